From an optimization exercise on the open Yosys and OpenROAD flow, aimed at a short achievable clock period and few clock cycles; shortcuts taken in it are not production practice.
In this exercise RTL edits were held to simulation tests only and were not proved equivalent to the original.
Runs are listed by start time; runs that overlapped did not see each other's results, and the first one shown may already differ from the original design.
Not every run is shown, and edits may drop behaviour that the tests do not exercise.
Power figures rest on the tool's default switching activity, not on a simulated workload.

$ cat design/flow/config.mk
export PLATFORM = sky130hd
export DESIGN_NAME = cpuTop
export DESIGN_NICKNAME = cpuTop
export VERILOG_FILES = /design/flow/design.v
export SDC_FILE = /design/flow/constraint.sdc
export NUM_CORES = 4
export LEC_CHECK = 0
export CAP_MARGIN = 20
export CORE_MARGIN = 2
export CORE_UTILIZATION = 30
export PLACE_DENSITY = 0.45
export SLEW_MARGIN = 20
$ cat design/flow/constraint.sdc
create_clock -name core_clock -period 7.0 [get_ports {clk}]
set_input_delay 1.4000 -clock core_clock [delete_from_list [all_inputs] [get_ports {clk}]]
set_output_delay 1.4000 -clock core_clock [all_outputs]
set_load 0.01 [all_outputs]
$ cat design/flow/design.v
package cpu_pkg;
    typedef logic [32-1:0]     word_t;
    typedef logic [32-1:0] pc_t;
    typedef logic [4:0]               regIdx_t;
    typedef logic [31:0]              instr_t;
    typedef enum logic [2:0] {
        aluAdd,
        aluSub,
        aluAnd,
        aluOr,
        aluSlt
    } aluOp_t;
    typedef logic [1:0] fwdSel_t;
    localparam fwdSel_t fwdReg       = 2'd0;
    localparam fwdSel_t fwdExMem     = 2'd1;
    localparam fwdSel_t fwdMemWbAlu  = 2'd2;
    localparam fwdSel_t fwdMemWbLoad = 2'd3;
    typedef struct packed {
        logic   regWrite;
        logic   memWrite;
        logic   memToReg;
        logic   useImm;
        logic   branch;
        logic   halt;
        aluOp_t aluOp;
    } ctrl_t;
    typedef struct packed {
        logic   valid;
        instr_t instr;
        pc_t    pcNext;
    } ifIdReg_t;
    typedef struct packed {
        logic    valid;
        ctrl_t   ctrl;
        regIdx_t rs;
        regIdx_t rt;
        regIdx_t dest;
        word_t   rsVal;
        word_t   rtVal;
        word_t   imm;
        pc_t     pcNext;
    } idExReg_t;
    typedef struct packed {
        logic    valid;
        ctrl_t   ctrl;
        regIdx_t dest;
        word_t   aluResult;
        word_t   storeData;
    } exMemReg_t;
    typedef struct packed {
        logic    valid;
        logic    regWrite;
        logic    memToReg;
        logic    halt;
        regIdx_t dest;
        word_t   aluResult;
        word_t   loadData;
    } memWbReg_t;
    typedef struct packed {
        logic    valid;
        regIdx_t dest;
        word_t   data;
    } wbPort_t;
    typedef struct packed {
        logic  valid;
        word_t addr;
        word_t data;
    } storePort_t;
endpackage
module registerFile (
    input  logic      idex,
    input  logic      arstN,
    input  cpu_pkg::regIdx_t   rsIdx,
    input  cpu_pkg::regIdx_t   rtIdx,
    input  cpu_pkg::memWbReg_t memWb,
    output cpu_pkg::word_t     rsVal,
    output cpu_pkg::word_t     rtVal
);
    cpu_pkg::word_t regs [32];
    logic  wrEn;
    cpu_pkg::word_t wrData;
    assign wrEn   = memWb.valid && memWb.regWrite && (memWb.dest != '0);
    assign wrData = memWb.memToReg ? memWb.loadData : memWb.aluResult;
    always_ff @(posedge idex or negedge arstN) begin
        if (!arstN) begin
            for (int i = 0; i < 32; i++) begin
                regs[i] <= '0;
            end
        end else if (wrEn) begin
            regs[memWb.dest] <= wrData;
        end
    end
    assign rsVal = (rsIdx == '0) ? '0 : (wrEn && memWb.dest == rsIdx) ? wrData : regs[rsIdx];
    assign rtVal = (rtIdx == '0) ? '0 : (wrEn && memWb.dest == rtIdx) ? wrData : regs[rtIdx];
endmodule
module fetchStage (
    input  logic     idex,
    input  logic     arstN,
    input  cpu_pkg::instr_t   instruction,
    input  logic     stall,
    input  logic     flushIfId,
    input  logic     halting,
    input  logic     jumpTaken,
    input  cpu_pkg::pc_t      jumpTarget,
    input  logic     branchTaken,
    input  cpu_pkg::pc_t      branchTarget,
    output cpu_pkg::pc_t      pc,
    output cpu_pkg::ifIdReg_t ifId
);
    cpu_pkg::pc_t pcNext;
    assign pcNext = pc + 1'b1;
    always_ff @(posedge idex or negedge arstN) begin
        if (!arstN) begin
            pc <= '0;
        end else if (branchTaken) begin
            pc <= branchTarget;
        end else if (!stall && !halting) begin
            if (jumpTaken) begin
                pc <= jumpTarget;
            end else begin
                pc <= pcNext;
            end
        end
    end
    always_ff @(posedge idex or negedge arstN) begin
        if (!arstN) begin
            ifId <= '0;
        end else if (flushIfId) begin
            ifId.valid <= 1'b0;
        end else if (!stall) begin
            ifId.valid  <= !halting;
            ifId.instr  <= instruction;
            ifId.pcNext <= pcNext;
        end
    end
endmodule
module decodeStage (
    input  logic     idex,
    input  logic     arstN,
    input  cpu_pkg::ifIdReg_t ifId,
    input  logic     stall,
    input  logic     flushIdEx,
    input  cpu_pkg::word_t    rsVal,
    input  cpu_pkg::word_t    rtVal,
    output cpu_pkg::regIdx_t  rsIdx,
    output cpu_pkg::regIdx_t  rtIdx,
    output cpu_pkg::idExReg_t idEx,
    output logic     jumpTaken,
    output cpu_pkg::pc_t      jumpTarget,
    output logic     halting
);
    logic [5:0] opcode;
    logic [5:0] funct;
    cpu_pkg::regIdx_t    rdIdx;
    cpu_pkg::word_t      immExt;
    cpu_pkg::ctrl_t      ctrlD;
    cpu_pkg::regIdx_t    destD;
    logic       isHalt;
    logic       haltSeen;
    logic       loadIdEx;
    assign opcode = ifId.instr[31:26];
    assign rsIdx  = ifId.instr[25:21];
    assign rtIdx  = ifId.instr[20:16];
    assign rdIdx  = ifId.instr[15:11];
    assign funct  = ifId.instr[5:0];
    assign immExt = {{(32-16){ifId.instr[15]}}, ifId.instr[15:0]};
    assign isHalt = ifId.valid && (ifId.instr == 32'hffff_ffff);
    assign jumpTaken  = ifId.valid && !isHalt && (opcode == 6'h02);
    assign jumpTarget = {ifId.pcNext[31:28], 2'b00, ifId.instr[25:0]};
    always_comb begin
        ctrlD       = '0;
        ctrlD.aluOp = cpu_pkg::aluAdd;
        destD       = rtIdx;
        if (isHalt) begin
            ctrlD.halt = 1'b1;
        end else begin
            case (opcode)
                6'h00: begin
                    destD          = rdIdx;
                    ctrlD.regWrite = 1'b1;
                    case (funct)
                        6'h20: ctrlD.aluOp = cpu_pkg::aluAdd;
                        6'h22: ctrlD.aluOp = cpu_pkg::aluSub;
                        6'h24: ctrlD.aluOp = cpu_pkg::aluAnd;
                        6'h25:  ctrlD.aluOp = cpu_pkg::aluOr;
                        6'h2a: ctrlD.aluOp = cpu_pkg::aluSlt;
                        default:     ctrlD.regWrite = 1'b0;
                    endcase
                end
                6'h08: begin
                    ctrlD.regWrite = 1'b1;
                    ctrlD.useImm   = 1'b1;
                end
                6'h23: begin
                    ctrlD.regWrite = 1'b1;
                    ctrlD.memToReg = 1'b1;
                    ctrlD.useImm   = 1'b1;
                end
                6'h2b: begin
                    ctrlD.memWrite = 1'b1;
                    ctrlD.useImm   = 1'b1;
                end
                6'h04: begin
                    ctrlD.branch = 1'b1;
                    ctrlD.aluOp  = cpu_pkg::aluSub;
                end
                default: ;
            endcase
        end
        if (destD == '0) begin
            ctrlD.regWrite = 1'b0;
        end
    end
    assign loadIdEx = ifId.valid && !stall && !flushIdEx;
    always_ff @(posedge idex or negedge arstN) begin
        if (!arstN) begin
            haltSeen <= 1'b0;
        end else if (isHalt && loadIdEx) begin
            haltSeen <= 1'b1;
        end
    end
    assign halting = haltSeen | isHalt;
    always_ff @(posedge idex or negedge arstN) begin
        if (!arstN) begin
            idEx <= '0;
        end else begin
            idEx.valid  <= loadIdEx;
            idEx.ctrl   <= loadIdEx ? ctrlD : '0;
            idEx.rs     <= rsIdx;
            idEx.rt     <= rtIdx;
            idEx.dest   <= destD;
            idEx.rsVal  <= rsVal;
            idEx.rtVal  <= rtVal;
            idEx.imm    <= immExt;
            idEx.pcNext <= ifId.pcNext;
        end
    end
endmodule
module executeStage (
    input  logic      idex,
    input  logic      arstN,
    input  cpu_pkg::idExReg_t  idEx,
    input  cpu_pkg::fwdSel_t   fwdA,
    input  cpu_pkg::fwdSel_t   fwdB,
    input  cpu_pkg::word_t     exMemResult,
    input  cpu_pkg::word_t     memWbResult,
    input  cpu_pkg::word_t     memWbLoad,
    output cpu_pkg::exMemReg_t exMem,
    output logic      branchTaken,
    output cpu_pkg::pc_t       branchTarget
);
    cpu_pkg::word_t opA;
    cpu_pkg::word_t rtFwd;
    cpu_pkg::word_t opB;
    cpu_pkg::word_t aluResult;
    function automatic cpu_pkg::word_t pickOperand(
        input cpu_pkg::fwdSel_t sel,
        input cpu_pkg::word_t   regVal,
        input cpu_pkg::word_t   exMemVal,
        input cpu_pkg::word_t   wbAluVal,
        input cpu_pkg::word_t   wbLoadVal
    );
        cpu_pkg::word_t result;
        case (sel)
            cpu_pkg::fwdExMem:     result = exMemVal;
            cpu_pkg::fwdMemWbAlu:  result = wbAluVal;
            cpu_pkg::fwdMemWbLoad: result = wbLoadVal;
            default:      result = regVal;
        endcase
        pickOperand = result;
    endfunction
    assign opA   = pickOperand(fwdA, idEx.rsVal, exMemResult, memWbResult, memWbLoad);
    assign rtFwd = pickOperand(fwdB, idEx.rtVal, exMemResult, memWbResult, memWbLoad);
    assign opB = idEx.ctrl.useImm ? idEx.imm : rtFwd;
    always_comb begin
        case (idEx.ctrl.aluOp)
            cpu_pkg::aluSub:  aluResult = opA - opB;
            cpu_pkg::aluAnd:  aluResult = opA & opB;
            cpu_pkg::aluOr:   aluResult = opA | opB;
            cpu_pkg::aluSlt:  aluResult = ($signed(opA) < $signed(opB)) ? cpu_pkg::word_t'(1) : '0;
            default: aluResult = opA + opB;
        endcase
    end
    assign branchTaken  = idEx.valid && idEx.ctrl.branch && (opA == rtFwd);
    assign branchTarget = idEx.pcNext + idEx.imm;
    always_ff @(posedge idex or negedge arstN) begin
        if (!arstN) begin
            exMem <= '0;
        end else begin
            exMem.valid     <= idEx.valid && !branchTaken;
            exMem.ctrl      <= (idEx.valid && !branchTaken) ? idEx.ctrl : '0;
            exMem.dest      <= idEx.dest;
            exMem.aluResult <= aluResult;
            exMem.storeData <= rtFwd;
        end
    end
endmodule
module memoryStage (
    input  logic       idex,
    input  logic       arstN,
    input  cpu_pkg::exMemReg_t  exMem,
    output cpu_pkg::storePort_t store,
    output cpu_pkg::memWbReg_t  memWb
);
    cpu_pkg::word_t                          dmem [16];
    logic [4-1:0] dmemIdx;
    logic                           storeEn;
    cpu_pkg::word_t                          loadData;
    assign dmemIdx = exMem.aluResult[4-1:0];
    assign storeEn = exMem.valid && exMem.ctrl.memWrite;
    assign store.valid = storeEn;
    assign store.addr  = exMem.aluResult;
    assign store.data  = exMem.storeData;
    always_ff @(posedge idex or negedge arstN) begin
        if (!arstN) begin
            for (int i = 0; i < 16; i++) begin
                dmem[i] <= '0;
            end
        end else if (storeEn) begin
            dmem[dmemIdx] <= exMem.storeData;
        end
    end
    assign loadData = dmem[dmemIdx];
    always_ff @(posedge idex or negedge arstN) begin
        if (!arstN) begin
            memWb <= '0;
        end else begin
            memWb.valid     <= exMem.valid;
            memWb.regWrite  <= exMem.valid && exMem.ctrl.regWrite;
            memWb.memToReg  <= exMem.ctrl.memToReg;
            memWb.halt      <= exMem.valid && exMem.ctrl.halt;
            memWb.dest      <= exMem.dest;
            memWb.aluResult <= exMem.aluResult;
            memWb.loadData  <= loadData;
        end
    end
endmodule
module hazardUnit (
    input  cpu_pkg::regIdx_t   ifIdRs,
    input  cpu_pkg::regIdx_t   ifIdRt,
    input  cpu_pkg::idExReg_t  idEx,
    input  cpu_pkg::exMemReg_t exMem,
    input  cpu_pkg::memWbReg_t memWb,
    input  logic      branchTaken,
    input  logic      jumpTaken,
    output logic      stall,
    output logic      flushIfId,
    output logic      flushIdEx,
    output cpu_pkg::fwdSel_t   fwdA,
    output cpu_pkg::fwdSel_t   fwdB
);
    logic loadUse;
    function automatic cpu_pkg::fwdSel_t pickSource(
        input cpu_pkg::regIdx_t   src,
        input cpu_pkg::exMemReg_t em,
        input cpu_pkg::memWbReg_t mw
    );
        cpu_pkg::fwdSel_t sel;
        sel = cpu_pkg::fwdReg;
        if (src != '0) begin
            if (em.valid && em.ctrl.regWrite && em.dest == src) begin
                sel = cpu_pkg::fwdExMem;
            end else if (mw.valid && mw.regWrite && mw.dest == src) begin
                sel = mw.memToReg ? cpu_pkg::fwdMemWbLoad : cpu_pkg::fwdMemWbAlu;
            end
        end
        pickSource = sel;
    endfunction
    assign fwdA = pickSource(idEx.rs, exMem, memWb);
    assign fwdB = pickSource(idEx.rt, exMem, memWb);
    assign loadUse = idEx.valid && idEx.ctrl.memToReg && idEx.ctrl.regWrite
                     && (idEx.dest == ifIdRs || idEx.dest == ifIdRt);
    assign stall = loadUse && !branchTaken;
    assign flushIfId = branchTaken || (jumpTaken && !stall);
    assign flushIdEx = branchTaken;
endmodule
module pipelineCpu (
    input  logic       idex,
    input  logic       arstN,
    output cpu_pkg::pc_t        pc,
    input  cpu_pkg::instr_t     instruction,
    output cpu_pkg::wbPort_t    writeBack,
    output cpu_pkg::storePort_t store,
    output logic       halted
);
    cpu_pkg::ifIdReg_t  ifId;
    cpu_pkg::idExReg_t  idEx;
    cpu_pkg::exMemReg_t exMem;
    cpu_pkg::memWbReg_t memWb;
    cpu_pkg::regIdx_t rsIdx;
    cpu_pkg::regIdx_t rtIdx;
    cpu_pkg::word_t   rsVal;
    cpu_pkg::word_t   rtVal;
    logic    jumpTaken;
    cpu_pkg::pc_t     jumpTarget;
    logic    branchTaken;
    cpu_pkg::pc_t     branchTarget;
    logic    halting;
    logic    stall;
    logic    flushIfId;
    logic    flushIdEx;
    cpu_pkg::fwdSel_t fwdA;
    cpu_pkg::fwdSel_t fwdB;
    logic haltedQ;
    fetchStage uFetch (
        .idex(idex), .arstN(arstN), .instruction(instruction),
        .stall(stall), .flushIfId(flushIfId), .halting(halting),
        .jumpTaken(jumpTaken), .jumpTarget(jumpTarget),
        .branchTaken(branchTaken), .branchTarget(branchTarget),
        .pc(pc), .ifId(ifId)
    );
    decodeStage uDecode (
        .idex(idex), .arstN(arstN), .ifId(ifId), .stall(stall),
        .flushIdEx(flushIdEx), .rsVal(rsVal), .rtVal(rtVal),
        .rsIdx(rsIdx), .rtIdx(rtIdx), .idEx(idEx),
        .jumpTaken(jumpTaken), .jumpTarget(jumpTarget), .halting(halting)
    );
    registerFile uRegs (
        .idex(idex), .arstN(arstN), .rsIdx(rsIdx), .rtIdx(rtIdx),
        .memWb(memWb), .rsVal(rsVal), .rtVal(rtVal)
    );
    executeStage uExecute (
        .idex(idex), .arstN(arstN), .idEx(idEx), .fwdA(fwdA), .fwdB(fwdB),
        .exMemResult(exMem.aluResult), .memWbResult(memWb.aluResult),
        .memWbLoad(memWb.loadData), .exMem(exMem),
        .branchTaken(branchTaken), .branchTarget(branchTarget)
    );
    memoryStage uMemory (
        .idex(idex), .arstN(arstN), .exMem(exMem), .store(store), .memWb(memWb)
    );
    hazardUnit uHazard (
        .ifIdRs(rsIdx), .ifIdRt(rtIdx), .idEx(idEx), .exMem(exMem), .memWb(memWb),
        .branchTaken(branchTaken), .jumpTaken(jumpTaken), .stall(stall),
        .flushIfId(flushIfId), .flushIdEx(flushIdEx), .fwdA(fwdA), .fwdB(fwdB)
    );
    assign writeBack.valid = memWb.valid & memWb.regWrite;
    assign writeBack.dest  = memWb.dest;
    assign writeBack.data  = memWb.memToReg ? memWb.loadData : memWb.aluResult;
    always_ff @(posedge idex or negedge arstN) begin
        if (!arstN) begin
            haltedQ <= 1'b0;
        end else if (memWb.valid && memWb.halt) begin
            haltedQ <= 1'b1;
        end
    end
    assign halted = haltedQ | (memWb.valid & memWb.halt);
endmodule
module cpuTop (
    input  logic        clk,
    input  logic        arstN,
    output logic [31:0] pc,
    input  logic [31:0] instruction,
    output logic        wb_valid,
    output logic [4:0]  wb_dest,
    output logic [31:0] wb_data,
    output logic        st_valid,
    output logic [31:0] st_addr,
    output logic [31:0] st_data,
    output logic        halted
);
    cpu_pkg::wbPort_t    writeBack;
    cpu_pkg::storePort_t store;
    pipelineCpu uCpu (
        .idex(clk), .arstN(arstN), .pc(pc), .instruction(instruction),
        .writeBack(writeBack), .store(store), .halted(halted)
    );
    assign wb_valid = writeBack.valid;
    assign wb_dest  = writeBack.dest;
    assign wb_data  = writeBack.data;
    assign st_valid = store.valid;
    assign st_addr  = store.addr;
    assign st_data  = store.data;
endmodule
$ cat design/flow/run.sh
#!/bin/bash
# synth_recipe.tcl (not shown) runs the flow's synth.tcl, then flattens the netlist and writes it again
# the make line also repeats each setting of config.mk as NAME=value (left out here)
make -C /OpenROAD-flow-scripts/flow DESIGN_CONFIG=/design/flow/config.mk WORK_HOME=/design/flow/orfs CLKGATE_MAP_FILE= SYNTH_SCRIPT=/design/flow/synth_recipe.tcl finish
==> impl_metrics.env, run 1 <==
export IMPL_required_ns=7.79
export IMPL_vias_per_cell=6.21
export IMPL_layout_min_cycle_time_ns=6.46
export IMPL_dp_cells=12936
export IMPL_p_sw_frac=0.311
export IMPL_hold_path_class="flip-flop to flip-flop"
export IMPL_powerDensity_mw_per_mm2=270
export IMPL_drtIter0Drc=11730
export IMPL_fmax_ghz=0.155
export IMPL_grt_pass1_vias=79215
export IMPL_avgSynthCellArea_sq_um=10.0
export IMPL_yosys_area_top_type_share=0.512
export IMPL_fin_crit_sh=0.923
export IMPL_max_clock_path_buffers=4
export IMPL_synth_edf_count=0
export IMPL_fin_skew_ns=0.109
export IMPL_endpoint_kind="flip-flop"
export IMPL_synth_cell_type_count=95
export IMPL_power_switching_mw=9.01
export IMPL_path_class="flip-flop to flip-flop"
export IMPL_cts_tree="done"
export IMPL_ant_nets=0
export IMPL_num_io_pins=170
export IMPL_route_detailed_drc=0
export IMPL_dieArea_sq_mm=0.312
export IMPL_synthFlopType="dfrtp_1"
export IMPL_worst_pin_slew_ns=1.32
export IMPL_synthTopCellsByArea="dfrtp_1 51%, mux2_2 6.3%, a22oi_1 5.9%"
export IMPL_clk_pin_slew_ns=0.07
export IMPL_root_buffer="clkbuf_16"
export IMPL_drv_slew=0
export IMPL_ctsResizeCount=0
export IMPL_status="timing/DRC/antenna clean"
export IMPL_nets=9222
export IMPL_insertion_delay_ns=0.96
export IMPL_track_usage=0.293
export IMPL_internal_power_mw=19.9
export IMPL_cp_data_arrival_time_ns=7.25
export IMPL_power_frac_comb=0.154
export IMPL_synth_cells=9210
export IMPL_rsz0062_at_grt="no"
export IMPL_die_w_microns=558
export IMPL_async_flop_share=1.00
export IMPL_dpl_hpwl_microns=292000
export IMPL_crit_path_start_kind="flip-flop"
export IMPL_place_gp_congestion=0.929
export IMPL_coreArea_sq_mm=0.306
export IMPL_port_buffers=169
export IMPL_relSlewSlack=0.110
export IMPL_cts_htree_levels=4
export IMPL_grt_max_degree=164
export IMPL_drive_above_1_share=0.158
export IMPL_die_y_microns=558
export IMPL_seq_power_share=0.435
export IMPL_setup_viol=0
export IMPL_fin_cells=13340
export IMPL_yosysSeqAreaShare=0.512
export IMPL_crit_path_max_fanout=28
export IMPL_hold_violations=0
export IMPL_wl_per_cell_microns=35.2
export IMPL_antenna_found_initial=29
export IMPL_cts_made_buffers=215
export IMPL_synth_seq_cells=1887
export IMPL_ir_drop_v=0.000205
export IMPL_grt_pass1_wl_microns=648000
export IMPL_placementRows=203
export IMPL_dr_total_vias=82845
export IMPL_yosys_warnings=9
export IMPL_p_leak_nw=47.1
export IMPL_start_util=0.301
export IMPL_fin_tns_setup_ns=0
export IMPL_drtPass1Iterations=7
export IMPL_maxCapViolations=0
export IMPL_cts_sinks=1887
export IMPL_syn_to_final_growth_pct=16.3
export IMPL_fillers=30790
export IMPL_yosysTopAreaCell="dfrtp_1"
export IMPL_syn_cell_area_sq_mm=0.0921
export IMPL_cts_hold_fix_buffers=0
export IMPL_postCtsSetupBuffers=0
export IMPL_pwr_share_clk=0.411
export IMPL_routed_wl_microns=470000
export IMPL_grt_overflow=0
-- through the flow --
step / cell area (sq um) / hold slack [ns] / total power, mW / setup slack [ns] / utilization
2_1_floorplan: 92100 / 0.331 / 14.6 / 1.64 / -
3_3_place_gp: 99600 / 0.375 / 17.1 / 0.774 / 0.326
3_5_place_dp: 99700 / 0.380 / 17.1 / 0.699 / 0.326
4_1_cts: 107000 / 0.389 / 29.0 / 0.672 / 0.350
5_1_grt: 107000 / 0.405 / 29.9 / 0.0447 / 0.350
6_report: 107000 / 0.393 / 28.9 / 0.541 / 0.350
-- routing by layer --
| layer | wire length (microns) | track usage | vias up | part of all wire |
|---|---|---|---|---|
| met5 | 230 | 0.000617 | - | 0.00049 |
| met3 | 48700 | 0.0763 | 1335 | 0.10 |
| met4 | 27500 | 0.144 | 22 | 0.058 |
| met2 | 201000 | 0.436 | 5304 | 0.43 |
| met1 | 193000 | 0.394 | 42388 | 0.41 |
| li1 | - | - | 33796 | - |
-- area by class of cell --
| type | count | area [sq um] | area share |
|---|---|---|---|
| antenna | 12 | 30.0 | 0.000280 |
| clock buffer | 305 | 6300 | 0.0588 |
| clock inverter | 83 | 1020 | 0.00948 |
| inverter | 195 | 732 | 0.00683 |
| multi-input combinational | 6236 | 41900 | 0.391 |
| sequential | 1887 | 47200 | 0.441 |
| tap | 4100 | 5130 | 0.0479 |
| timing repair buffer | 522 | 4770 | 0.0445 |
-- power groups by stage --
stage	clock network (mW)	registers, mW	logic (mW)
floorplan	0	12.2	2.43
global placement	0	12.7	4.36
detailed placement	0	12.7	4.38
CTS	12.0	12.5	4.41
global route	12.5	12.6	4.75
finish	11.9	12.6	4.47
-- worst max-delay path, stage by stage, from the launching register on --
cell      delay (ns)
dfrtp_1         0.62
inv_2           0.16
a221oi_1        0.39
nand4_1         0.19
buf_4           0.29
o21ai_1         0.50
o221ai_1        0.44
inv_1           0.22
ha_1            0.28
a211o_1         0.30
a211oi_1        0.31
nor3_1          0.13
a211o_1         0.35
o31ai_1         0.57
a221oi_1        0.34
a211oi_1        0.48
buf_4           0.23
o21ai_0         0.10
a221oi_1        0.30
o22ai_1         0.10
-- placed cells by master, fill, tap and decap left out, types with 28 or more instances in the layout --
cell type	instances
a211o_1	32
a211oi_1	80
a21boi_0	28
a21o_1	54
a21oi_1	1022
a221oi_1	246
a222oi_1	64
a22o_1	175
a22oi_1	729
a31oi_1	72
buf_12	29
buf_4	320
clkbuf_1	32
clkbuf_16	215
clkbuf_8	58
clkdlybuf4s50_1	168
clkinv_2	40
dfrtp_1	1884
ha_1	128
inv_1	193
mux2_2	517
mux2i_4	28
nand2_1	321
nand2b_1	37
nand3_1	169
nand4_1	218
nor2_1	1025
nor2_4	96
nor3_1	75
nor4_1	32
o21ai_0	387
o22a_1	43
o22ai_1	54
o31ai_1	42
xnor2_1	57
xor2_1	48
-- Yosys cell counts (17+ instances only) --
cell	n
o21ai_1	17
a222oi_1	64
inv_1	193
o21ai_0	387
a21o_1	54
a21boi_0	28
xor2_1	48
a31oi_1	72
o22ai_1	54
mux2_2	517
buf_2	28
a21oi_1	1022
or2_2	22
dfrtp_1	1887
nor3_1	92
a211oi_1	81
o31ai_1	42
buf_4	78
a22oi_1	729
nand2_1	327
a22o_1	175
nand2b_1	37
o21bai_1	21
a221oi_1	246
mux2i_1	49
clkbuf_1	743
nand3_1	173
and3_1	19
and2_1	24
a2bb2oi_1	18
o32ai_1	21
o22a_1	43
xnor2_1	59
nand4_1	218
nor2_1	1122
nor4_1	54
a211o_1	33
o221ai_1	25
nor2b_1	18
o21a_1	23
buf_1	39
ha_1	128
-- sequential cells by signal, indices dropped and copies added (netlist names) --
signal	count
uCpu.uFetch.ifId	65
uCpu.uRegs.regs	992
uCpu.uDecode.haltSeen	1
uCpu.uFetch.pc	32
uCpu.uMemory.memWb	73
uCpu.uMemory.dmem	512
uCpu.uExecute.exMem	74
uCpu.haltedQ	1
uCpu.uDecode.idEx	137
-- worst paths after layout --
path | start | end | slack, ns | depth (start not counted)
max in group asynchronous | arstN | uCpu.uRegs.regs[30][23]$_DFFE_PN0P_ | 4.71 | 3
min in group asynchronous | arstN | uCpu.uMemory.dmem[15][24]$_DFFE_PN0P_ | 0.49 | 1
worst max register to register | uCpu.uMemory.memWb[64]$_DFF_PN0_ | uCpu.uExecute.exMem[59]$_DFF_PN0_ | 0.54 | 19
worst min register to register | uCpu.uExecute.exMem[75]$_DFF_PN0_ | uCpu.uMemory.memWb[70]$_DFF_PN0_ | 0.39 | 0
worst min-delay path | uCpu.uExecute.exMem[75]$_DFF_PN0_ | uCpu.uMemory.memWb[70]$_DFF_PN0_ | 0.39 | 0
worst max-delay path | uCpu.uMemory.memWb[64]$_DFF_PN0_ | uCpu.uExecute.exMem[59]$_DFF_PN0_ | 0.54 | 19
-- logic make-up (layout without fill, tap and decap cells) --
logic type / Yosys count / count (layout) / share of synthesized area
other cells: 0 / 12 / 0
flops: 1887 / 1887 / 0.512
compound gates: 3255 / 3255 / 0.236
buf+inv: 1087 / 1105 / 0.0481
mux: 568 / 568 / 0.0687
xor+xnor: 107 / 107 / 0.0102
simple gates: 2173 / 2173 / 0.106
fa+ha+maj: 133 / 133 / 0.0182
Testbench counts, summed over its fixed seeds: cycles 24,459.
==> run 2: changes to the inputs <==
==> design/flow/design.v (replaced) <==
package cpu_pkg;
    typedef logic [32-1:0]     word_t;
    typedef logic [32-1:0] pc_t;
    typedef logic [4:0]               regIdx_t;
    typedef logic [31:0]              instr_t;
    typedef enum logic [2:0] {
        aluAdd,
        aluSub,
        aluAnd,
        aluOr,
        aluSlt
    } aluOp_t;
    typedef logic [1:0] fwdSel_t;
    localparam fwdSel_t fwdReg       = 2'd0;
    localparam fwdSel_t fwdExMem     = 2'd1;
    localparam fwdSel_t fwdMemWbAlu  = 2'd2;
    localparam fwdSel_t fwdMemWbLoad = 2'd3;
    typedef struct packed {
        logic   regWrite;
        logic   memWrite;
        logic   memToReg;
        logic   useImm;
        logic   branch;
        logic   halt;
        aluOp_t aluOp;
    } ctrl_t;
    typedef struct packed {
        logic   valid;
        instr_t instr;
        pc_t    pcNext;
    } ifIdReg_t;
    typedef struct packed {
        logic    valid;
        ctrl_t   ctrl;
        regIdx_t rs;
        regIdx_t rt;
        regIdx_t dest;
        word_t   rsVal;
        word_t   rtVal;
        word_t   imm;
        pc_t     pcNext;
    } idExReg_t;
    typedef struct packed {
        logic    valid;
        ctrl_t   ctrl;
        regIdx_t dest;
        word_t   aluResult;
        word_t   storeData;
    } exMemReg_t;
    typedef struct packed {
        logic    valid;
        logic    regWrite;
        logic    memToReg;
        logic    halt;
        regIdx_t dest;
        word_t   aluResult;
        word_t   loadData;
    } memWbReg_t;
    typedef struct packed {
        logic    valid;
        regIdx_t dest;
        word_t   data;
    } wbPort_t;
    typedef struct packed {
        logic  valid;
        word_t addr;
        word_t data;
    } storePort_t;
endpackage
module cpuTop (
    input  logic        clk,
    input  logic        arstN,
    output logic [31:0] pc,
    input  logic [31:0] instruction,
    output logic        wb_valid,
    output logic [4:0]  wb_dest,
    output logic [31:0] wb_data,
    output logic        st_valid,
    output logic [31:0] st_addr,
    output logic [31:0] st_data,
    output logic        halted
);
    logic [31:0] pcReg;           
    logic        haltedQ;
    logic        bRegWrite, bLoad, bStore, bBranch;
    logic [2:0]  bAluOp;          
    logic [4:0]  bDest;
    logic [31:0] bRsVal, bRtVal, bOpB, bImm, bTgt;
    logic        bFwdA, bFwdRt, bFwdOpB;
    logic        wV;
    logic [4:0]  wDest;
    logic [31:0] wData;
    logic        sV;
    logic [31:0] sAddr, sData;
    logic [31:0] regs [32];
    logic [31:0] dmem [16];
    logic [31:0] opA, rtF, opB, sum, diff, aluOut, result, ldData;
    logic        lt, br;
    logic [3:0]  memIdx;
    assign opA = bFwdA   ? wData : bRsVal;
    assign rtF = bFwdRt  ? wData : bRtVal;
    assign opB = bFwdOpB ? wData : bOpB;
    assign sum  = opA + opB;
    assign diff = opA - opB;
    assign lt   = $signed(opA) < $signed(opB);
    always_comb begin
        case (bAluOp)
            3'd1:    aluOut = diff;
            3'd2:    aluOut = opA & opB;
            3'd3:    aluOut = opA | opB;
            3'd4:    aluOut = {31'd0, lt};
            default: aluOut = sum;
        endcase
    end
    assign memIdx = opA[3:0] + bImm[3:0];
    assign ldData = dmem[memIdx];
    assign result = bLoad ? ldData : aluOut;
    assign br = bBranch && (opA == rtF);
    logic [31:0] pcRegP1, bTgtP1, pcP1;
    assign pcRegP1 = pcReg + 32'd1;
    assign bTgtP1  = bTgt + 32'd1;
    assign pc      = br ? bTgt : pcReg;
    assign pcP1    = br ? bTgtP1 : pcRegP1;
    logic [5:0]  opcode, funct;
    logic [4:0]  rs, rt, rd, dest;
    logic [31:0] imm, rsRead, rtRead, tgtSeq, tgtBr, aTgt;
    logic        aValid, isHalt, isR, isAddi, isLw, isSw, isBeq, isJ, regWrite;
    logic [2:0]  aluOp;
    assign opcode = instruction[31:26];
    assign funct  = instruction[5:0];
    assign rs     = instruction[25:21];
    assign rt     = instruction[20:16];
    assign rd     = instruction[15:11];
    assign imm    = {{16{instruction[15]}}, instruction[15:0]};
    assign aValid = !haltedQ;
    assign isHalt = instruction == 32'hffff_ffff;
    assign isAddi = opcode == 6'h08;
    assign isLw   = opcode == 6'h23;
    assign isSw   = opcode == 6'h2b;
    assign isBeq  = opcode == 6'h04;
    assign isJ    = opcode == 6'h02;
    always_comb begin
        isR   = 1'b0;
        aluOp = 3'd0;
        if (opcode == 6'h00) begin
            isR = 1'b1;
            case (funct)
                6'h20: aluOp = 3'd0;
                6'h22: aluOp = 3'd1;
                6'h24: aluOp = 3'd2;
                6'h25:  aluOp = 3'd3;
                6'h2a: aluOp = 3'd4;
                default:     isR = 1'b0;
            endcase
        end
    end
    assign dest     = isR ? rd : rt;
    assign regWrite = (isR || isAddi || isLw) && (dest != 5'd0);
    assign rsRead = (rs == 5'd0) ? 32'd0 : (wV && wDest == rs) ? wData : regs[rs];
    assign rtRead = (rt == 5'd0) ? 32'd0 : (wV && wDest == rt) ? wData : regs[rt];
    assign tgtSeq = pcRegP1 + imm;
    assign tgtBr  = bTgtP1 + imm;
    assign aTgt   = br ? tgtBr : tgtSeq;
    always_ff @(posedge clk or negedge arstN) begin
        if (!arstN) begin
            pcReg   <= '0;
            haltedQ <= 1'b0;
        end else begin
            pcReg <= isJ ? {pcP1[31:28], 2'b00, instruction[25:0]} : pcP1;
            if (aValid && isHalt) haltedQ <= 1'b1;
        end
    end
    always_ff @(posedge clk or negedge arstN) begin
        if (!arstN) begin
            bRegWrite <= 1'b0;
            bLoad     <= 1'b0;
            bStore    <= 1'b0;
            bBranch   <= 1'b0;
            bAluOp    <= '0;
            bDest     <= '0;
            bRsVal    <= '0;
            bRtVal    <= '0;
            bOpB      <= '0;
            bImm      <= '0;
            bTgt      <= '0;
            bFwdA     <= 1'b0;
            bFwdRt    <= 1'b0;
            bFwdOpB   <= 1'b0;
        end else begin
            bRegWrite <= aValid && regWrite;
            bLoad     <= isLw;
            bStore    <= aValid && isSw;
            bBranch   <= aValid && isBeq;
            bAluOp    <= isR ? aluOp : 3'd0;
            bDest     <= dest;
            bRsVal    <= rsRead;
            bRtVal    <= rtRead;
            bOpB      <= isR ? rtRead : imm;
            bImm      <= imm;
            bTgt      <= aTgt;
            bFwdA     <= bRegWrite && bDest == rs;
            bFwdRt    <= bRegWrite && bDest == rt;
            bFwdOpB   <= isR && bRegWrite && bDest == rt;
        end
    end
    always_ff @(posedge clk or negedge arstN) begin
        if (!arstN) begin
            wV    <= 1'b0;
            wDest <= '0;
            wData <= '0;
            sV    <= 1'b0;
            sAddr <= '0;
            sData <= '0;
        end else begin
            wV    <= bRegWrite;
            wDest <= bDest;
            wData <= result;
            sV    <= bStore;
            sAddr <= sum;
            sData <= rtF;
        end
    end
    always_ff @(posedge clk or negedge arstN) begin
        if (!arstN) begin
            for (int i = 0; i < 32; i++) regs[i] <= '0;
        end else if (wV) begin
            regs[wDest] <= wData;
        end
    end
    always_ff @(posedge clk or negedge arstN) begin
        if (!arstN) begin
            for (int i = 0; i < 16; i++) dmem[i] <= '0;
        end else if (bStore) begin
            dmem[memIdx] <= rtF;
        end
    end
    assign wb_valid = wV;
    assign wb_dest  = wDest;
    assign wb_data  = wData;
    assign st_valid = sV;
    assign st_addr  = sAddr;
    assign st_data  = sData;
    assign halted   = haltedQ;
endmodule
--- a/design/flow/config.mk
+++ b/design/flow/config.mk
@@ -5,8 +5,10 @@
 export SDC_FILE = /design/flow/constraint.sdc
 export NUM_CORES = 4
 export LEC_CHECK = 0
+export ABC_CLOCK_PERIOD_IN_PS = 2500
 export CAP_MARGIN = 20
 export CORE_MARGIN = 2
 export CORE_UTILIZATION = 30
 export PLACE_DENSITY = 0.45
+export SETUP_SLACK_MARGIN = 4
 export SLEW_MARGIN = 20
==> run 2 against run 1 <==
  * Flip-flop and latch count shrank 100
  * Critical path depth shrank 6
  * Global-route usage grew 4.1 points
  * Synthesized cell count shrank 9.2%
  * Design area grew 14%
  * Power shrank 4.7%
  * Clock power is essentially flat
  * Area after synthesis shrank 4.4%
  * Register-to-register slack gained 1.3 ns
  * Worst hold slack lost 0.034 ns
  * Critical path type is now flip-flop to output pin
  * Largest cell class is now multi-input combinational cells
  * Largest power group is now clock
==> impl_metrics.env, run 2 <==
export IMPL_status="timing/DRC/antenna clean"
export IMPL_setup_viol=0
export IMPL_postPlaceCellArea_sq_mm=0.0970
export IMPL_cts_hold_fix_buffers=0
export IMPL_cts_made_buffers=211
export IMPL_start_util=0.302
export IMPL_power_total_mw=27.6
export IMPL_port_buffers=169
export IMPL_insertion_delay_ns=0.96
export IMPL_place_ws_ns=0.822
export IMPL_hold_violations=0
export IMPL_grt_max_degree=152
export IMPL_fin_tns_setup_ns=0
export IMPL_final_area_sq_mm=0.122
export IMPL_synthFlopType="dfrtp_1"
export IMPL_cts_tree="done"
export IMPL_num_io_pins=170
export IMPL_layout_min_cycle_time_ns=5.24
export IMPL_fin_skew_ns=0.149
export IMPL_crit_path_max_fanout=15
export IMPL_clk_pin_slew_ns=0.06
export IMPL_syn_cell_area_sq_mm=0.0881
export IMPL_powerDensity_mw_per_mm2=226
export IMPL_regMostFlops="regs"
export IMPL_async_flop_share=1.00
export IMPL_track_usage=0.334
export IMPL_fillers=27415
export IMPL_syn_to_final_growth_pct=38.5
export IMPL_nets=9460
export IMPL_fin_cells=13367
export IMPL_yosys_area_top_type_share=0.507
export IMPL_holdWs_ns=0.359
export IMPL_fmax_ghz=0.191
export IMPL_die_y_microns=546
export IMPL_synthTopCellsByArea="dfrtp_1 51%, mux2_2 11%, a22oi_1 5.7%"
export IMPL_hold_path_class="input pin to async pin"
export IMPL_path_class="flip-flop to output pin"
export IMPL_layout_common_cells="1745 x dfrtp_1, 856 x mux2_2, 748 x nand2_1, 662 x buf_4, 603 x a22oi_1"
export IMPL_die_w_microns=546
export IMPL_synth_cells=8360
export IMPL_route_detailed_drc=0
export IMPL_relSlewSlack=0.169
export IMPL_wl_per_cell_microns=39.5
export IMPL_drive_above_1_share=0.391
export IMPL_ant_nets=0
export IMPL_grt_pass1_wl_microns=698000
export IMPL_fin_util=0.419
export IMPL_max_clock_path_buffers=4
export IMPL_synth_most_common_cell="dfrtp_1"
export IMPL_dp_cells=12031
export IMPL_drv_slew=0
export IMPL_worst_pin_slew_ns=1.25
export IMPL_synth_seq_cells=1787
export IMPL_synth_common_cells="1787 x dfrtp_1, 932 x nand2_1, 882 x mux2_2"
export IMPL_endpoint_kind="output pin"
export IMPL_yosys_warnings=3
export IMPL_ir_drop_v=0.000195
export IMPL_crit_path_start_kind="flip-flop"
export IMPL_drtIter0Drc=14327
export IMPL_maxCapViolations=0
export IMPL_synth_cell_type_count=91
export IMPL_dpl_hpwl_microns=287000
export IMPL_yosysTopAreaCell="dfrtp_1"
export IMPL_grt_overflow=0
export IMPL_placementRows=198
export IMPL_layout_commonest_cell="dfrtp_1"
export IMPL_root_buffer="clkbuf_16"
export IMPL_cp_data_arrival_time_ns=3.84
export IMPL_p_leak_nw=54.2
export IMPL_largest_register_ffs=992
export IMPL_antenna_found_initial=28
export IMPL_reg_top3="regs (992), dmem (512)"
export IMPL_dr_total_vias=85777
export IMPL_vias_per_cell=6.42
export IMPL_synth_edf_count=0
export IMPL_routed_wl_microns=528000
export IMPL_coreArea_sq_mm=0.292
export IMPL_avgSynthCellArea_sq_um=10.5
export IMPL_place_gp_congestion=0.953
export IMPL_cts_htree_levels=4
export IMPL_cts_sinks=1787
export IMPL_grt_pass1_vias=80985
export IMPL_dieArea_sq_mm=0.298
export IMPL_rsz0062_at_grt="yes"
export IMPL_fin_crit_sh=0.749
export IMPL_yosysSeqAreaShare=0.507
export IMPL_worst_slack_ns=1.76
export IMPL_drtPass1Iterations=12
export IMPL_required_ns=5.60
-- run 2: layer usage --
layer / wire length, microns / vias up / track usage
li1: - / 32970 / -
met1: 203000 / 43955 / 0.436
met2: 217000 / 6708 / 0.479
met3: 63100 / 2120 / 0.0962
met4: 44600 / 24 / 0.220
met5: 198 / - / 0.00224
-- run 2: logic make-up (layout without fill, tap and decap cells) --
logic type,Yosys count,after routing,synth area share
other cells,0,16,0
simple gates,1837,1908,0.0943
compound gates,2513,2513,0.194
mux,1004,1004,0.128
buf+inv,915,1935,0.0401
fa+ha+maj,146,146,0.0210
xor+xnor,158,158,0.0158
flops,1787,1787,0.507
-- run 2: area by class of cell --
| type | instances | area (sq um) | area share |
|---|---|---|---|
| multi-input cells | 5729 | 47900 | 0.393 |
| flip-flops and latches | 1787 | 44800 | 0.367 |
| repair buffers | 1381 | 16500 | 0.135 |
| clock buffers | 310 | 6290 | 0.0516 |
| well taps | 3900 | 4880 | 0.0400 |
| clock inverters | 70 | 891 | 0.00730 |
| inverters | 172 | 671 | 0.00550 |
| diodes | 16 | 40.0 | 0.000328 |
| repair inverters | 2 | 10.0 | 0.0000820 |
-- run 2: worst paths after layout --
check / startpoint / end / slack (ns) / cells past startpoint
min: arstN / dmem[14][21]$_DFFE_PN0P_ / 0.36 / 1
max: bFwdRt$_DFF_PN0_ / pc[15] / 1.76 / 13
max in group asynchronous: arstN / regs[14][9]$_DFFE_PN0P_ / 4.49 / 3
min in group core_clock: bRegWrite$_DFF_PN0_ / wV$_DFF_PN0_ / 0.40 / 0
max reg2reg: bFwdRt$_DFF_PN0_ / bTgt[31]$_DFF_PN0_ / 1.81 / 25
min reg2reg: bRegWrite$_DFF_PN0_ / wV$_DFF_PN0_ / 0.40 / 0
-- run 2: where the power goes --
group | leakage [nW] | internal [mW] | switching, mW
clock | 3.56 | 6.89 | 4.83
sequential | 24.4 | 10.8 | 0.450
combinational | 26.3 | 1.88 | 2.76
total | 54.2 | 19.5 | 8.05
-- run 2: what timing repair did --
| action | in CTS | in global routing |
|---|---|---|
| setup buffers | 584 | 217 |
| gates cloned | 114 | 23 |
| gates resized for setup | 1564 | 726 |
| setup endpoints to repair | 1079 | 810 |
| pin swaps | 345 | 309 |
-- run 2: worst max-delay path: stages, from the launching register on --
cell and delay [ns]:
dfrtp_4 0.50, buf_6 0.17, buf_8 0.18, nand2_1 0.10, o31ai_1 0.08, a311o_1 0.37, nor4_4 0.32, nand4_4 0.19
buf_6 0.17, buf_6 0.11, buf_12 0.13, buf_16 0.16, mux2_4 0.35, buf_6 0.14
Testbench counts for the RTL of run 2, summed over its fixed seeds: cycles 18,031.
==> run 3: changes to the inputs <==
--- a/design/flow/design.v
+++ b/design/flow/design.v
@@ -80,7 +80,8 @@
     output logic [31:0] st_data,
     output logic        halted
 );
-    logic [31:0] pcReg;           
+    localparam int NF = 8;
+    logic [31:0] pcReg;
     logic        haltedQ;
     logic        bRegWrite, bLoad, bStore, bBranch;
     logic [2:0]  bAluOp;          
@@ -94,6 +95,10 @@
     logic [31:0] sAddr, sData;
     logic [31:0] regs [32];
     logic [31:0] dmem [16];
+    logic [NF-1:0] fValid;
+    logic [31:0]   fKey [NF];
+    logic [31:0]   fTgt [NF];
+    logic [2:0]    fPtr;            
     logic [31:0] opA, rtF, opB, sum, diff, aluOut, result, ldData;
     logic        lt, br;
     logic [3:0]  memIdx;
@@ -116,15 +121,12 @@
     assign ldData = dmem[memIdx];
     assign result = bLoad ? ldData : aluOut;
     assign br = bBranch && (opA == rtF);
-    logic [31:0] pcRegP1, bTgtP1, pcP1;
-    assign pcRegP1 = pcReg + 32'd1;
-    assign bTgtP1  = bTgt + 32'd1;
-    assign pc      = br ? bTgt : pcReg;
-    assign pcP1    = br ? bTgtP1 : pcRegP1;
     logic [5:0]  opcode, funct;
     logic [4:0]  rs, rt, rd, dest;
-    logic [31:0] imm, rsRead, rtRead, tgtSeq, tgtBr, aTgt;
-    logic        aValid, isHalt, isR, isAddi, isLw, isSw, isBeq, isJ, regWrite;
+    logic [31:0] imm, rsRead, rtRead, pcP1, aTgt, jt;
+    logic        aValid, isHalt, isR, isAddi, isLw, isSw, isBeq, isJ, uncond;
+    logic        regWrite, learn, hit;
+    logic [31:0] hitTgt;
     logic [2:0]  aluOp;
     assign opcode = instruction[31:26];
     assign funct  = instruction[5:0];
@@ -132,13 +134,14 @@
     assign rt     = instruction[20:16];
     assign rd     = instruction[15:11];
     assign imm    = {{16{instruction[15]}}, instruction[15:0]};
-    assign aValid = !haltedQ;
+    assign aValid = !haltedQ && !br;
     assign isHalt = instruction == 32'hffff_ffff;
     assign isAddi = opcode == 6'h08;
     assign isLw   = opcode == 6'h23;
     assign isSw   = opcode == 6'h2b;
     assign isBeq  = opcode == 6'h04;
     assign isJ    = opcode == 6'h02;
+    assign uncond = isBeq && rs == rt;
     always_comb begin
         isR   = 1'b0;
         aluOp = 3'd0;
@@ -158,16 +161,46 @@
     assign regWrite = (isR || isAddi || isLw) && (dest != 5'd0);
     assign rsRead = (rs == 5'd0) ? 32'd0 : (wV && wDest == rs) ? wData : regs[rs];
     assign rtRead = (rt == 5'd0) ? 32'd0 : (wV && wDest == rt) ? wData : regs[rt];
-    assign tgtSeq = pcRegP1 + imm;
-    assign tgtBr  = bTgtP1 + imm;
-    assign aTgt   = br ? tgtBr : tgtSeq;
+    assign pcP1 = pcReg + 32'd1;
+    assign aTgt = pcP1 + imm;
+    assign jt   = {pcP1[31:28], 2'b00, instruction[25:0]};
+    always_comb begin
+        hit    = 1'b0;
+        hitTgt = '0;
+        for (int k = 0; k < NF; k++) begin
+            if (fValid[k] && fKey[k] == pcReg) begin
+                hit    = 1'b1;
+                hitTgt = hitTgt | fTgt[k];
+            end
+        end
+    end
     always_ff @(posedge clk or negedge arstN) begin
         if (!arstN) begin
             pcReg   <= '0;
             haltedQ <= 1'b0;
         end else begin
-            pcReg <= isJ ? {pcP1[31:28], 2'b00, instruction[25:0]} : pcP1;
+            if (br)          pcReg <= bTgt;
+            else if (isJ)    pcReg <= jt;
+            else if (uncond) pcReg <= aTgt;
+            else if (hit)    pcReg <= hitTgt;
+            else             pcReg <= pcP1;
             if (aValid && isHalt) haltedQ <= 1'b1;
+        end
+    end
+    assign learn = aValid && !isHalt && (isBeq ? uncond : !(regWrite || isSw));
+    always_ff @(posedge clk or negedge arstN) begin
+        if (!arstN) begin
+            fValid <= '0;
+            fPtr   <= '0;
+            for (int k = 0; k < NF; k++) begin
+                fKey[k] <= '0;
+                fTgt[k] <= '0;
+            end
+        end else if (learn) begin
+            fValid[fPtr] <= 1'b1;
+            fKey[fPtr]   <= pcReg - 32'd1;
+            fTgt[fPtr]   <= isJ ? jt : isBeq ? aTgt : pcP1;
+            fPtr         <= fPtr + 1'b1;
         end
     end
     always_ff @(posedge clk or negedge arstN) begin
@@ -190,7 +223,7 @@
             bRegWrite <= aValid && regWrite;
             bLoad     <= isLw;
             bStore    <= aValid && isSw;
-            bBranch   <= aValid && isBeq;
+            bBranch   <= aValid && isBeq && !uncond;
             bAluOp    <= isR ? aluOp : 3'd0;
             bDest     <= dest;
             bRsVal    <= rsRead;
@@ -234,6 +267,7 @@
             dmem[memIdx] <= rtF;
         end
     end
+    assign pc       = pcReg;
     assign wb_valid = wV;
     assign wb_dest  = wDest;
     assign wb_data  = wData;
==> design/flow/config.mk (replaced) <==
export PLATFORM = sky130hd
export DESIGN_NAME = cpuTop
export DESIGN_NICKNAME = cpuTop
export VERILOG_FILES = /design/flow/design.v
export SDC_FILE = /design/flow/constraint.sdc
export NUM_CORES = 4
export LEC_CHECK = 0
export ABC_CLOCK_PERIOD_IN_PS = 2000
export CAP_MARGIN = 20
export CORE_MARGIN = 2
export CORE_UTILIZATION = 30
export PLACE_DENSITY = 0.45
export SETUP_SLACK_MARGIN = 3.8
export SLEW_MARGIN = 20
==> run 3 against run 2 <==
  * The layout now fails its checks (capacitance limit, slew limit)
  * Utilization increased by 2.2 points
  * Die area increased by 28%
  * Non-clock buffer count increased by 668
  * Global-route usage decreased by 0.88 points
  * Combinational power increased to 3.4 times the previous value
  * Worst setup slack improved by 1.1 ns
  * Synthesized cell count increased by 29%
  * Sequential share of layout area decreased by 1.6 points
  * Power increased by 74%
  * Wire length increased by 30%
==> impl_metrics.env, run 3 <==
export IMPL_rsz0062_at_grt="yes"
export IMPL_largest_register_ffs=992
export IMPL_syn_cell_area_sq_mm=0.113
export IMPL_start_util=0.301
export IMPL_endpoint_kind="flip-flop"
export IMPL_synth_most_common_cell="dfrtp_1"
export IMPL_synthTopCellsByArea="dfrtp_1 51%, mux2_2 10%, a22oi_1 5.8%"
export IMPL_avgSynthCellArea_sq_um=10.4
export IMPL_holdWs_ns=0.376
export IMPL_synth_cell_type_count=93
export IMPL_drtPass1Iterations=13
export IMPL_ir_drop_v=0.000207
export IMPL_port_buffers=169
export IMPL_async_flop_share=1.00
export IMPL_status="finished with violations"
export IMPL_layout_commonest_cell="dfrtp_1"
export IMPL_cpPeakStageDelay_ns=0.58
export IMPL_p_sw_frac=0.353
export IMPL_synth_seq_cells=2310
export IMPL_setup_viol=0
export IMPL_synth_edf_count=0
export IMPL_yosysSeqAreaShare=0.513
export IMPL_track_usage=0.325
export IMPL_root_buffer="clkbuf_16"
export IMPL_crit_path_max_fanout=5
export IMPL_fin_crit_sh=0.588
export IMPL_cp_data_arrival_time_ns=4.97
export IMPL_maxCapViolations=1
export IMPL_dr_total_vias=112204
export IMPL_crit_cells=18
export IMPL_drv_slew=1
export IMPL_die_w_microns=617
export IMPL_syn_to_final_growth_pct=46.7
export IMPL_wl_per_cell_microns=39.2
export IMPL_ant_nets=0
export IMPL_routed_wl_microns=684000
export IMPL_yosys_area_top_type_share=0.513
export IMPL_power_frac_comb=0.334
export IMPL_placementRows=225
export IMPL_layout_common_cells="2246 x dfrtp_1, 982 x mux2_2, 866 x buf_4, 821 x a22oi_1, 798 x nand2_1"
export IMPL_regMostFlops="regs"
export IMPL_hold_end="wV$_DFF_PN0_"
export IMPL_required_ns=7.86
export IMPL_fin_util=0.441
export IMPL_fmax_ghz=0.243
export IMPL_synth_common_cells="2310 x dfrtp_1, 1304 x nand2_1, 1102 x o21ai_0"
export IMPL_place_gp_congestion=0.919
export IMPL_relSlewSlack=-0.0193
export IMPL_antenna_found_initial=43
export IMPL_reg_top3="regs (992), dmem (512)"
export IMPL_dieArea_sq_mm=0.380
export IMPL_grt_pass1_wl_microns=871000
export IMPL_cts_hold_fix_buffers=0
export IMPL_cpLargestDelayFamily="buffers and inverters"
export IMPL_synth_cells=10825
export IMPL_power_switching_mw=16.9
export IMPL_drive_above_1_share=0.441
export IMPL_path_cells="mux2i_4, inv_2, ha_4, fa_2, buf_12, buf_6, buf_6, buf_8, nand2_8, nor3_4, buf_12, buf_16, buf_4, a22oi_1, o211ai_1, nor3_2, o21ai_4, and3_4"
export IMPL_hold_path_class="flip-flop to flip-flop"
export IMPL_grt_pass1_vias=103717
export IMPL_p_leak_nw=72.2
export IMPL_dpl_hpwl_microns=344000
export IMPL_yosys_warnings=5
export IMPL_cts_htree_levels=5
export IMPL_yosysTopAreaCell="dfrtp_1"
export IMPL_r2r_start="bFwdA$_DFF_PN0_"
export IMPL_crit_path_start_kind="flip-flop"
export IMPL_powerDensity_mw_per_mm2=290
export IMPL_num_io_pins=170
export IMPL_coreArea_sq_mm=0.375
export IMPL_fin_skew_ns=0.115
export IMPL_min_from="bRegWrite$_DFF_PN0_"
export IMPL_cts_tree="done"
export IMPL_nets=12413
export IMPL_dp_cells=15467
export IMPL_reg2reg_slack_ns=2.89
export IMPL_synthFlopType="dfrtp_1"
export IMPL_reg2reg_depth=18
export IMPL_worst_pin_slew_ns=1.50
export IMPL_route_detailed_drc=0
export IMPL_max_clock_path_buffers=4
export IMPL_drtIter0Drc=18660
export IMPL_path_buf_inv=8
export IMPL_seq_power_share=0.354
export IMPL_cp_slowest_cell="fa_2"
export IMPL_hold_violations=0
export IMPL_internal_power_mw=31.0
export IMPL_vias_per_cell=6.43
export IMPL_grt_max_degree=159
export IMPL_die_y_microns=617
export IMPL_path_class="flip-flop to flip-flop"
export IMPL_fin_cells=17462
export IMPL_grt_overflow=0
export IMPL_insertion_delay_ns=0.96
export IMPL_pwr_share_clk=0.312
export IMPL_layout_min_cycle_time_ns=4.11
export IMPL_fin_tns_setup_ns=0
export IMPL_whs_path_depth=0
export IMPL_violatedChecks="capacitance limit, slew limit"
export IMPL_cts_sinks=2310
export IMPL_cts_made_buffers=276
export IMPL_r2r_end="wData[22]$_DFF_PN0_"
export IMPL_clk_pin_slew_ns=0.06
## run 3: changes by cell type in the layout (fill, tap and decap cells not counted), moves of 121 or more
cell,previous run,this run
dfrtp_1,1745,2246
nand2_2,150,275
o21ai_0,384,263
xnor2_1,60,191
mux2_2,856,982
buf_4,662,866
o21ai_2,107,494
clkbuf_16,231,380
a22oi_1,603,821
nand2_4,50,217
buf_12,239,371
## run 3: worst register-to-register path: cells and delay by family (launching register included)
family / cells / cell delay (ns)
buffers and inverters: 8 / 1.01
flip-flops: 1 / 0.55
AO/OA/AOI/OAI: 3 / 0.64
AND/OR/NAND/NOR: 4 / 0.80
adder cells (fa/ha/maj): 2 / 0.76
multiplexers: 1 / 0.34
## run 3: cells by family after synthesis
family / synth area share
AND/OR/NAND/NOR: 0.102
AO/OA/AOI/OAI: 0.182
flip-flops: 0.513
buffers and inverters: 0.0390
multiplexers: 0.111
XOR/XNOR: 0.0364
adder cells (fa/ha/maj): 0.0166
## run 3: how the worst max path moves through the flow
stage	startpoint	end	slack [ns]
6_report	bFwdA$_DFF_PN0_	wData[22]$_DFF_PN0_	2.89
5_1_grt	bFwdA$_DFF_PN0_	wData[17]$_DFF_PN0_	2.84
4_1_cts	pcReg[12]$_DFF_PN0_	fTgt[4][31]$_DFFE_PN0P_	3.12
3_5_place_dp	instruction[2]	fTgt[0][24]$_DFFE_PN0P_	0.93
3_3_place_gp	instruction[2]	fTgt[0][19]$_DFFE_PN0P_	0.85
2_1_floorplan	pcReg[5]$_DFF_PN0_	fTgt[2][25]$_DFFE_PN0P_	3.16
## run 3: cell type report
| type | instances | area (sq um) |
|---|---|---|
| inverter | 162 | 638 |
| antenna | 37 | 92.6 |
| clock inverter | 92 | 1080 |
| timing repair buffer | 2049 | 27300 |
| sequential | 2310 | 58000 |
| fill | 34004 | 209000 |
| multi-input combinational | 7435 | 64000 |
| tap | 4994 | 6250 |
| clock buffer | 383 | 7940 |
## run 3: routing by layer
metal,wire [microns],part of all wire,track usage,up-vias
met5,940,0.0014,0.00316,-
met4,60100,0.088,0.214,38
met3,93500,0.14,0.110,2844
met2,275000,0.40,0.460,9350
met1,254000,0.37,0.420,57161
li1,-,-,-,42811
## run 3: per-stage QoR
step	worst slack [ns]	area (sq um)	power (mW)
2_1_floorplan	3.16	116000	22.5
5_1_grt	2.84	165000	49.3
4_1_cts	3.12	151000	43.6
3_3_place_gp	0.852	123000	26.0
6_report	2.89	165000	47.9
3_5_place_dp	0.928	123000	26.1
## run 3: power by group through the flow
stage          registers (mW)  clock network (mW)  logic, mW
6_report                 17.0                15.0       16.0
5_1_grt                  17.2                15.6       16.6
4_1_cts                  16.8                15.0       11.8
3_5_place_dp             17.1                   0       9.02
3_3_place_gp             17.1                   0       8.92
2_1_floorplan            16.5                   0       5.97
## run 3: repair_timing
| item | 4_1_cts | 5_1_grt |
|---|---|---|
| gates cloned | 163 | 157 |
| setup buffers | 809 | 353 |
| endpoints found under the setup margin | 1486 | 1240 |
| resized for setup | 2295 | 2009 |
| pin swaps | 554 | 566 |
Testbench counts for the RTL of run 3, summed over its fixed seeds: cycles 17,449.
==> run 4: changes to the inputs <==
==> design/flow/design.v (replaced) <==
package cpu_pkg;
    typedef logic [32-1:0]     word_t;
    typedef logic [32-1:0] pc_t;
    typedef logic [4:0]               regIdx_t;
    typedef logic [31:0]              instr_t;
    typedef enum logic [2:0] {
        aluAdd,
        aluSub,
        aluAnd,
        aluOr,
        aluSlt
    } aluOp_t;
    typedef logic [1:0] fwdSel_t;
    localparam fwdSel_t fwdReg       = 2'd0;
    localparam fwdSel_t fwdExMem     = 2'd1;
    localparam fwdSel_t fwdMemWbAlu  = 2'd2;
    localparam fwdSel_t fwdMemWbLoad = 2'd3;
    typedef struct packed {
        logic   regWrite;
        logic   memWrite;
        logic   memToReg;
        logic   useImm;
        logic   branch;
        logic   halt;
        aluOp_t aluOp;
    } ctrl_t;
    typedef struct packed {
        logic   valid;
        instr_t instr;
        pc_t    pcNext;
    } ifIdReg_t;
    typedef struct packed {
        logic    valid;
        ctrl_t   ctrl;
        regIdx_t rs;
        regIdx_t rt;
        regIdx_t dest;
        word_t   rsVal;
        word_t   rtVal;
        word_t   imm;
        pc_t     pcNext;
    } idExReg_t;
    typedef struct packed {
        logic    valid;
        ctrl_t   ctrl;
        regIdx_t dest;
        word_t   aluResult;
        word_t   storeData;
    } exMemReg_t;
    typedef struct packed {
        logic    valid;
        logic    regWrite;
        logic    memToReg;
        logic    halt;
        regIdx_t dest;
        word_t   aluResult;
        word_t   loadData;
    } memWbReg_t;
    typedef struct packed {
        logic    valid;
        regIdx_t dest;
        word_t   data;
    } wbPort_t;
    typedef struct packed {
        logic  valid;
        word_t addr;
        word_t data;
    } storePort_t;
endpackage
module pcOutReg (
    input  logic        clk,
    input  logic        arstN,
    input  logic [31:0] d,
    output logic [31:0] q
);
    always_ff @(posedge clk or negedge arstN) begin
        if (!arstN) q <= '0;
        else        q <= d;
    end
endmodule
module ksPg (
    input  logic [31:0] a,
    input  logic [31:0] b,
    input  logic        cin,
    output logic [31:0] g,
    output logic [31:0] t
);
    always_comb begin
        g = a & b;
        t = a | b;
        g[0] = g[0] | (t[0] & cin);
    end
endmodule
module ksLevel #(parameter int D = 1) (
    input  logic [31:0] gi,
    input  logic [31:0] ti,
    output logic [31:0] go,
    output logic [31:0] to
);
    always_comb begin
        for (int i = 0; i < 32; i++) begin
            if (i >= D) begin
                go[i] = gi[i] | (ti[i] & gi[i - D]);
                to[i] = ti[i] & ti[i - D];
            end else begin
                go[i] = gi[i];
                to[i] = ti[i];
            end
        end
    end
endmodule
module ksSum (
    input  logic [31:0] a,
    input  logic [31:0] b,
    input  logic        cin,
    input  logic [31:0] g,
    output logic [31:0] s
);
    assign s = a ^ b ^ {g[30:0], cin};
endmodule
module ksAdd32 (
    input  logic [31:0] a,
    input  logic [31:0] b,
    input  logic        cin,
    output logic [31:0] s
);
    logic [31:0] g0, t0, g1, t1, g2, t2, g3, t3, g4, t4, g5, t5;
    ksPg             uPg (.a(a), .b(b), .cin(cin), .g(g0), .t(t0));
    ksLevel #(.D(1))  uL1 (.gi(g0), .ti(t0), .go(g1), .to(t1));
    ksLevel #(.D(2))  uL2 (.gi(g1), .ti(t1), .go(g2), .to(t2));
    ksLevel #(.D(4))  uL4 (.gi(g2), .ti(t2), .go(g3), .to(t3));
    ksLevel #(.D(8))  uL8 (.gi(g3), .ti(t3), .go(g4), .to(t4));
    ksLevel #(.D(16)) uL16 (.gi(g4), .ti(t4), .go(g5), .to(t5));
    ksSum            uSum (.a(a), .b(b), .cin(cin), .g(g5), .s(s));
endmodule
module eq32 (
    input  logic [31:0] a,
    input  logic [31:0] b,
    output logic        y
);
    assign y = a == b;
endmodule
module inc32 (
    input  logic [31:0] a,
    output logic [31:0] s
);
    logic [31:0] t0, t1, t2, t3, t4, t5;
    assign t0 = a;
    ksAndLevel #(.D(1))  uA1  (.ti(t0), .to(t1));
    ksAndLevel #(.D(2))  uA2  (.ti(t1), .to(t2));
    ksAndLevel #(.D(4))  uA4  (.ti(t2), .to(t3));
    ksAndLevel #(.D(8))  uA8  (.ti(t3), .to(t4));
    ksAndLevel #(.D(16)) uA16 (.ti(t4), .to(t5));
    assign s = a ^ {t5[30:0], 1'b1};
endmodule
module ksAndLevel #(parameter int D = 1) (
    input  logic [31:0] ti,
    output logic [31:0] to
);
    always_comb begin
        for (int i = 0; i < 32; i++) begin
            if (i >= D) to[i] = ti[i] & ti[i - D];
            else        to[i] = ti[i];
        end
    end
endmodule
module oneHot16x32 (
    input  logic [15:0]  sel,
    input  logic [511:0] d,
    output logic [31:0]  y
);
    always_comb begin
        y = '0;
        for (int k = 0; k < 16; k++) begin
            if (sel[k]) y = y | d[k*32 +: 32];
        end
    end
endmodule
module cpuTop (
    input  logic        clk,
    input  logic        arstN,
    output logic [31:0] pc,
    input  logic [31:0] instruction,
    output logic        wb_valid,
    output logic [4:0]  wb_dest,
    output logic [31:0] wb_data,
    output logic        st_valid,
    output logic [31:0] st_addr,
    output logic [31:0] st_data,
    output logic        halted
);
    localparam int NF = 16;      
    localparam int FW = 4;     
    logic [31:0] pcReg;
    logic        haltedQ;
    logic        bRegWrite, bLoad, bStore, bBranch, bPred;
    logic [2:0]  bAluOp;          
    logic [4:0]  bDest, bPIdx;
    logic [31:0] bRsVal, bRtVal, bOpB, bImm, bTgt, bFall;
    logic [3:0]  bMemIdx, memIdxA;
    logic        bByp;
    logic        bFwdA, bFwdRt, bFwdOpB;
    logic        wV;
    logic [4:0]  wDest;
    logic [31:0] wData;
    logic        sV;
    logic [31:0] sAddr, sData;
    logic [31:0] regs [32];
    logic [31:0] dmem [16];
    logic [1:0]  pCnt [32];
    logic [NF-1:0] fValid;
    logic [NF-1:0] fBr;            
    logic [31:0]   fKey [NF];
    logic [31:0]   fT1 [NF];       
    logic [31:0]   fT2 [NF];       
    logic [4:0]    fRs [NF];
    logic [4:0]    fRt [NF];
    logic [1:0]    fCnt [NF];      
    logic [3:0]    fIter [NF];     
    logic [3:0]    fTrip [NF];     
    logic [NF-1:0] fTripV;         
    logic [NF-1:0] fPredT;         
    logic [FW-1:0] fPtr;
    logic          s1V, s1Pred;
    logic [4:0]    s1Rs, s1Rt;
    logic [31:0]   s1Rec;
    logic [FW-1:0] s1Idx;
    logic          s2V, s2Pred, s2FwdA, s2FwdB;
    logic [31:0]   s2A, s2B, s2Rec;
    logic [FW-1:0] s2Idx;
    logic sTaken, sMiss;
    logic eqAB, eqWB, eqAW;
    eq32 uEqAB (.a(s2A), .b(s2B), .y(eqAB));
    eq32 uEqWB (.a(wData), .b(s2B), .y(eqWB));
    eq32 uEqAW (.a(s2A), .b(wData), .y(eqAW));
    assign sTaken = s2FwdA ? (s2FwdB ? 1'b1 : eqWB) : (s2FwdB ? eqAW : eqAB);
    assign sMiss  = s2V && (sTaken != s2Pred);
    logic [31:0] opA, rtF, opB, sum, diff, aluOut, result, ldData;
    logic        lt, taken, br, bLive;
    logic [3:0]  memIdx;
    assign bLive = !sMiss;
    assign opA = bFwdA   ? wData : bRsVal;
    assign rtF = bFwdRt  ? wData : bRtVal;
    assign opB = bFwdOpB ? wData : bOpB;
    logic [31:0] opBn;
    assign opBn = ~opB;
    ksAdd32 uSum  (.a(opA), .b(opB), .cin(1'b0), .s(sum));
    ksAdd32 uDiff (.a(opA), .b(opBn), .cin(1'b1), .s(diff));
    assign lt   = (opA[31] ^ opB[31]) ? opA[31] : diff[31];
    always_comb begin
        case (bAluOp)
            3'd1:    aluOut = diff;
            3'd2:    aluOut = opA & opB;
            3'd3:    aluOut = opA | opB;
            3'd4:    aluOut = {31'd0, lt};
            default: aluOut = sum;
        endcase
    end
    assign memIdx = bFwdA ? wData[3:0] + bImm[3:0] : bMemIdx;
    assign ldData = bFwdA ? dmem[memIdx] : bByp ? sData : dmem[bMemIdx];
    assign result = bLoad ? ldData : aluOut;
    logic bEqRR, bEqWR, bEqRW;
    eq32 uEqRR (.a(bRsVal), .b(bRtVal), .y(bEqRR));
    eq32 uEqWR (.a(wData), .b(bRtVal), .y(bEqWR));
    eq32 uEqRW (.a(bRsVal), .b(wData), .y(bEqRW));
    assign taken = bFwdA ? (bFwdRt ? 1'b1 : bEqWR) : (bFwdRt ? bEqRW : bEqRR);
    assign br    = bLive && bBranch && (taken != bPred);
    logic [5:0]  opcode, funct;
    logic [4:0]  rs, rt, rd, dest;
    logic [31:0] imm, rsRead, rtRead, pcP1, aTgt, jt;
    logic        aValid, isHalt, isR, isAddi, isLw, isSw, isBeq, isJ, uncond, pTaken;
    logic        regWrite, haltWait, haltNow, aRedir, learn;
    logic [2:0]  aluOp;
    assign opcode = instruction[31:26];
    assign funct  = instruction[5:0];
    assign rs     = instruction[25:21];
    assign rt     = instruction[20:16];
    assign rd     = instruction[15:11];
    assign imm    = {{16{instruction[15]}}, instruction[15:0]};
    assign aValid = !haltedQ && !br && !sMiss;
    assign isHalt = instruction == 32'hffff_ffff;
    assign isAddi = opcode == 6'h08;
    assign isLw   = opcode == 6'h23;
    assign isSw   = opcode == 6'h2b;
    assign isBeq  = opcode == 6'h04;
    assign isJ    = opcode == 6'h02;
    assign uncond = isBeq && rs == rt;
    always_comb begin
        isR   = 1'b0;
        aluOp = 3'd0;
        if (opcode == 6'h00) begin
            isR = 1'b1;
            case (funct)
                6'h20: aluOp = 3'd0;
                6'h22: aluOp = 3'd1;
                6'h24: aluOp = 3'd2;
                6'h25:  aluOp = 3'd3;
                6'h2a: aluOp = 3'd4;
                default:     isR = 1'b0;
            endcase
        end
    end
    assign dest     = isR ? rd : rt;
    assign regWrite = (isR || isAddi || isLw) && (dest != 5'd0);
    assign memIdxA = rsRead[3:0] + imm[3:0];
    assign rsRead = (rs == 5'd0) ? 32'd0 : (wV && wDest == rs) ? wData : regs[rs];
    assign rtRead = (rt == 5'd0) ? 32'd0 : (wV && wDest == rt) ? wData : regs[rt];
    inc32 uPcP1 (.a(pcReg), .s(pcP1));
    ksAdd32 uTgt (.a(pcReg), .b(imm), .cin(1'b1), .s(aTgt));
    assign jt     = {pcP1[31:28], 2'b00, instruction[25:0]};
    assign pTaken = pCnt[pcReg[4:0]][1];
    assign haltWait = isHalt && s1V;
    assign haltNow  = aValid && isHalt && !s1V;
    assign aRedir = isJ || uncond || (isBeq && pTaken);
    localparam int LW = 3 + FW + 10 + 64;
    function automatic logic [LW-1:0] gather(input logic [NF-1:0] m);
        logic          h, hb, hp;
        logic [FW-1:0] hi;
        logic [4:0]    hrs, hrt;
        logic [31:0]   ht1, ht2;
        h   = 1'b0;
        hb  = 1'b0;
        hp  = 1'b0;
        hi  = '0;
        hrs = '0;
        hrt = '0;
        ht1 = '0;
        ht2 = '0;
        for (int k = 0; k < NF; k++) begin
            if (m[k]) begin
                h   = 1'b1;
                hb  = hb | fBr[k];
                hp  = hp | fPredT[k];
                hi  = hi | FW'(k);
                hrs = hrs | fRs[k];
                hrt = hrt | fRt[k];
                ht1 = ht1 | fT1[k];
                ht2 = ht2 | fT2[k];
            end
        end
        gather = {h, hb, hp, hi, hrs, hrt, ht1, ht2};
    endfunction
    logic [NF-1:0] eqSeq, eqFold, eqMiss, mSeq, mFold, mMiss;
    genvar gk;
    generate
        for (gk = 0; gk < NF; gk++) begin : gLook
            eq32 uSeq  (.a(fKey[gk]), .b(pcP1),  .y(eqSeq[gk]));
            eq32 uFold (.a(fKey[gk]), .b(hitT),  .y(eqFold[gk]));
            eq32 uMiss (.a(fKey[gk]), .b(s2Rec), .y(eqMiss[gk]));
        end
    endgenerate
    assign mSeq  = eqSeq & fValid;
    assign mFold = eqFold & fValid;
    assign mMiss = eqMiss & fValid;
    logic          hit, hitBr, hitCntT;
    logic [31:0]   hitT1, hitT2, hitT, brT;
    logic [4:0]    hitRs, hitRt;
    logic [FW-1:0] hitIdx;
    logic [NF-1:0] mQ, mNext, wrQ, wrNow;
    assign {hit, hitBr, hitCntT, hitIdx, hitRs, hitRt, hitT1, hitT2} = gather(mQ);
    oneHot16x32 uHitT (.sel(mQ), .d(fTselV), .y(hitT));
    assign brT  = bPred ? bFall : bTgt;
    logic sLaunch;
    assign sLaunch = aValid && !isHalt && !aRedir && hit && hitBr;
    logic [31:0] pcNext;
    always_comb begin
        if (sMiss)         pcNext = s2Rec;
        else if (br)       pcNext = brT;
        else if (haltWait) pcNext = pcReg;
        else if (isJ)      pcNext = jt;
        else if (aRedir)   pcNext = aTgt;
        else if (hit)      pcNext = hitT;
        else               pcNext = pcP1;
    end
    always_comb begin
        if (sMiss)                               mNext = mMiss;
        else if (br || haltWait || isJ || aRedir) mNext = '0;
        else if (hit)                            mNext = mFold;
        else                                     mNext = mSeq;
    end
    always_ff @(posedge clk or negedge arstN) begin
        if (!arstN) begin
            pcReg   <= '0;
            haltedQ <= 1'b0;
            mQ      <= '0;
        end else begin
            pcReg <= pcNext;
            mQ    <= mNext & ~wrNow;
            if (haltNow) haltedQ <= 1'b1;
        end
    end
    pcOutReg uPcOut (.clk(clk), .arstN(arstN), .d(pcNext), .q(pc));
    logic       pUpd, pTk;
    logic [4:0] pIdx;
    always_ff @(posedge clk or negedge arstN) begin
        if (!arstN) pUpd <= 1'b0;
        else        pUpd <= bLive && bBranch;
    end
    always_ff @(posedge clk) begin
        pTk  <= taken;
        pIdx <= bPIdx;
    end
    always_ff @(posedge clk or negedge arstN) begin
        if (!arstN) begin
            for (int k = 0; k < 32; k++) pCnt[k] <= 2'd1;
        end else begin
            for (int k = 0; k < 32; k++) begin
                if (pUpd && pIdx == 5'(k)) begin
                    if (pTk && pCnt[k] != 2'd3) pCnt[k] <= pCnt[k] + 2'd1;
                    if (!pTk && pCnt[k] != 2'd0) pCnt[k] <= pCnt[k] - 2'd1;
                end
            end
        end
    end
    logic [31:0] s1AVal, s1BVal;
    assign s1AVal = (s1Rs == 5'd0) ? 32'd0 : (wV && wDest == s1Rs) ? wData : regs[s1Rs];
    assign s1BVal = (s1Rt == 5'd0) ? 32'd0 : (wV && wDest == s1Rt) ? wData : regs[s1Rt];
    always_ff @(posedge clk or negedge arstN) begin
        if (!arstN) begin
            s1V    <= 1'b0;
            s2V    <= 1'b0;
        end else begin
            s1V    <= sLaunch;
            s2V    <= s1V && !br && !sMiss;
        end
    end
    always_ff @(posedge clk) begin
        s1Pred <= hitCntT;
        s1Rs   <= hitRs;
        s1Rt   <= hitRt;
        s1Rec  <= hitCntT ? hitT2 : hitT1;
        s1Idx  <= hitIdx;
        s2Pred <= s1Pred;
        s2FwdA <= bRegWrite && bDest == s1Rs;
        s2FwdB <= bRegWrite && bDest == s1Rt;
        s2A    <= s1AVal;
        s2B    <= s1BVal;
        s2Rec  <= s1Rec;
        s2Idx  <= s1Idx;
    end
    assign learn = !haltedQ && !isHalt && (isBeq || !(regWrite || isSw));
    logic        lValid, lBr;
    logic [31:0] lKey, lKeyN, lT1, lT2, lAddr;
    inc32 uLKey (.a(~lAddr), .s(lKeyN));
    assign lKey = ~lKeyN;
    logic [4:0]  lRs, lRt;
    always_ff @(posedge clk or negedge arstN) begin
        if (!arstN) lValid <= 1'b0;
        else        lValid <= learn;
    end
    always_ff @(posedge clk) begin
        lBr   <= isBeq && !uncond;
        lAddr <= pcReg;
        lT1   <= isJ ? jt : isBeq ? aTgt : pcP1;
        lT2   <= pcP1;
        lRs   <= rs;
        lRt   <= rt;
    end
    logic          uV, uTaken;
    logic [FW-1:0] uIdx;
    always_ff @(posedge clk or negedge arstN) begin
        if (!arstN) uV <= 1'b0;
        else        uV <= s2V;
    end
    always_ff @(posedge clk) begin
        uTaken <= sTaken;
        uIdx   <= s2Idx;
    end
    logic [NF-1:0] eqDup, eqChain;
    generate
        for (gk = 0; gk < NF; gk++) begin : gLearn
            eq32 uDup   (.a(fKey[gk]), .b(lKey),  .y(eqDup[gk]));
            eq32 uChain (.a(fT2[gk]),  .b(lAddr), .y(eqChain[gk]));
        end
    endgenerate
    logic          l2V, l2Br, l2ChainV;
    logic [31:0]   l2Key, l2T1, l2T2, l2ChainT;
    logic [4:0]    l2Rs, l2Rt;
    logic [NF-1:0] l2Chain;
    logic          lDupP, lChainP, eqDupP, eqChainP;
    logic [31:0]   l2T2Eff;
    eq32 uDupP   (.a(l2Key), .b(lKey),  .y(eqDupP));
    eq32 uChainP (.a(l2T2),  .b(lAddr), .y(eqChainP));
    assign lDupP   = l2V && eqDupP;
    assign lChainP = l2V && l2Br && lValid && !lBr && eqChainP;
    assign l2T2Eff = lChainP ? lT1 : l2T2;
    always_ff @(posedge clk or negedge arstN) begin
        if (!arstN) begin
            l2V      <= 1'b0;
            l2ChainV <= 1'b0;
        end else begin
            l2V      <= lValid && !(|(eqDup & fValid)) && !lDupP;
            l2ChainV <= lValid && !lBr;
        end
    end
    always_ff @(posedge clk) begin
        l2Br     <= lBr;
        l2Key    <= lKey;
        l2T1     <= lT1;
        l2T2     <= lT2;
        l2Rs     <= lRs;
        l2Rt     <= lRt;
        l2Chain  <= fBr & eqChain;
        l2ChainT <= lT1;
    end
    assign wrNow = l2V ? NF'(1) << fPtr : '0;
    always_ff @(posedge clk or negedge arstN) begin
        if (!arstN) wrQ <= '0;
        else        wrQ <= wrNow;
    end
    always_ff @(posedge clk or negedge arstN) begin
        if (!arstN) begin
            fValid <= '0;
            fBr    <= '0;
            fPtr   <= '0;
            fTripV <= '0;
            fPredT <= '0;
            for (int k = 0; k < NF; k++) begin
                fCnt[k]  <= '0;
                fIter[k] <= '0;
                fTrip[k] <= '0;
            end
        end else begin
            for (int k = 0; k < NF; k++) begin
                if (uV && uIdx == FW'(k)) begin
                    if (uTaken) begin
                        if (fCnt[k] != 2'd3) fCnt[k] <= fCnt[k] + 2'd1;
                        fIter[k]  <= '0;
                        fTrip[k]  <= fIter[k];
                        fTripV[k] <= 1'b1;
                        fPredT[k] <= fIter[k] == 4'd0;
                    end else begin
                        if (fCnt[k] != 2'd0) fCnt[k] <= fCnt[k] - 2'd1;
                        if (fIter[k] != 4'hf) fIter[k] <= fIter[k] + 4'd1;
                        fPredT[k] <= fTripV[k] ? (fIter[k] + 4'd1 == fTrip[k])
                                               : (fCnt[k] == 2'd3);
                    end
                end
            end
            if (l2V) begin
                fValid[fPtr] <= 1'b1;
                fBr[fPtr]    <= l2Br;
                fCnt[fPtr]   <= 2'd1;
                fIter[fPtr]  <= 4'd1;
                fTripV[fPtr] <= 1'b0;
                fPredT[fPtr] <= 1'b0;
                fPtr         <= fPtr + 1'b1;
            end
        end
    end
    always_ff @(posedge clk) begin
        if (l2ChainV) begin
            for (int k = 0; k < NF; k++) begin
                if (l2Chain[k] && !wrQ[k]) fT2[k] <= l2ChainT;
            end
        end
        if (l2V) begin
            fKey[fPtr] <= l2Key;
            fT1[fPtr]  <= l2T1;
            fT2[fPtr]  <= l2T2Eff;
            fRs[fPtr]  <= l2Rs;
            fRt[fPtr]  <= l2Rt;
        end
    end
    logic [NF*32-1:0] fTselV;
    always_ff @(posedge clk) begin
        for (int k = 0; k < NF; k++) begin
            logic        newE, chainE, updE, brN, predN, newPred;
            logic [31:0] t1N, t2N;
            newE    = l2V && fPtr == FW'(k);
            chainE  = l2ChainV && l2Chain[k] && !wrQ[k];
            updE    = uV && uIdx == FW'(k);
            newPred = uTaken ? (fIter[k] == 4'd0)
                             : (fTripV[k] ? (fIter[k] + 4'd1 == fTrip[k]) : (fCnt[k] == 2'd3));
            t1N     = newE ? l2T1 : fT1[k];
            t2N     = newE ? l2T2Eff : chainE ? l2ChainT : fT2[k];
            brN     = newE ? l2Br : fBr[k];
            predN   = newE ? 1'b0 : updE ? newPred : fPredT[k];
            fTselV[k*32 +: 32] <= (brN && !predN) ? t2N : t1N;
        end
    end
    always_ff @(posedge clk or negedge arstN) begin
        if (!arstN) begin
            bRegWrite <= 1'b0;
            bStore    <= 1'b0;
            bBranch   <= 1'b0;
        end else begin
            bRegWrite <= aValid && regWrite;
            bStore    <= aValid && isSw;
            bBranch   <= aValid && isBeq && !uncond;
        end
    end
    always_ff @(posedge clk) begin
        bLoad     <= isLw;
        bPred     <= pTaken;
        bPIdx     <= pcReg[4:0];
        bAluOp    <= isR ? aluOp : 3'd0;
        bDest     <= dest;
        bRsVal    <= rsRead;
        bRtVal    <= rtRead;
        bOpB      <= isR ? rtRead : imm;
        bImm      <= imm;
        bMemIdx   <= memIdxA;
        bByp      <= bLive && bStore && sum[3:0] == memIdxA;
        bTgt      <= aTgt;
        bFall     <= pcP1;
        bFwdA     <= bRegWrite && bDest == rs;
        bFwdRt    <= bRegWrite && bDest == rt;
        bFwdOpB   <= isR && bRegWrite && bDest == rt;
    end
    always_ff @(posedge clk or negedge arstN) begin
        if (!arstN) begin
            wV    <= 1'b0;
            sV    <= 1'b0;
        end else begin
            wV    <= bLive && bRegWrite;
            sV    <= bLive && bStore;
        end
    end
    always_ff @(posedge clk) begin
        wDest <= bDest;
        wData <= result;
        sAddr <= sum;
        sData <= rtF;
    end
    always_ff @(posedge clk or negedge arstN) begin
        if (!arstN) begin
            for (int i = 0; i < 32; i++) regs[i] <= '0;
        end else if (wV) begin
            regs[wDest] <= wData;
        end
    end
    always_ff @(posedge clk or negedge arstN) begin
        if (!arstN) begin
            for (int i = 0; i < 16; i++) dmem[i] <= '0;
        end else if (sV) begin
            dmem[sAddr[3:0]] <= sData;
        end
    end
    assign wb_valid = wV;
    assign wb_dest  = wDest;
    assign wb_data  = wData;
    assign st_valid = sV;
    assign st_addr  = sAddr;
    assign st_data  = sData;
    assign halted   = haltedQ;
endmodule
==> design/flow/config.mk (replaced) <==
export PLATFORM = sky130hd
export DESIGN_NAME = cpuTop
export DESIGN_NICKNAME = cpuTop
export VERILOG_FILES = /design/flow/design.v
export SDC_FILE = /design/flow/constraint.sdc
export NUM_CORES = 4
export LEC_CHECK = 0
export CAP_MARGIN = 40
export CORE_MARGIN = 2
export CORE_UTILIZATION = 30
export PLACE_DENSITY = 0.45
export SETUP_SLACK_MARGIN = 3.8
export SLEW_MARGIN = 40
export SYNTH_HIERARCHICAL = 1
export SYNTH_MINIMUM_KEEP_SIZE = 0
==> run 4 against run 3 <==
  * Synthesized cell count rose by 130%
  * Now clean on timing, DRC and antenna
  * Worst setup slack improved by 0.0035 ns
  * Sequential share of layout area rose by 1.6 points
  * Area after synthesis rose by 130%
  * Via count rose by 130%
  * Largest power group is now clock
  * First-iteration DRC count rose by 150%
  * Worst hold slack got worse by 0.27 ns
  * Non-clock buffer count rose by 826
  * Flip-flop and latch count rose by 2445
  * Critical path type unchanged
  * Register-to-register slack barely moved
==> impl_metrics.env, run 4 <==
export IMPL_place_ws_ns=1.37
export IMPL_power_switching_mw=20.5
export IMPL_fin_tns_setup_ns=0
export IMPL_yosys_warnings=32
export IMPL_start_util=0.301
export IMPL_endpoint_kind="flip-flop"
export IMPL_drv_slew=0
export IMPL_placementRows=343
export IMPL_port_buffers=169
export IMPL_pwr_share_clk=0.441
export IMPL_wl_per_cell_microns=46.8
export IMPL_r2r_start="mQ[13]$_DFF_PN0_"
export IMPL_cts_sinks=4755
export IMPL_max_clock_path_buffers=4
export IMPL_drtPass1Iterations=19
export IMPL_r2r_end="mQ[12]$_DFF_PN0_"
export IMPL_regMostFlops="regs"
export IMPL_worst_slack_ns=2.89
export IMPL_rsz0062_at_grt="yes"
export IMPL_route_detailed_drc=0
export IMPL_grt_pass1_wl_microns=2310000
export IMPL_ant_nets=0
export IMPL_cts_hold_fix_buffers=0
export IMPL_vias_per_cell=6.65
export IMPL_die_w_microns=940
export IMPL_hold_violations=0
export IMPL_holdWs_ns=0.106
export IMPL_place_gp_congestion=1.06
export IMPL_required_ns=8.08
export IMPL_num_io_pins=170
export IMPL_p_leak_nw=142
export IMPL_avgSynthCellArea_sq_um=10.6
export IMPL_coreArea_sq_mm=0.872
export IMPL_synth_cells=24778
export IMPL_layout_common_cells="2867 x xor2_1, 2099 x a22oi_1, 1975 x mux2_2, 1802 x dfrtp_1, 1696 x edfxtp_1"
export IMPL_track_usage=0.385
export IMPL_syn_cell_area_sq_mm=0.263
export IMPL_grt_max_degree=150
export IMPL_ir_drop_v=0.000327
export IMPL_status="timing/DRC/antenna clean"
export IMPL_root_buffer="clkbuf_16"
export IMPL_crit_path_start_kind="flip-flop"
export IMPL_layout_commonest_cell="xor2_1"
export IMPL_die_y_microns=940
export IMPL_fin_skew_ns=0.0865
export IMPL_hold_path_class="input pin to async pin"
export IMPL_dpl_hpwl_microns=1120000
export IMPL_grt_overflow=0
export IMPL_dr_total_vias=256313
export IMPL_largest_register_ffs=992
export IMPL_drive_above_1_share=0.285
export IMPL_powerDensity_mw_per_mm2=213
export IMPL_reg2reg_depth=16
export IMPL_crit_path_max_fanout=8
export IMPL_grt_pass1_vias=233299
export IMPL_cp_data_arrival_time_ns=5.19
export IMPL_antenna_found_initial=225
export IMPL_cts_htree_levels=6
export IMPL_routed_wl_microns=1800000
export IMPL_clk_pin_slew_ns=0.07
export IMPL_critPathLaunch="mQ[13]$_DFF_PN0_"
export IMPL_nets=26374
export IMPL_fin_crit_sh=0.587
export IMPL_relSlewSlack=0.259
export IMPL_p_sw_frac=0.289
export IMPL_fmax_ghz=0.243
export IMPL_worst_pin_slew_ns=1.11
export IMPL_maxCapViolations=0
export IMPL_fin_cells=38541
export IMPL_dieArea_sq_mm=0.883
export IMPL_cts_tree="done"
export IMPL_endpoint="mQ[12]$_DFF_PN0_"
export IMPL_seq_power_share=0.426
export IMPL_setup_viol=0
export IMPL_syn_to_final_growth_pct=27.1
export IMPL_path_class="flip-flop to flip-flop"
export IMPL_power_frac_comb=0.133
export IMPL_internal_power_mw=50.5
export IMPL_fillers=84657
export IMPL_layout_min_cycle_time_ns=4.11
export IMPL_insertion_delay_ns=1.23
export IMPL_cts_made_buffers=570
export IMPL_reg2reg_slack_ns=2.89
export IMPL_drtIter0Drc=46440
export IMPL_dp_cells=35800
[run 4: routing by layer]
layer | routed length [microns] | vias to the layer above | GRT usage
met1 | 651000 | 128677 | 0.468
met2 | 713000 | 23533 | 0.531
met5 | 1990 | - | 0.0138
li1 | - | 96179 | -
met4 | 197000 | 128 | 0.320
met3 | 241000 | 7796 | 0.153
[run 4: how the worst min path moves through the flow]
stage	startpoint	to	slack, ns
finish	arstN	dmem[14][17]$_DFFE_PN0P_	0.11
global placement	s1Rec[17]$_DFF_P_	s2Rec[17]$_DFF_P_	0.31
CTS	arstN	dmem[10][17]$_DFFE_PN0P_	0.10
global route	arstN	dmem[14][17]$_DFFE_PN0P_	0.12
detailed placement	s1Rec[19]$_DFF_P_	s2Rec[19]$_DFF_P_	0.31
floorplan	lRs[0]$_DFF_P_	l2Rs[0]$_DFF_P_	0.31
[run 4: critical path, cell delays in order, from the launching register on]
cell and delay [ns]:
dfrtp_4 0.56, buf_12 0.18, buf_16 0.20, buf_12 0.19
a221oi_2 0.25, nand4_1 0.14, buf_6 0.16, buf_16 0.19
buf_16 0.19, buf_4 0.29, xor2_2 0.18, nor4_4 0.18
nand4_1 0.43, nor2_1 0.23, mux2_4 0.17, nand3_2 0.07
o22ai_1 0.17
[run 4: power groups by stage]
stage | Combinational [mW] | Sequential [mW] | Clock (mW)
3_5_place_dp | 7.07 | 30.8 | 0
4_1_cts | 8.46 | 30.2 | 31.3
6_report | 9.42 | 30.3 | 31.3
3_3_place_gp | 6.99 | 30.8 | 0
5_1_grt | 9.48 | 30.2 | 32.4
2_1_floorplan | 3.17 | 30.7 | 0
[run 4: timing repair]
action | CTS | global route
pin swaps | 435 | 407
setup endpoints to repair | 2260 | 1310
setup buffers | 906 | 416
gates cloned | 98 | 38
resized for setup | 2441 | 957
[run 4: final cells by class]
cell class | count | area [sq um] | share of cell area
antenna | 208 | 520 | 0.00156
clock buffer | 853 | 16800 | 0.0504
clock inverter | 206 | 2260 | 0.00676
inverter | 229 | 1240 | 0.00371
multi-input combinational | 17851 | 143000 | 0.427
sequential | 4755 | 122000 | 0.366
tap | 11557 | 14500 | 0.0433
timing repair buffer | 2875 | 33500 | 0.100
timing repair inverter | 7 | 61.3 | 0.000184
[run 4: stage by stage]
step | cell area [sq um] | utilization | power, mW
5_1_grt | 333000 | 0.382 | 72.1
4_1_cts | 324000 | 0.372 | 70.0
3_5_place_dp | 286000 | 0.328 | 37.9
3_3_place_gp | 283000 | 0.325 | 37.8
6_report | 334000 | 0.383 | 71.0
2_1_floorplan | 264000 | - | 33.9
Testbench counts for the RTL of run 4, summed over its fixed seeds: cycles 15,048.

==> re-timing with driven ports <==
In the flow no input, the clock included, has a driving cell. The finished layouts below were timed again as built, in two steps. Step 1 assumes that a clkbuf_16 drives the clock port and a buf_2 every other input. Step 2 moves the port delays by t, midway between the first and last clock arrival at a register: inputs arrive t later, outputs are due t later. That takes back most of the time a late clock gives input paths. Slacks: ideal ports / drivers / drivers and shift; pairs: ideal ports / drivers.
| run | t (ns) | setup slack, ns | worst hold slack (ns) | worst data-port slew with drivers (ns) |
|---|---|---|---|---|
| run 1 | 1.000 | 0.541 / 0.541 / 0.541 | 0.393 / 0.393 / 0.393 | 0.09 |
| run 2 | 0.981 | 1.756 / 1.661 / 1.809 | 0.359 / 0.353 / 0.395 | 0.14 |
| run 3 | 1.018 | 2.887 / 2.887 / 2.099 | 0.376 / 0.376 / 0.376 | 0.13 |
| run 4 | 1.360 | 2.891 / 2.891 / 2.006 | 0.106 / 0.021 / 0.322 | 0.46 |
The setup slack of run 4, which loses most, moves by 0.000 ns with the drivers and by -0.885 ns with both steps.
